This is an optimization exercise on Yosys and OpenROAD, whose aim is small area, not a production implementation. In this exercise RTL edits were held to simulation tests only and were not proved equivalent to the original. The runs stand in the order in which they began. Some may have run side by side, so a run need not build on the results above it, and the first need not be the original design. Some runs may be left out. An edit can pass the tests and still lose a function that they never use. No activity file was given, so power comes from the tool's default toggle rates.

## flow/run.sh

```bash
#!/bin/bash
# synth_recipe.tcl (not shown) runs the flow's synth.tcl, then flattens the netlist and writes it again
# the make line also repeats each setting of config.mk as NAME=value (left out here)
make -C /OpenROAD-flow-scripts/flow DESIGN_CONFIG=/design/flow/config.mk WORK_HOME=/design/flow/orfs CLKGATE_MAP_FILE= SYNTH_SCRIPT=/design/flow/synth_recipe.tcl finish
```

## flow/config.mk

```make
export PLATFORM = sky130hd
export DESIGN_NAME = write_back_regfile
export DESIGN_NICKNAME = write_back_regfile
export VERILOG_FILES = /design/flow/design.v
export SDC_FILE = /design/flow/constraint.sdc
export NUM_CORES = 8
export LEC_CHECK = 0
export CAP_MARGIN = 20
export CORE_MARGIN = 2
export CORE_UTILIZATION = 40
export SLEW_MARGIN = 20
```

## flow/constraint.sdc

```tcl
create_clock -name core_clock -period 8.0 [get_ports {clk_i}]
set_input_delay 1.6000 -clock core_clock [delete_from_list [all_inputs] [get_ports {clk_i}]]
set_output_delay 1.6000 -clock core_clock [all_outputs]
set_load 0.01 [all_outputs]
```

## flow/design.v

```verilog
module write_back_regfile #(
   parameter int NREG  = 15,
   parameter int CNT_W = 20
) (
   input  logic        clk_i,
   input  logic        rst_n_i,
   input  logic        valid_i,
   input  logic [3:0]  icode_i,
   input  logic [2:0]  stat_i,
   input  logic        dmem_error_i,
   input  logic [63:0] valE_i,
   input  logic [63:0] valM_i,
   input  logic [3:0]  dstE_i,
   input  logic [3:0]  dstM_i,
   input  logic [3:0]  srcA_i,
   input  logic [3:0]  srcB_i,
   output logic [63:0] valA_o,
   output logic [63:0] valB_o,
   output logic [2:0]  stat_o,
   output logic        halted_o,
   output logic [63:0] retired_o
);
   logic [63:0]      regs_n_q [NREG];   
   logic [NREG-1:0]  wr_q;           
   logic [2:0]       stat_q;
   logic [CNT_W-1:0] retired_q;
   logic halted, aok, retire, fault;
   logic [NREG-1:0] weE, weM, we, rdA, rdB;
   logic unused_icode;
   assign unused_icode = ^icode_i;
   assign halted = (stat_q != 3'd1);
   assign aok    = !dmem_error_i && (stat_i == 3'd1);
   assign retire = valid_i && !halted && aok;
   assign fault  = valid_i && !halted && !aok;
   for (genvar r = 0; r < NREG; r++) begin : g_sel
      assign weM[r] = retire && (dstM_i == 4'(r));
      assign weE[r] = retire && (dstE_i == 4'(r)) && (dstM_i != 4'(r));
      assign we[r]  = weM[r] || weE[r];
      assign rdA[r] = wr_q[r] && (srcA_i == 4'(r));
      assign rdB[r] = wr_q[r] && (srcB_i == 4'(r));
   end
   for (genvar r = 0; r < NREG; r++) begin : g_reg
      always_ff @(posedge clk_i) begin
         regs_n_q[r] <= ~(({64{!we[r]}} & ~regs_n_q[r]) |
                          ({64{weE[r]}} & valE_i) |
                          ({64{weM[r]}} & valM_i));
      end
   end
   always_ff @(posedge clk_i or negedge rst_n_i) begin
      if (!rst_n_i) begin
         wr_q      <= '0;
         stat_q    <= 3'd1;
         retired_q <= '0;
      end else begin
         wr_q <= wr_q | we;
         if (retire) retired_q <= retired_q + 1'b1;
         if (fault) begin
            if (dmem_error_i) stat_q <= 3'd3;
            else if (stat_i == 3'd2 || stat_i == 3'd3) stat_q <= stat_i;
            else stat_q <= 3'd4;
         end
      end
   end
   always_comb begin
      valA_o = '0;
      valB_o = '0;
      for (int r = 0; r < NREG; r++) begin
         valA_o = valA_o | ({64{rdA[r]}} & ~regs_n_q[r]);
         valB_o = valB_o | ({64{rdB[r]}} & ~regs_n_q[r]);
      end
   end
   assign stat_o    = stat_q;
   assign halted_o  = halted;
   assign retired_o = {{(64-CNT_W){1'b0}}, retired_q};
endmodule
```

==> results of run 1 <==
-- critical path, stage by stage --
cell and delay (ns):
clkdlybuf4s50_1 1.01, nor4b_1 0.98, nand2_4 0.76, buf_12 0.48, o22ai_1 0.20, nor2_1 0.06
nand4_1 0.31, clkdlybuf4s50_1 0.63
-- power breakdown --
part | switching (mW) | internal [mW] | total [mW] | leakage (nW)
Clock | 2.31 | 3.06 | 5.37 | 1.84
Sequential | 0 | 4.97 | 4.97 | 8.25
Combinational | 0.287 | 0.125 | 0.412 | 10.2
-- cell type report --
type,count,area (sq um)
fillers,10739,59300
repair buffers,451,4460
flip-flops and latches,998,20200
well taps,1500,1880
clock inverters,45,515
diodes,24,60.1
clock buffers,160,3230
inverters,7,26.3
multi-input cells,3764,23100
-- synth_stat cells, drive strengths merged, types with 2 or more instances --
library cell	instances
dfxtp	960
and4	4
o22ai	867
or3b	2
nand4	62
buf	206
xnor2	16
a22oi	64
nor4b	3
a221oi	895
nor3	35
nor4	121
nand3b	18
or3	9
nor2	1306
nor3b	10
or4	3
dfrtp	37
nor4bb	3
o22a	3
a31oi	2
nand2b	10
inv	7
and3	2
nor2b	10
o21a	76
nand2	66
and2	3
o21ai	5
a32oi	3
a21oi	3
nand3	60
o21bai	2
o2111ai	10
clkbuf	478
nand4b	10
o31a	3
xor2	3
or2	20
-- path summary, 6_finish.rpt --
path                                         to  slack (ns)  cells past startpoint
worst max-delay path                 valB_o[23]        0.34                      8
min in group asynchronous          retired_q[7]        0.78                      1
max in group asynchronous             stat_q[0]        6.68                      2
worst min-delay path              retired_q[19]        0.48                      1
worst max register to register  regs_n_q[5][37]        3.87                      7
worst min register to register    retired_q[19]        0.48                      1
-- kinds of logic after synthesis --
logic type | count (synthesis)
AND/OR/NAND/NOR | 1758
flip-flops | 998
multiplexers | 1
adder cells (fa/ha/maj) | 1
AO/OA/AOI/OAI | 1941
other | 1
buffers and inverters | 691
XOR/XNOR | 19
-- sequential cells by signal (all words and copies together) (netlist names) --
name	flops
regs_n_q	960
retired_q	20
stat_q	3
wr_q	15
-- per-layer routing --
metal	up-vias	global-route usage [%]	share of wire, %
met2	6018	58.9	40
met4	25	28.4	8.3
met5	-	0.408	0.089
li1	20906	-	-
met3	1730	16.2	17
met1	25645	53.2	35
==> reports/qor.yml, run 1 <==
placed_design:
  dp_cells: 6718
  gp_congestion: 0.931
  io_buffers: 302
  dp_hpwl_um: 133000
  dpl_worst_slack_ns: 0.727
  place_area_sq_um: 49600
clock_tree:
  postCtsSetupRepairBufs: 0
  root_buffer: "clkbuf_16"
  cts_tree: "done"
  clkLatencyLatePin_ns: 0.72
  cts.sinks: 998
  htreeDepth: 3
  path_clk_slew_ns: 0.06
  cts_resized: 0
  cts_max_path_buffers: 3
  cts-hold-fix-buffers: 0
  numCtsBuffers: 109
sta:
  skew_ns: 0.0205
  hold_slack_ns: 0.479
  period_minus_slack_ns: 7.66
  slew_violations: 0
  setup_tns_ns: 0
  worst_slack_ns: 0.338
  post-route-period-util_pct: 95.8
  setup_viol: 0
  fmax_ghz: 0.131
  final_hold_viol_count: 0
  rsz0062_at_grt: "no"
  relSlewSlack_pct: 10.4
  tightestPinTransition_ns: 1.34
floorplan:
  dieArea_sq_um: 117000
  placementRows: 123
  die_height_um: 342
  initial_core_util_pct: 40.5
  core_sq_um: 113000
  die_w_um: 342
  pin_count: 351
logic_synthesis:
  yosysSeqAreaShare_pct: 44.2
  synthXorXnorAreaFrac_pct: 0.365
  synth_comb_area_leader: "compound AO/OA/AOI/OAI gates"
  yosys_most_used_dff: "dfxtp_1"
  async_flop_share_pct: 3.81
  syn_avg_cell_area_sq_um: 8.44
  synth_seq_cells: 998
  synth_compound_area_share_pct: 32.0
  synth_fa_ha_area_share_pct: 0.0274
  synth_warnings: 2
  synthDistinctLibCells: 61
  netlist.area_leader.share_pct: 42.1
  synth_simple_gate_area_share_pct: 17.0
  syn_area_sq_um: 45600
  synthMuxAreaShare_pct: 0.0247
  synth_edf_count: 0
  synthCells: 5410
  synth_area_leaders: "dfxtp_1 (42%), a221oi_1 (17%), o22ai_1 (12%), nor2_1 (11%), clkbuf_1 (3.9%)"
  synth.largest_area_cell: "dfxtp_1"
job:
  cap_violations: 0
critical_path:
  r2r_start: "stat_q[0]"
  critPathKind: "in -> out"
  crit_start: "srcB_i[2]"
  cp.arrival_ns: 6.06
  end_kind: "output port"
  worstPathRequired_ns: 6.40
  cp-start-kind: "primary input"
  critPathMaxFanout: 32
routing:
  drt-initial-drc-count: 11787
  dr.pass1.iters: 13
  ant_nets: 0
  via_per_inst: 7.82
  routedWlPerCell_um: 37.4
  route.detailed.drc: 0
  wl_um: 260000
  vias: 54324
hold_path:
  hp-class: "reg -> reg"
  hold_start: "retired_q[19]"
global_routing:
  grt_usage_pct: 42.1
  grt_first_pass_wirelength_um: 362000
  grt.overflow.total: 0
  grt_start_max_net_pins: 56
  grt_pass1_vias: 49652
  antenna_found_initial: 27
finish:
  final_common_cell: "nor2_1"
  fin_area_sq_um: 53500
  nNetsFinal: 5487
  syn_to_final_growth_pct: 17.1
  stdcell_count: 6949
  final_cell_mix: "nor2_1 (1297), dfxtp_1 (960), a221oi_1 (895), o22ai_1 (867), clkdlybuf4s50_1 (301)"
  drive_gt1_share_pct: 7.69
  fin_util_pct: 47.4
pwr:
  ir_worst_vdd_uv: 178
  fin_total_pwr_mw: 10.8
  leakagePower_nw: 20.3
  power.density_nw_per_um2: 201
run_status:
  status: "timing/DRC/antenna clean"
==> inputs of run 2 (changes only) <==
==> flow/flow/run.sh (new file) <==
#!/bin/bash
# Standard layout with smaller port buffers and a clock tree without dummy loads.
set -euo pipefail
export BUFFER_PORTS_ARGS="-buffer_cell sky130_fd_sc_hd__buf_1"
export CTS_ARGS="-sink_clustering_enable -repair_clock_nets -dont_use_dummy_load -buf_list {sky130_fd_sc_hd__clkbuf_4 sky130_fd_sc_hd__clkbuf_8}"
bash standard.sh > make_finish.log 2>&1
==> flow/standard.sh (new file) <==
#!/bin/bash
# synth_recipe.tcl (not shown) runs the flow's synth.tcl, then flattens the netlist and writes it again
# the make line also repeats each setting of config.mk as NAME=value (left out here)
make -C /OpenROAD-flow-scripts/flow DESIGN_CONFIG=/design/flow/config.mk WORK_HOME=/design/flow/orfs CLKGATE_MAP_FILE= SYNTH_SCRIPT=/design/flow/synth_recipe.tcl "${@:-finish}"
--- a/flow/config.mk
+++ b/flow/config.mk
@@ -6,6 +6,7 @@
 export NUM_CORES = 8
 export LEC_CHECK = 0
-export CAP_MARGIN = 20
+export CAP_MARGIN = 0
 export CORE_MARGIN = 2
-export CORE_UTILIZATION = 40
-export SLEW_MARGIN = 20
+export CORE_UTILIZATION = 55
+export CTS_BUF_LIST = sky130_fd_sc_hd__clkbuf_4 sky130_fd_sc_hd__clkbuf_8
+export SLEW_MARGIN = 0
removed: flow/run.sh
==> run 2 against run 1 <==
Effect of this change:
- register-to-register slack lost 0.04 ns
- utilization grew 13 points
- first-iteration DRC count grew 1.4%
- clock-buffer cell count grew 6
==> reports/qor.yml, run 2 <==
global_routing:
  top_usage_layer: "met2"
  grt_start_max_net_pins: 62
  grt_first_pass_wirelength_um: 351000
  grt_pass1_vias: 49820
  grt_usage_pct: 55.9
  use_met2_pct: 76.2
  antenna_found_initial: 31
  gr-usage-met1_pct: 69.2
  use_met3_pct: 24.6
  grt.overflow.total: 0
logic_synthesis:
  synth_edf_count: 0
  yosys_most_used_dff: "dfxtp_1"
  synth_seq_cells: 998
  synth_common_cells: "nor2_1 (1304), dfxtp_1 (960), a221oi_1 (895)"
  async_flop_share_pct: 3.81
  synth_area_leaders: "dfxtp_1 (42%), a221oi_1 (17%), o22ai_1 (12%), nor2_1 (11%), clkbuf_1 (3.9%)"
  yosys.cell_count.top_type: "nor2_1"
  yosysSeqAreaShare_pct: 44.2
  synth.largest_area_cell: "dfxtp_1"
  synth_warnings: 2
  synthCells: 5410
  netlist.area_leader.share_pct: 42.1
  syn_area_sq_um: 45600
  syn_avg_cell_area_sq_um: 8.44
  synthDistinctLibCells: 61
hold_path:
  hp-class: "reg -> reg"
floorplan:
  die_height_um: 292
  core_sq_um: 82100
  die_w_um: 292
  dieArea_sq_um: 85300
  initial_core_util_pct: 55.6
  pin_count: 351
  placementRows: 105
finish:
  multiInputGateArea_sq_um: 23100
  final_common_cell: "nor2_1"
  final_cell_mix: "nor2_1 (1297), dfxtp_1 (960), a221oi_1 (895), o22ai_1 (867), buf_1 (301)"
  drive_gt1_share_pct: 7.13
  fillerInstances: 7469
  largest_register: "regs_n_q"
  stdcell_count: 6466
  nNetsFinal: 5527
  largest_reg_flops: 960
  top_regs: "regs_n_q (960), retired_q (20), wr_q (15)"
  seqCellArea_sq_um: 20200
  syn_to_final_growth_pct: 7.78
clock_tree:
  cts_max_path_buffers: 3
  htreeDepth: 4
  root_buffer: "clkbuf_8"
  postCtsSetupRepairBufs: 0
  clkLatencyLatePin_ns: 0.86
  numCtsBuffers: 166
  path_clk_slew_ns: 0.05
  cts.sinks: 998
  cts_tree: "done"
  cts-hold-fix-buffers: 0
  cts_resized: 0
routing:
  drt-initial-drc-count: 11948
  dr.pass1.iters: 12
  vias: 54252
  ant_nets: 0
  wl_um: 251000
  routedWlPerCell_um: 38.8
  route.detailed.drc: 0
  via_per_inst: 8.39
sta:
  skew_ns: 0.0420
  post-route-period-util_pct: 85.0
  tightestPinTransition_ns: 1.36
  rsz0062_at_grt: "no"
  slew_violations: 0
  period_minus_slack_ns: 6.80
  relSlewSlack_pct: 9.38
  setup_viol: 0
  final_hold_viol_count: 0
  fmax_ghz: 0.147
  setup_tns_ns: 0
placed_design:
  io_buffers: 302
  dp_cells: 6273
  dp_hpwl_um: 121000
  gp_congestion: 0.943
critical_path:
  end_kind: "output port"
  critPathMaxFanout: 36
  critPathKind: "in -> out"
  cp.arrival_ns: 5.20
  worstPathRequired_ns: 6.40
  cp-start-kind: "primary input"
pwr:
  power.density_nw_per_um2: 186
  leakagePower_nw: 18.7
  ir_worst_vdd_uv: 152
run_status:
  status: "timing/DRC/antenna clean"
job:
  cap_violations: 0
run 2: cell counts after synthesis:
No cell type changed its count.
run 2: kinds of logic (layout without fill, tap and decap cells):
family | Yosys count | after routing | share of synthesized area [%]
other | 1 | 71 | 0.00822
AO/OA/AOI/OAI | 1941 | 1941 | 32.0
buffers and inverters | 691 | 607 | 6.41
adder cells (fa/ha/maj) | 1 | 1 | 0.0274
flip-flops | 998 | 998 | 44.2
XOR/XNOR | 19 | 19 | 0.365
AND/OR/NAND/NOR | 1758 | 1758 | 17.0
multiplexers | 1 | 1 | 0.0247
run 2: worst paths after layout:
kind	cells after the start	start	endpoint	slack [ns]
max	8	srcA_i[3]	valA_o[21]	1.20
min	1	retired_q[19]	retired_q[19]	0.49
max reg2reg	7	stat_q[0]	regs_n_q[12][0]	3.83
min reg2reg	1	retired_q[19]	retired_q[19]	0.49
max in group asynchronous	2	rst_n_i	wr_q[5]	6.69
min in group asynchronous	2	rst_n_i	retired_q[18]	0.83
run 2: worst max-delay path, stage by stage:
cell	delay (ns)
buf_1	0.41
nor2b_1	0.89
nand3_4	1.01
buf_12	0.57
o22ai_1	0.18
nor4_1	0.07
nand2_1	0.21
buf_1	0.19
run 2: through the flow:
stage	hold slack, ns	instance area (sq um)	setup slack, ns	utilization [%]	total power [mW]
finish	0.486	49200	1.20	59.9	9.13
global route	0.509	49200	1.31	59.9	9.26
CTS	0.485	49100	1.49	59.8	9.04
detailed placement	0.470	46800	1.50	57.0	5.39
global placement	0.465	46800	1.53	57.0	5.39
floorplan	0.454	45800	3.18	-	5.26
run 2: per-layer routing:
| metal | share of wire (%) | vias to the layer above | routed length [um] |
|---|---|---|---|
| met5 | 0.071 | - | 177 |
| met4 | 9.6 | 22 | 24000 |
| met3 | 18 | 1964 | 46100 |
| met2 | 38 | 6150 | 96100 |
| met1 | 34 | 25249 | 84400 |
| li1 | - | 20867 | - |
run 2: cell type report:
type                            count  area share (%)
Clock buffer                      166            4.64
Inverter                            7          0.0534
Tap cell                         1070            2.72
Sequential cell                   998            41.0
Timing Repair Buffer              434            4.45
Antenna cell                       27           0.137
Multi-Input combinational cell   3764            47.0
run 2: power breakdown:
part	internal (mW)	switching, mW
sequential	4.98	0
combinational	0.0541	0.275
clock	1.82	2.01
==> inputs of run 3 (changes only) <==
==> flow/run.sh (new file) <==
#!/bin/bash
# synth_recipe.tcl (not shown) runs the flow's synth.tcl, then flattens the netlist and writes it again
# the make line also repeats each setting of config.mk as NAME=value (left out here)
make -C /OpenROAD-flow-scripts/flow DESIGN_CONFIG=/design/flow/config.mk WORK_HOME=/design/flow/orfs CLKGATE_MAP_FILE= SYNTH_SCRIPT=/design/flow/synth_recipe.tcl finish
removed: flow/flow/run.sh
removed: flow/standard.sh
==> run 3 against run 2 <==
Effect of this change:
- critical endpoint is now valA_o[29]
- final cell count rose by 2.4%
- still clean
- combinational power rose by 24%
- critical path type unchanged
- highest routed layer unchanged
- first-iteration DRC count rose by 8.4%
- synthesized area did not move
- sequential power barely moved
- flip-flop and latch count did not move
- critical path depth did not move
- utilization rose by 4.3 points
==> reports/qor.yml, run 3 <==
run_status:
  status: "timing/DRC/antenna clean"
floorplan:
  die_w_um: 292
  die_height_um: 292
  placementRows: 105
  core_sq_um: 82100
  initial_core_util_pct: 55.6
  dieArea_sq_um: 85300
  pin_count: 351
routing:
  route.detailed.drc: 0
  vias: 55096
  wl_um: 251000
  drt-initial-drc-count: 12955
  ant_nets: 0
  dr.pass1.iters: 17
  routedWlPerCell_um: 37.9
  via_per_inst: 8.33
critical_path:
  crit_start: "srcA_i[2]"
  cp.arrival_ns: 5.65
  critPathKind: "in -> out"
  worstPathRequired_ns: 6.40
  r2r_slack_ns: 4.13
  cp-start-kind: "primary input"
  reg2reg_to: "regs_n_q[4][20]"
  r2r_start: "stat_q[0]"
  end_kind: "output port"
  endpoint: "valA_o[29]"
  critPathMaxFanout: 34
  reg2reg_depth: 8
sta:
  period_minus_slack_ns: 7.25
  setup_tns_ns: 0
  skew_ns: 0.0348
  tightestPinTransition_ns: 1.38
  setup_viol: 0
  slew_violations: 0
  fmax_ghz: 0.138
  post-route-period-util_pct: 90.6
  final_hold_viol_count: 0
  rsz0062_at_grt: "no"
  relSlewSlack_pct: 7.96
logic_synthesis:
  synth_warnings: 2
  async_flop_share_pct: 3.81
  synth_common_cells: "nor2_1 (1304), dfxtp_1 (960), a221oi_1 (895)"
  synth.largest_area_cell: "dfxtp_1"
  netlist.area_leader.share_pct: 42.1
  synthCells: 5410
  syn_area_sq_um: 45600
  synth_area_leaders: "dfxtp_1 (42%), a221oi_1 (17%), o22ai_1 (12%), nor2_1 (11%), clkbuf_1 (3.9%)"
  syn_avg_cell_area_sq_um: 8.44
  yosysSeqAreaShare_pct: 44.2
  synthDistinctLibCells: 61
  synth_seq_cells: 998
  yosys.cell_count.top_type: "nor2_1"
  synth_edf_count: 0
  yosys_most_used_dff: "dfxtp_1"
finish:
  syn_to_final_growth_pct: 15.6
  largest_reg_flops: 960
  final_common_cell: "nor2_1"
  drive_gt1_share_pct: 9.84
  nNetsFinal: 5550
  fillerInstances: 7132
  fin_util_pct: 64.2
  final_cell_mix: "nor2_1 (1297), dfxtp_1 (960), a221oi_1 (895), o22ai_1 (867), clkdlybuf4s50_1 (301)"
  largest_register: "regs_n_q"
  top_regs: "regs_n_q (960), retired_q (20), wr_q (15)"
job:
  cap_violations: 0
pwr:
  fin_total_pwr_mw: 10.5
  leakagePower_nw: 20.4
  power.density_nw_per_um2: 199
  ir_worst_vdd_uv: 167
clock_tree:
  path_clk_slew_ns: 0.07
  clkLatencyLatePin_ns: 0.87
  cts_resized: 0
  cts_tree: "done"
  numCtsBuffers: 169
  postCtsSetupRepairBufs: 0
  root_buffer: "clkbuf_8"
  cts-hold-fix-buffers: 0
  cts.sinks: 998
  htreeDepth: 4
  cts_max_path_buffers: 3
placed_design:
  dp_hpwl_um: 125000
  io_buffers: 302
  gp_congestion: 0.943
hold_path:
  hold_start: "retired_q[7]"
  hp-class: "reg -> reg"
global_routing:
  antenna_found_initial: 22
  grt_first_pass_wirelength_um: 354000
  grt_usage_pct: 56.1
  grt_pass1_vias: 50830
  grt_start_max_net_pins: 61
  grt.overflow.total: 0
run 3: final cells by class:
cell class	count	area [sq um]	area share, %
timing repair buffer	454	4330	8.22
tap	1070	1340	2.54
antenna	18	45.0	0.0854
multi-input combinational	3764	23100	43.8
clock inverter	27	238	0.451
inverter	7	26.3	0.0498
sequential	998	20200	38.2
clock buffer	280	3480	6.61
run 3: power breakdown:
| group | leakage, nW | switching, mW | internal (mW) |
|---|---|---|---|
| registers | 8.25 | 0 | 4.97 |
| clock network | 1.99 | 2.27 | 2.84 |
| logic | 10.2 | 0.282 | 0.124 |
run 3: worst min-delay path by stage:
stage	end	slack, ns	cells past startpoint
4_1_cts	retired_q[19]	0.49	1
3_5_place_dp	retired_q[19]	0.47	1
2_1_floorplan	regs_n_q[10][39]	0.45	1
6_report	retired_q[7]	0.49	1
3_3_place_gp	retired_q[19]	0.47	1
5_1_grt	retired_q[19]	0.51	1
run 3: per-layer routing:
layer	GRT usage, %	vias up	part of all wire [%]
li1	-	21040	-
met1	70.2	25530	33
met2	75.8	6489	38
met3	24.6	2019	19
met4	40.6	18	9.6
met5	2.50	-	0.11
run 3: per-stage QoR:
stage / worst slack, ns / cell area (sq um) / hold WS (ns) / std cells
after CTS: 1.10 / 52700 / 0.486 / 6600
after global routing: 0.876 / 52700 / 0.506 / 6609
after detailed placement: 1.12 / 49000 / 0.466 / 6293
after floorplan: 3.18 / 45800 / 0.454 / 5453
final: 0.755 / 52800 / 0.486 / 6618
after global placement: 1.13 / 49000 / 0.467 / 6293
run 3: critical path, cell delays in order:
cell,delay (ns)
clkdlybuf4s50_1,0.75
nor2b_1,0.70
nand3_4,0.98
buf_4,0.57
o22ai_1,0.14
nor4_1,0.08
nand2_1,0.20
clkdlybuf4s50_1,0.59
run 3: kinds of logic (layout without fill, tap and decap cells):
kind of cell | count (synthesis) | after routing | synth area share, %
AND/OR/NAND/NOR | 1758 | 1758 | 17.0
XOR/XNOR | 19 | 19 | 0.365
AO/OA/AOI/OAI | 1941 | 1941 | 32.0
other | 1 | 62 | 0.00822
multiplexers | 1 | 1 | 0.0247
buffers and inverters | 691 | 768 | 6.41
flip-flops | 998 | 998 | 44.2
adder cells (fa/ha/maj) | 1 | 1 | 0.0274
==> inputs of run 4 (changes only) <==
==> flow/flow/run.sh (new file) <==
#!/bin/bash
# Standard layout with smaller port buffers and a clock tree without dummy loads.
set -euo pipefail
export BUFFER_PORTS_ARGS="-buffer_cell sky130_fd_sc_hd__buf_1"
export REMOVE_ABC_BUFFERS=1
export CTS_ARGS="-sink_clustering_enable -repair_clock_nets -dont_use_dummy_load -sink_clustering_size 25 -sink_clustering_max_diameter 70 -buf_list {sky130_fd_sc_hd__clkbuf_8 sky130_fd_sc_hd__clkbuf_16}"
bash standard.sh > make_finish.log 2>&1
==> flow/standard.sh (new file) <==
#!/bin/bash
# synth_recipe.tcl (not shown) runs the flow's synth.tcl, then flattens the netlist and writes it again
# the make line also repeats each setting of config.mk as NAME=value (left out here)
make -C /OpenROAD-flow-scripts/flow DESIGN_CONFIG=/design/flow/config.mk WORK_HOME=/design/flow/orfs CLKGATE_MAP_FILE= SYNTH_SCRIPT=/design/flow/synth_recipe.tcl "${@:-finish}"
--- a/flow/config.mk
+++ b/flow/config.mk
@@ -9,4 +9,4 @@
 export CORE_MARGIN = 2
 export CORE_UTILIZATION = 55
-export CTS_BUF_LIST = sky130_fd_sc_hd__clkbuf_4 sky130_fd_sc_hd__clkbuf_8
+export GPL_TIMING_DRIVEN = 0
 export SLEW_MARGIN = 0
removed: flow/run.sh
==> run 4 against run 3 <==
Effect of this change:
- still clean
- sequential power about the same
- clock-buffer cell count decreased by 225
- via count decreased by 0.90%
- synthesized area unchanged
- total power decreased by 21%
- clock skew increased by 0.038 ns
- flip-flop and latch count unchanged
- critical path type unchanged
- critical endpoint is now valB_o[29]
- largest cell class unchanged
==> reports/qor.yml, run 4 <==
run_status:
  status: "timing/DRC/antenna clean"
logic_synthesis:
  synth_seq_cells: 998
  yosysSeqAreaShare_pct: 44.2
  synthDistinctLibCells: 61
  yosys.cell_count.top_type: "nor2_1"
  synth_area_leaders: "dfxtp_1 (42%), a221oi_1 (17%), o22ai_1 (12%), nor2_1 (11%), clkbuf_1 (3.9%)"
  synth_warnings: 2
  synth.largest_area_cell: "dfxtp_1"
  syn_area_sq_um: 45600
  async_flop_share_pct: 3.81
  yosys_most_used_dff: "dfxtp_1"
  syn_avg_cell_area_sq_um: 8.44
  synthCells: 5410
  synth_common_cells: "nor2_1 (1304), dfxtp_1 (960), a221oi_1 (895)"
  netlist.area_leader.share_pct: 42.1
  synth_edf_count: 0
finish:
  final_common_cell: "nor2_1"
  top_regs: "regs_n_q (960), retired_q (20), wr_q (15)"
  final_cell_mix: "nor2_1 (1297), dfxtp_1 (960), a221oi_1 (895), o22ai_1 (867), buf_1 (301)"
  syn_to_final_growth_pct: 15.2
  nNetsFinal: 5574
  largest_register: "regs_n_q"
  largest_reg_flops: 960
  drive_gt1_share_pct: 7.98
clock_tree:
  cts-hold-fix-buffers: 0
  root_buffer: "clkbuf_16"
  postCtsSetupRepairBufs: 0
  path_clk_slew_ns: 0.08
  numCtsBuffers: 55
  cts_resized: 0
  htreeDepth: 2
  cts.sinks: 998
  cts_tree: "done"
  cts_max_path_buffers: 3
  clkLatencyLatePin_ns: 0.73
global_routing:
  grt_start_max_net_pins: 44
  grt.overflow.total: 0
  grt_usage_pct: 55.5
  grt_first_pass_wirelength_um: 350000
  grt_pass1_vias: 50160
  antenna_found_initial: 28
placed_design:
  gp_congestion: 0.864
  dpl_worst_slack_ns: 1.46
  io_buffers: 302
  dp_hpwl_um: 154000
routing:
  drt-initial-drc-count: 12321
  ant_nets: 0
  route.detailed.drc: 0
  routedWlPerCell_um: 38.4
  dr.pass1.iters: 13
  wl_um: 250000
  vias: 54598
  via_per_inst: 8.39
floorplan:
  dieArea_sq_um: 85300
  initial_core_util_pct: 55.6
  die_height_um: 292
  pin_count: 351
  core_sq_um: 82100
  placementRows: 105
  die_w_um: 292
critical_path:
  critPathKind: "in -> out"
  path_common_cell: "buf_8"
  slowest_stage: "nand4_1"
  cp.arrival_ns: 5.20
  critPathMaxFanout: 17
  cp-start-kind: "primary input"
  end_kind: "output port"
  worstPathRequired_ns: 6.40
  worst_path_largest_cell_delay_ns: 0.71
  crit_chain: "buf_1 > nor2b_1 > nand4_1 > buf_8 > buf_8 > buf_16 > buf_8 > o22ai_1 > nor2_1 > nand4_1 > buf_1"
pwr:
  p_sw_mw: 2.04
  ir_worst_vdd_uv: 177
  p_int_mw: 6.24
  p_comb_share_pct: 4.0
  power_frac_clock_pct: 36.0
  p_sw_share_pct: 24.6
  fin_total_pwr_mw: 8.28
  power.density_nw_per_um2: 158
  leakagePower_nw: 20.1
  pwr-share-seq_pct: 60.0
sta:
  final_hold_viol_count: 0
  tightestPinTransition_ns: 1.31
  period_minus_slack_ns: 6.80
  fmax_ghz: 0.147
  skew_ns: 0.0731
  slew_violations: 0
  relSlewSlack_pct: 12.6
  worst_slack_ns: 1.20
  post-route-period-util_pct: 85.0
  setup_viol: 0
  rsz0062_at_grt: "no"
  hold_slack_ns: 0.474
job:
  cap_violations: 0
hold_path:
  hp-class: "reg -> reg"
run 4: cell types whose count changed in the layout (fill, tap and decap cells not counted), moves of 85 or more:
cell	change
buf_1	+301
buf_16	+85
buf_4	-126
buf_8	+100
clkbuf_8	-221
clkdlybuf4s50_1	-301
run 4: cell families (layout without fill, tap and decap cells):
logic type                 count (synthesis)  after routing  share of synthesized area (%)
AOI/OAI and AO/OA                       1941           1941                           32.0
xor gates and xnor gates                  19             19                          0.365
adders and majority gates                  1              1                         0.0274
buffers and inverters                    691            654                           6.41
DFF                                      998            998                           44.2
muxes                                      1              1                         0.0247
other                                      1             69                        0.00822
and+or+nand+nor                         1758           1758                           17.0
run 4: worst paths after layout:
kind | startpoint | end | slack [ns] | cells after the start
max | srcB_i[3] | valB_o[29] | 1.20 | 11
min | retired_q[19] | retired_q[19] | 0.47 | 1
max reg2reg | stat_q[0] | regs_n_q[5][19] | 3.70 | 7
min reg2reg | retired_q[19] | retired_q[19] | 0.47 | 1
max in group asynchronous | rst_n_i | retired_q[7] | 6.75 | 2
min in group asynchronous | rst_n_i | retired_q[10] | 0.79 | 1
run 4: layout make-up:
type | instances | area, sq um
antenna | 25 | 62.6
clock buffer | 55 | 1380
fill | 6956 | 29500
inverter | 7 | 26.3
multi-input combinational | 3764 | 23100
sequential | 998 | 20200
tap | 1070 | 1340
timing repair buffer | 592 | 6480
run 4: stage by stage:
step | instance area, sq um | std cells | utilization (%) | TNS, ns
finish | 52600 | 6511 | 64.0 | 0
global route | 52600 | 6501 | 64.0 | 0
CTS | 52500 | 6486 | 64.0 | 0
detailed placement | 51100 | 6431 | 62.3 | 0
global placement | 45400 | 6141 | 55.3 | -2833.76
floorplan | 42900 | 4769 | - | -12.92
run 4: critical path, delay by kind of cell:
kind / cells / cell delay [ns]
buf+inv: 6 / 1.98
compound gates: 1 / 0.13
simple gates: 4 / 1.45
run 4: routing by layer:
layer / global-route usage (%) / routed length [um]
met5: 1.53 / 138
met3: 23.1 / 45700
met2: 76.8 / 97600
met1: 68.8 / 83100
met4: 40.4 / 23700
run 4: power by group through the flow:
stage	clock network, mW	registers [mW]	logic, mW
2_1_floorplan	0	5.08	0.0751
3_3_place_gp	0	5.08	0.300
3_5_place_dp	0	5.08	0.312
4_1_cts	2.91	4.97	0.313
5_1_grt	3.09	4.97	0.343
6_report	2.98	4.97	0.333
==> inputs of run 5 (changes only) <==
==> flow/flow/run.sh (replaced) <==
#!/bin/bash
# Own layout flow: the standard ORFS flow with
#  - ABC mapping the combinational logic for area (flow/area.abc),
#  - buf_1 port buffers,
#  - a clock tree of larger sink clusters without dummy loads.
set -euo pipefail
W=$PWD
F=$W/flow
mkdir -p $W/own
# ORFS synth.tcl with only the abc call changed to use area.abc.
sed 's|^  log_cmd abc {\*}\$abc_args$|  log_cmd abc -script $::env(OWN_ABC_SCRIPT) {*}[lrange $abc_args 2 end]|' \
  $FLOW_HOME/scripts/synth.tcl > $W/own/synth.tcl
grep -q 'OWN_ABC_SCRIPT' $W/own/synth.tcl
export OWN_SYNTH_TCL=$W/own/synth.tcl
export OWN_ABC_SCRIPT=$F/area.abc
sed "s|SYNTH_SCRIPT=[^ ]*|SYNTH_SCRIPT=$F/synth_wrap.tcl|" standard.sh > $W/own/standard.sh
grep -q "SYNTH_SCRIPT=$F/synth_wrap.tcl" $W/own/standard.sh
export BUFFER_PORTS_ARGS="-buffer_cell sky130_fd_sc_hd__buf_1"
export CTS_ARGS="-sink_clustering_enable -repair_clock_nets -dont_use_dummy_load -sink_clustering_size 25 -sink_clustering_max_diameter 70 -buf_list {sky130_fd_sc_hd__clkbuf_8 sky130_fd_sc_hd__clkbuf_16}"
bash $W/own/standard.sh > $W/make_finish.log 2>&1
==> flow/flow/area.abc (new file) <==
strash
dch -p
map -a
==> flow/flow/synth_wrap.tcl (new file) <==
# synth_recipe.tcl with an area-only ABC mapping: the same ORFS synthesis
# (fsm and share skipped, flattened, function nets renamed), but ABC maps the
# combinational logic with area.abc instead of the speed script.
proc synth {args} { yosys synth -nofsm -noshare {*}$args }
source $::env(OWN_SYNTH_TCL)
# left out here: clear keep_hierarchy, flatten, clean up, hide names made inside functions, write 1_2_yosys.v
--- a/flow/config.mk
+++ b/flow/config.mk
@@ -6,7 +6,6 @@
 export NUM_CORES = 8
 export LEC_CHECK = 0
-export CAP_MARGIN = 0
+export CAP_MARGIN = 20
 export CORE_MARGIN = 2
 export CORE_UTILIZATION = 55
-export GPL_TIMING_DRIVEN = 0
-export SLEW_MARGIN = 0
+export SLEW_MARGIN = 20
==> run 5 against run 4 <==
Effect of this change:
- clock-buffer cell count shrank 2
- via count shrank 6.1%
- worst hold slack lost 0.019 ns
- flip-flop and latch count is the same
- sequential share of layout area grew 4.2 points
- fmax grew 4.1%
- first-iteration DRC count shrank 14%
- clock power shrank 3%
- total power shrank 2.2%
- clock skew shrank 0.012 ns
- combinational power shrank 27%
- synthesized cell count shrank 13%
- critical path type unchanged
- largest cell class unchanged
- highest routed layer unchanged
==> reports/qor.yml, run 5 <==
run_status:
  status: "timing/DRC/antenna clean"
hold_path:
  hp-class: "reg -> reg"
logic_synthesis:
  synth_seq_cells: 998
  yosysSeqAreaShare_pct: 47.7
  async_flop_share_pct: 3.81
  syn_area_sq_um: 42300
  synthDistinctLibCells: 26
  synthCells: 4701
  yosys_most_used_dff: "dfxtp_1"
  synth_area_leaders: "dfxtp_1 (45%), a221oi_1 (20%), o22ai_1 (13%), nor2_1 (9.8%), nor4_1 (3.9%)"
  netlist.area_leader.share_pct: 45.4
  synth.largest_area_cell: "dfxtp_1"
  syn_avg_cell_area_sq_um: 9.00
  yosys.cell_count.top_type: "nor2_1"
  synth_common_cells: "nor2_1 (1107), dfxtp_1 (960), a221oi_1 (958)"
  synth_edf_count: 0
  synth_warnings: 2
clock_tree:
  cts.sinks: 998
  cts_max_path_buffers: 3
  path_clk_slew_ns: 0.07
  cts_resized: 0
  htreeDepth: 2
  postCtsSetupRepairBufs: 0
  clkLatencyLatePin_ns: 0.70
  cts-hold-fix-buffers: 0
  numCtsBuffers: 53
  cts_tree: "done"
  root_buffer: "clkbuf_16"
sta:
  post-route-period-util_pct: 81.6
  skew_ns: 0.0616
  final_hold_viol_count: 0
  fmax_ghz: 0.153
  relSlewSlack_pct: 9.46
  worst_slack_ns: 1.47
  setup_viol: 0
  rsz0062_at_grt: "no"
  tightestPinTransition_ns: 1.36
  period_minus_slack_ns: 6.53
  slew_violations: 0
routing:
  routedWlPerCell_um: 34.7
  ant_nets: 0
  via_per_inst: 8.25
  vias: 51268
  drt-initial-drc-count: 10576
  route.detailed.drc: 0
  wl_um: 216000
  dr.pass1.iters: 8
placed_design:
  dpl_worst_slack_ns: 1.82
  gp_congestion: 0.887
  io_buffers: 302
  dp_hpwl_um: 106000
finish:
  largest_reg_flops: 960
  top_regs: "regs_n_q (960), retired_q (20), wr_q (15)"
  fin_util_pct: 62.3
  fillerInstances: 6797
  nNetsFinal: 5313
  largest_register: "regs_n_q"
  final_common_cell: "nor2_1"
  final_cell_mix: "nor2_1 (1093), dfxtp_1 (960), a221oi_1 (958), o22ai_1 (898), buf_1 (301)"
  syn_to_final_growth_pct: 12.1
  drive_gt1_share_pct: 4.79
critical_path:
  cp-start-kind: "primary input"
  critPathMaxFanout: 35
  crit_chain: "buf_1 > clkinv_1 > nor2_1 > nand3_4 > buf_4 > o22ai_1 > nor4_1 > nand2_1 > buf_1"
  cp.arrival_ns: 4.93
  path_common_cell: "buf_1"
  critPathKind: "in -> out"
  end_kind: "output port"
  slowest_stage: "nand3_4"
  worst_path_largest_cell_delay_ns: 0.89
  worstPathRequired_ns: 6.40
pwr:
  ir_worst_vdd_uv: 187
  fin_total_pwr_mw: 8.10
  power.density_nw_per_um2: 171
  leakagePower_nw: 17.8
global_routing:
  grt_usage_pct: 52.0
  grt_pass1_vias: 46436
  grt_start_max_net_pins: 66
  grt_first_pass_wirelength_um: 308000
  grt.overflow.total: 0
  antenna_found_initial: 28
floorplan:
  die_height_um: 281
  die_w_um: 281
  dieArea_sq_um: 79100
  pin_count: 351
  placementRows: 101
  initial_core_util_pct: 55.6
  core_sq_um: 76100
job:
  cap_violations: 0
run 5: worst max-delay path: cells and delay by family:
kind | cells | cell delay (ns)
buffers and inverters | 4 | 1.11
AO/OA/AOI/OAI | 1 | 0.25
AND/OR/NAND/NOR | 4 | 1.84
run 5: logic make-up after synthesis:
| group | synth area share (%) |
|---|---|
| buf+inv | 1.54 |
| flops | 47.7 |
| compound gates | 33.6 |
| other cells | 0.00887 |
| simple gates | 16.9 |
| fa+ha+maj | 0.0296 |
| xor+xnor | 0.269 |
run 5: path summary, 6_finish.rpt:
check                          start  slack, ns         endpoint  cells after the start
setup / recovery           srcB_i[0]       1.47       valB_o[38]                      9
hold / removal             stat_q[0]       0.46        stat_q[0]                      2
setup reg to reg           stat_q[0]       3.21  regs_n_q[5][10]                     13
hold reg to reg            stat_q[0]       0.46        stat_q[0]                      2
max in group asynchronous    rst_n_i       6.28         wr_q[13]                      1
min in group asynchronous    rst_n_i       1.09     retired_q[3]                      1
run 5: stage by stage:
stage / instances / instance area [sq um] / hold slack (ns) / setup TNS [ns]
finish: 6217 / 47400 / 0.455 / 0
global route: 6201 / 47400 / 0.489 / 0
CTS: 6184 / 47300 / 0.462 / 0
detailed placement: 6131 / 46000 / 0.451 / 0
global placement: 6131 / 46000 / 0.448 / 0
floorplan: 4744 / 42500 / 0.454 / -14.07
run 5: per-layer routing:
metal | global-route usage (%) | vias up | part of all wire (%)
met5 | 1.38 | - | 0.084
met4 | 35.5 | 14 | 8.1
met3 | 20.9 | 1414 | 18
met1 | 65.9 | 23986 | 34
met2 | 71.8 | 5414 | 40
li1 | - | 20440 | -
run 5: cell type report:
class                      instances  area [sq um]  share of cell area, %
timing repair buffer             402          1940                   4.10
inverter                          86           348                  0.734
multi-input combinational       3616         22300                   46.9
clock buffer                      53          1330                   2.80
tap                             1030          1290                   2.72
sequential                       998         20200                   42.5
antenna                           32          80.1                  0.169
run 5: report_power, final:
group	total, mW	leakage [nW]	internal, mW	switching, mW
sequential	4.97	8.20	4.97	0
combinational	0.242	8.97	0.0269	0.215
clock	2.89	0.653	1.18	1.71
==> inputs of run 6 (changes only) <==
--- a/flow/design.v
+++ b/flow/design.v
@@ -33,16 +33,30 @@
    assign retire = valid_i && !halted && aok;
    assign fault  = valid_i && !halted && !aok;
+   function automatic logic [3:0] dec2(input logic [1:0] a);
+      dec2 = 4'b0001 << a;
+   endfunction
+   logic [3:0] dEl, dEh, dMl, dMh, sAl, sAh, sBl, sBh;
+   assign dEl = dec2(dstE_i[1:0]);
+   assign dEh = dec2(dstE_i[3:2]) & {4{retire}};
+   assign dMl = dec2(dstM_i[1:0]);
+   assign dMh = dec2(dstM_i[3:2]) & {4{retire}};
+   assign sAl = dec2(srcA_i[1:0]);
+   assign sAh = dec2(srcA_i[3:2]);
+   assign sBl = dec2(srcB_i[1:0]);
+   assign sBh = dec2(srcB_i[3:2]);
    for (genvar r = 0; r < NREG; r++) begin : g_sel
-      assign weM[r] = retire && (dstM_i == 4'(r));
-      assign weE[r] = retire && (dstE_i == 4'(r)) && (dstM_i != 4'(r));
+      assign weM[r] = dMh[r/4] && dMl[r%4];
+      assign weE[r] = dEh[r/4] && dEl[r%4] && !weM[r];
       assign we[r]  = weM[r] || weE[r];
-      assign rdA[r] = wr_q[r] && (srcA_i == 4'(r));
-      assign rdB[r] = wr_q[r] && (srcB_i == 4'(r));
+      assign rdA[r] = wr_q[r] && sAh[r/4] && sAl[r%4];
+      assign rdB[r] = wr_q[r] && sBh[r/4] && sBl[r%4];
    end
+   logic [63:0] valM_n;
+   assign valM_n = ~valM_i;
    for (genvar r = 0; r < NREG; r++) begin : g_reg
+      logic [63:0] keep_m;
+      assign keep_m = ~((valM_n | {64{!weM[r]}}) & (regs_n_q[r] | {64{we[r]}}));
       always_ff @(posedge clk_i) begin
-         regs_n_q[r] <= ~(({64{!we[r]}} & ~regs_n_q[r]) |
-                          ({64{weE[r]}} & valE_i) |
-                          ({64{weM[r]}} & valM_i));
+         regs_n_q[r] <= ~(({64{weE[r]}} & valE_i) | keep_m);
       end
    end
--- a/flow/flow/run.sh
+++ b/flow/flow/run.sh
@@ -1,5 +1,6 @@
 #!/bin/bash
 # Own layout flow: the standard ORFS flow with
-#  - ABC mapping the combinational logic for area (flow/area.abc),
+#  - ABC mapping the combinational logic for area (flow/area.abc), then
+#    a peephole rewrite of the register-file write cells (flow/peephole.py),
 #  - buf_1 port buffers,
 #  - a clock tree of larger sink clusters without dummy loads.
@@ -14,4 +15,5 @@
 export OWN_SYNTH_TCL=$W/own/synth.tcl
 export OWN_ABC_SCRIPT=$F/area.abc
+export OWN_PEEPHOLE=$F/peephole.py
 sed "s|SYNTH_SCRIPT=[^ ]*|SYNTH_SCRIPT=$F/synth_wrap.tcl|" standard.sh > $W/own/standard.sh
 grep -q "SYNTH_SCRIPT=$F/synth_wrap.tcl" $W/own/standard.sh
==> flow/flow/peephole.py (new file) <==
#!/usr/bin/env python3
"""Area peephole on the synthesized netlist (sky130hd), run after synthesis.

Each register-file bit is mapped by ABC as
    D = a221oi(M, sM, E, sE, nor2(Q, hn))   = ~(M&sM | E&sE | ~Q&~hn)
with M, E the valM_i/valE_i bits. The same function is
    D = a21oi(E, sE, o22ai(~M, ~sM, Q, hn))
which is 11.26 um2 instead of 12.51 um2 per bit; ~M is shared by the 15
registers of a bit and ~sM by the 64 bits of a register. Only that exact
pattern is rewritten; everything else, the flip-flops included, is kept.

usage: peephole.py NETLIST   (rewrites it in place)
"""
import re
import sys

CELL = re.compile(r'^  (sky130_fd_sc_hd__\w+) (\S+)\s+\((.*?)\n  \);\n', re.S | re.M)
PIN = re.compile(r'\.(\w+)\(([^()]*(?:\([^()]*\))?[^()]*)\)')
OUTS = ('X', 'Y', 'Q', 'Q_N', 'HI', 'LO')


def main(path):
    text = open(path).read()
    cells = []
    for m in CELL.finditer(text):
        pins = {k: v.strip() for k, v in PIN.findall(m.group(3))}
        cells.append({'type': m.group(1), 'name': m.group(2), 'pins': pins,
                      'span': m.span()})
    driver = {}
    loads = {}
    for c in cells:
        for k, v in c['pins'].items():
            if k in OUTS:
                driver[v] = c
            else:
                loads.setdefault(v, []).append(c)

    def short(c):
        return c['type'].replace('sky130_fd_sc_hd__', '')

    remove = set()
    new_cells = []
    new_wires = []
    inv_of = {}
    count = [0]

    def inverted(net):
        if net not in inv_of:
            w = f'pp_n{len(inv_of)}'
            new_wires.append(w)
            new_cells.append(('sky130_fd_sc_hd__inv_1', f'pp_inv{len(inv_of)}',
                              [('A', net), ('Y', w)]))
            inv_of[net] = w
        return inv_of[net]

    data_m = re.compile(r'^valM_i\[\d+\]$')
    data_e = re.compile(r'^valE_i\[\d+\]$')
    for c in cells:
        if short(c) != 'a221oi_1':
            continue
        p = c['pins']
        y = p['Y']
        # the a221oi must feed exactly one flip-flop D, whose Q goes back
        # through a private nor2 into C1
        ld = loads.get(y, [])
        if len(ld) != 1 or not short(ld[0]).startswith('dfxtp') or ld[0]['pins'].get('D') != y:
            continue
        q = ld[0]['pins']['Q']
        n2 = driver.get(p['C1'])
        if n2 is None or short(n2) != 'nor2_1' or len(loads.get(p['C1'], [])) != 1:
            continue
        if q == n2['pins']['A']:
            hn = n2['pins']['B']
        elif q == n2['pins']['B']:
            hn = n2['pins']['A']
        else:
            continue
        pairs = [(p['A1'], p['A2']), (p['B1'], p['B2'])]
        pm = pe = None
        for a, b in pairs:
            if data_m.match(a):
                pm = (a, b)
            elif data_m.match(b):
                pm = (b, a)
            elif data_e.match(a):
                pe = (a, b)
            elif data_e.match(b):
                pe = (b, a)
        if pm is None or pe is None:
            continue
        m, sm = pm
        e, se = pe
        t = f'pp_t{count[0]}'
        new_wires.append(t)
        new_cells.append(('sky130_fd_sc_hd__o22ai_1', f'pp_o{count[0]}',
                          [('A1', inverted(m)), ('A2', inverted(sm)),
                           ('B1', q), ('B2', hn), ('Y', t)]))
        new_cells.append(('sky130_fd_sc_hd__a21oi_1', f'pp_a{count[0]}',
                          [('A1', e), ('A2', se), ('B1', t), ('Y', y)]))
        remove.add(c['name'])
        remove.add(n2['name'])
        count[0] += 1

    out = []
    pos = 0
    for c in cells:
        if c['name'] in remove:
            s, e = c['span']
            out.append(text[pos:s])
            pos = e
    out.append(text[pos:])
    text = ''.join(out)
    decl = ''.join(f'  wire {w};\n' for w in new_wires)
    inst = ''.join(
        f'  {t} {n} (\n' + ',\n'.join(f'    .{k}({v}{" " if v.startswith(chr(92)) else ""})' for k, v in pins) + '\n  );\n'
        for t, n, pins in new_cells)
    i = text.index('\n  sky130_fd_sc_hd__')
    text = text[:i + 1] + decl + text[i + 1:]
    j = text.rindex('endmodule')
    text = text[:j] + inst + text[j:]
    open(path, 'w').write(text)
    print(f'peephole: rewrote {count[0]} register bits, {len(inv_of)} inverters')


if __name__ == '__main__':
    main(sys.argv[1])
--- a/flow/flow/synth_wrap.tcl
+++ b/flow/flow/synth_wrap.tcl
@@ -5,2 +5,4 @@
 source $::env(OWN_SYNTH_TCL)
 # left out here: clear keep_hierarchy, flatten, clean up, hide names made inside functions, write 1_2_yosys.v
+# Rewrite the register-file write cells to a smaller equivalent (peephole.py).
+exec python3 $::env(OWN_PEEPHOLE) $::env(RESULTS_DIR)/1_2_yosys.v >@ stdout 2>@ stderr
==> run 6 against run 5 <==
Effect of this change:
- total power up 0.18%
- largest power group unchanged
- utilization fell by 0.17 points
- first-iteration DRC count up 7.6%
- worst hold slack gained 0.0082 ns
- via count shrank 0.49%
- register-to-register slack better by 0.13 ns
- global-route usage is 1.4 points higher
==> reports/qor.yml, run 6 <==
global_routing:
  grt.overflow.total: 0
  grt_start_max_net_pins: 66
  antenna_found_initial: 18
  grt_pass1_vias: 47302
  grt_usage_pct: 53.4
  grt_first_pass_wirelength_um: 310000
clock_tree:
  cts_max_path_buffers: 3
  clkLatencyLatePin_ns: 0.69
  htreeDepth: 2
  cts_tree: "done"
  cts-hold-fix-buffers: 0
  root_buffer: "clkbuf_16"
  postCtsSetupRepairBufs: 0
  numCtsBuffers: 54
  cts.sinks: 998
  cts_resized: 0
  path_clk_slew_ns: 0.06
sta:
  skew_ns: 0.0462
  tightestPinTransition_ns: 1.35
  rsz0062_at_grt: "no"
  post-route-period-util_pct: 81.5
  period_minus_slack_ns: 6.52
  final_hold_viol_count: 0
  setup_viol: 0
  relSlewSlack_pct: 9.95
  setup_tns_ns: 0
  hold_slack_ns: 0.464
  worst_slack_ns: 1.48
  slew_violations: 0
  fmax_ghz: 0.153
pwr:
  ir_worst_vdd_uv: 171
  p_int_mw: 6.19
  fin_total_pwr_mw: 8.11
  power_frac_clock_pct: 35.8
  leakagePower_nw: 18.2
  pwr-share-seq_pct: 61.2
  p_comb_share_pct: 3.0
  p_sw_share_pct: 23.7
  p_sw_mw: 1.92
  power.density_nw_per_um2: 176
logic_synthesis:
  synthCells: 4742
  synth_warnings: 2
  syn_area_sq_um: 41100
  syn_avg_cell_area_sq_um: 8.68
finish:
  final_cell_mix: "o22ai_1 (1856), a21oi_1 (976), dfxtp_1 (960), buf_1 (301), nor4_1 (267)"
  drive_gt1_share_pct: 4.74
  fillerInstances: 6701
  largest_register: "regs_n_q"
  fin_util_pct: 62.2
  stdcell_count: 6177
  fin_area_sq_um: 46100
  multiInputGateArea_sq_um: 20800
  nNetsFinal: 5352
  seqCellArea_sq_um: 20200
  top_regs: "regs_n_q (960), retired_q (20), wr_q (15)"
  largest_reg_flops: 960
  syn_to_final_growth_pct: 12.1
  final_common_cell: "o22ai_1"
critical_path:
  critPathKind: "in -> out"
  end_kind: "output port"
  critPathBufInv: 4
  path_common_cell: "buf_1"
  critPathMaxFanout: 45
  slowest_stage: "nand3_4"
  worstPathRequired_ns: 6.40
  cp-start-kind: "primary input"
  cp.arrival_ns: 4.92
  crit_chain: "buf_1 > clkinv_1 > nor2_1 > nand3_4 > buf_4 > o22ai_1 > nor4_1 > nand2_1 > buf_1"
  worst_path_largest_cell_delay_ns: 1.02
  critPathTopFamily: "simple AND/OR/NAND/NOR gates"
routing:
  routedWlPerCell_um: 35.3
  via_per_inst: 8.26
  drt-initial-drc-count: 11383
  dr.pass1.iters: 14
  route.detailed.drc: 0
  ant_nets: 0
  wl_um: 218000
  vias: 51017
placed_design:
  dp_hpwl_um: 109000
  dpl_worst_slack_ns: 1.80
  place_area_sq_um: 44600
  gp_congestion: 0.907
  dp_cells: 6105
  io_buffers: 302
floorplan:
  pin_count: 351
  core_sq_um: 74200
  placementRows: 100
  die_w_um: 277
  dieArea_sq_um: 77000
  die_height_um: 277
  initial_core_util_pct: 55.4
hold_path:
  hp-class: "reg -> reg"
run_status:
  status: "timing/DRC/antenna clean"
job:
  cap_violations: 0
run 6: worst register-to-register path: stages, from the launching register on:
cell,delay (ns)
dfstp_2,0.54
clkinv_1,0.07
nor3_1,0.22
nand2_1,0.11
nor2_1,0.10
buf_4,0.25
clkinv_1,0.30
nor3_1,0.75
nand2_1,0.20
nor2_4,0.92
buf_4,0.85
a21oi_1,0.18
run 6: layout make-up:
cell class	instances	share of cell area (%)
flip-flops and latches	998	43.7
diodes	14	0.0760
well taps	969	2.63
inverters	141	1.32
clock buffers	54	2.93
repair buffers	399	4.24
multi-input cells	3602	45.1
run 6: worst paths after layout:
| kind | startpoint | to | slack, ns | cells after the start |
|---|---|---|---|---|
| max in group asynchronous | rst_n_i | stat_q[0] | 6.62 | 2 |
| min | stat_q[0] | stat_q[0] | 0.46 | 2 |
| min in group asynchronous | rst_n_i | retired_q[15] | 0.85 | 1 |
| max | srcA_i[1] | valA_o[60] | 1.48 | 9 |
| max reg2reg | stat_q[0] | regs_n_q[4][53] | 3.34 | 11 |
| min reg2reg | stat_q[0] | stat_q[0] | 0.46 | 2 |
run 6: per-layer routing:
layer / GRT usage, % / routed length [um] / vias up
met1: 66.9 / 74100 / 23407
met2: 74.1 / 85700 / 5546
met4: 37.5 / 18500 / 20
met5: 0.938 / 290 / -
met3: 21.8 / 39600 / 1543
li1: - / - / 20501
run 6: power groups by stage:
| stage | Clock, mW | Sequential (mW) | Combinational [mW] |
|---|---|---|---|
| final | 2.91 | 4.97 | 0.242 |
| after floorplan | 0 | 5.08 | 0.0913 |
| after CTS | 2.85 | 4.97 | 0.226 |
| after detailed placement | 0 | 5.08 | 0.226 |
| after global routing | 3.02 | 4.97 | 0.251 |
| after global placement | 0 | 5.08 | 0.228 |
==> inputs of run 7 (changes only) <==
--- a/flow/flow/run.sh
+++ b/flow/flow/run.sh
@@ -4,4 +4,6 @@
 #    a peephole rewrite of the register-file write cells (flow/peephole.py),
 #  - buf_1 port buffers,
+#  - one buf_6 per high-fanout select net, placed with the design
+#    (flow/prebuf_gp.tcl, flow/prebuf_unlock.tcl),
 #  - a clock tree of larger sink clusters without dummy loads.
 set -euo pipefail
@@ -18,4 +20,6 @@
 sed "s|SYNTH_SCRIPT=[^ ]*|SYNTH_SCRIPT=$F/synth_wrap.tcl|" standard.sh > $W/own/standard.sh
 grep -q "SYNTH_SCRIPT=$F/synth_wrap.tcl" $W/own/standard.sh
+export PRE_GLOBAL_PLACE_TCL=$F/prebuf_gp.tcl
+export PRE_RESIZE_TCL=$F/prebuf_unlock.tcl
 export BUFFER_PORTS_ARGS="-buffer_cell sky130_fd_sc_hd__buf_1"
 export CTS_ARGS="-sink_clustering_enable -repair_clock_nets -dont_use_dummy_load -sink_clustering_size 25 -sink_clustering_max_diameter 70 -buf_list {sky130_fd_sc_hd__clkbuf_8 sky130_fd_sc_hd__clkbuf_16}"
--- a/flow/flow/peephole.py
+++ b/flow/flow/peephole.py
@@ -7,6 +7,9 @@
     D = a21oi(E, sE, o22ai(~M, ~sM, Q, hn))
 which is 11.26 um2 instead of 12.51 um2 per bit; ~M is shared by the 15
-registers of a bit and ~sM by the 64 bits of a register. Only that exact
-pattern is rewritten; everything else, the flip-flops included, is kept.
+registers of a bit and ~sM by the 64 bits of a register. Each read-port output
+    nand2(nor4(p1..p4), nor4(nor2(a, b), p5, p6, p7))
+becomes o211ai(a, b, nor4(p1..p4), nor3(p5, p6, p7)), 1.25 um2 smaller.
+Only these exact patterns are rewritten; everything else, the flip-flops
+included, is kept.
 
 usage: peephole.py NETLIST   (rewrites it in place)
@@ -102,4 +105,40 @@
         count[0] += 1
 
+    # Read ports: nand2(nor4(p1..p4), nor4(nor2(a, b), p5, p6, p7))
+    #   = o211ai(a, b, nor4(p1..p4), nor3(p5, p6, p7)), 1.25 um2 smaller.
+    nread = 0
+    for c in cells:
+        if short(c) != 'nand2_1' or c['name'] in remove:
+            continue
+        ins = [c['pins']['A'], c['pins']['B']]
+        drv = [driver.get(n) for n in ins]
+        if any(d is None or short(d) != 'nor4_1' or d['name'] in remove
+               or len(loads.get(n, [])) != 1 for d, n in zip(drv, ins)):
+            continue
+        done = False
+        for k in (0, 1):
+            big, other = drv[k], drv[1 - k]
+            bp = big['pins']
+            for pin in ('A', 'B', 'C', 'D'):
+                n2 = driver.get(bp[pin])
+                if (n2 is None or short(n2) != 'nor2_1' or n2['name'] in remove
+                        or len(loads.get(bp[pin], [])) != 1):
+                    continue
+                rest = [bp[x] for x in ('A', 'B', 'C', 'D') if x != pin]
+                w = f'pp_r{nread}'
+                new_wires.append(w)
+                new_cells.append(('sky130_fd_sc_hd__nor3_1', f'pp_rn{nread}',
+                                  [('A', rest[0]), ('B', rest[1]), ('C', rest[2]), ('Y', w)]))
+                new_cells.append(('sky130_fd_sc_hd__o211ai_1', f'pp_ro{nread}',
+                                  [('A1', n2['pins']['A']), ('A2', n2['pins']['B']),
+                                   ('B1', c['pins'][('A', 'B')[1 - k]]), ('C1', w),
+                                   ('Y', c['pins']['Y'])]))
+                remove.update((c['name'], big['name'], n2['name']))
+                nread += 1
+                done = True
+                break
+            if done:
+                break
+
     out = []
     pos = 0
@@ -120,5 +159,6 @@
     text = text[:j] + inst + text[j:]
     open(path, 'w').write(text)
-    print(f'peephole: rewrote {count[0]} register bits, {len(inv_of)} inverters')
+    print(f'peephole: rewrote {count[0]} register bits, {len(inv_of)} inverters, '
+          f'{nread} read-port outputs')
 
 
==> flow/flow/prebuf_gp.tcl (new file) <==
# Before global placement: give each high-fanout signal net (the register
# file's select lines) one buf_6, and keep it and its net out of the
# timing-driven placer's buffer removal and repair, so that the select lines
# are not rebuilt as large buffer trees. prebuf_unlock.tcl releases them
# before the resizer's own repair.
set prebuf_block [ord::get_db_block]
set prebuf_dbu [$prebuf_block getDbUnitsPerMicron]
set prebuf_nets {}
foreach net [$prebuf_block getNets] {
  if {[$net getSigType] != "SIGNAL"} continue
  if {[llength [$net getBTerms]] > 0} continue
  set loads {}
  set drivers 0
  foreach it [$net getITerms] {
    if {[$it isOutputSignal]} { incr drivers } else { lappend loads $it }
  }
  if {$drivers != 1 || [llength $loads] < 20} continue
  set is_clk 0
  foreach it $loads {
    if {[[$it getMTerm] getSigType] == "CLOCK"} { set is_clk 1; break }
  }
  if {$is_clk} continue
  lappend prebuf_nets $net
}
set prebuf_insts {}
foreach net $prebuf_nets {
  set sx 0.0; set sy 0.0; set n 0
  foreach it [$net getITerms] {
    if {[$it isOutputSignal]} continue
    set loc [[$it getInst] getLocation]
    set sx [expr {$sx + [lindex $loc 0]}]; set sy [expr {$sy + [lindex $loc 1]}]; incr n
  }
  set x [expr {$sx / $n / $prebuf_dbu}]
  set y [expr {$sy / $n / $prebuf_dbu}]
  lappend prebuf_insts [insert_buffer -buffer_cell sky130_fd_sc_hd__buf_6 \
    -net [$net getName] -location [list $x $y] -buffer_name prebuf]
}
foreach sta_inst $prebuf_insts {
  set inst [[ord::get_db_block] findInst [get_full_name $sta_inst]]
  set_dont_touch [get_cells [$inst getName]]
  foreach it [$inst getITerms] {
    set n [$it getNet]
    if {$n != "NULL" && [$n getSigType] == "SIGNAL"} { set_dont_touch [get_nets [$n getName]] }
  }
}
puts "prebuf: buffered [llength $prebuf_insts] high-fanout nets"
==> flow/flow/prebuf_unlock.tcl (new file) <==
# Release the buffers and nets that prebuf_gp.tcl kept from the placer's
# repair, so that repair_design may resize or extend them.
set prebuf_n 0
foreach inst [[ord::get_db_block] getInsts] {
  if {![string match prebuf* [$inst getName]]} continue
  if {![string match sky130_fd_sc_hd__buf_* [[$inst getMaster] getName]]} continue
  unset_dont_touch [get_cells [$inst getName]]
  foreach it [$inst getITerms] {
    set n [$it getNet]
    if {$n != "NULL" && [$n getSigType] == "SIGNAL"} { unset_dont_touch [get_nets [$n getName]] }
  }
  incr prebuf_n
}
puts "prebuf: released $prebuf_n buffers"
==> run 7 against run 6 <==
Effect of this change:
- utilization down 0.92 points
- largest cell class is now flip-flops and latches
- synthesized area decreased by 0.39%
- clock-buffer cell count down 1
- die area is 0.39% lower
- final cell count decreased by 2.5%
- critical path type unchanged
- register-to-register slack gained 0.76 ns
- total power shrank 0.38%
- critical endpoint is now valB_o[37]
- flip-flop and latch count unchanged
- combinational power shrank 6%
- wire length decreased by 1.4%
- clock skew is 0.0068 ns lower
==> reports/qor.yml, run 7 <==
run_status:
  status: "timing/DRC/antenna clean"
logic_synthesis:
  synthCells: 4614
  syn_avg_cell_area_sq_um: 8.88
  syn_area_sq_um: 41000
  synth_warnings: 2
clock_tree:
  clkLatencyLatePin_ns: 0.67
  cts_resized: 0
  cts_tree: "done"
  path_clk_slew_ns: 0.09
  numCtsBuffers: 53
  postCtsSetupRepairBufs: 0
  htreeDepth: 2
  cts_max_path_buffers: 3
  cts-hold-fix-buffers: 0
  root_buffer: "clkbuf_16"
  cts.sinks: 998
pwr:
  p_sw_mw: 1.91
  power.density_nw_per_um2: 178
  power_frac_clock_pct: 35.7
  leakagePower_nw: 16.8
  ir_worst_vdd_uv: 187
  p_sw_share_pct: 23.6
  p_int_mw: 6.17
  pwr-share-seq_pct: 61.5
  p_comb_share_pct: 2.8
placed_design:
  io_buffers: 302
  dp_hpwl_um: 84700
  gp_congestion: 0.844
  dpl_worst_slack_ns: 2.66
hold_path:
  min_to: "stat_q[0]"
  min_path_cells: 2
  hp-class: "reg -> reg"
  hold_start: "stat_q[0]"
finish:
  final_cell_mix: "o22ai_1 (1856), a21oi_1 (976), dfxtp_1 (960), buf_1 (301), nor4_1 (139)"
  fillerInstances: 6736
  drive_gt1_share_pct: 2.95
  nNetsFinal: 5202
  largest_reg_flops: 960
  largest_register: "regs_n_q"
  final_common_cell: "o22ai_1"
  top_regs: "regs_n_q (960), retired_q (20), wr_q (15)"
  syn_to_final_growth_pct: 10.7
  seqCellArea_sq_um: 20200
  multiInputGateArea_sq_um: 20100
floorplan:
  initial_core_util_pct: 55.3
  core_sq_um: 74100
  pin_count: 351
  die_height_um: 277
  placementRows: 100
  die_w_um: 277
  dieArea_sq_um: 76700
sta:
  worst_slack_ns: 2.31
  tightestPinTransition_ns: 1.19
  setup_viol: 0
  relSlewSlack_pct: 20.4
  post-route-period-util_pct: 71.2
  setup_tns_ns: 0
  period_minus_slack_ns: 5.69
  skew_ns: 0.0394
  final_hold_viol_count: 0
  slew_violations: 0
  rsz0062_at_grt: "no"
  fmax_ghz: 0.176
global_routing:
  grt_usage_pct: 52.5
  grt.overflow.total: 0
  grt_first_pass_wirelength_um: 303000
  grt_pass1_vias: 45579
  antenna_found_initial: 13
  grt_start_max_net_pins: 66
routing:
  routedWlPerCell_um: 35.7
  dr.pass1.iters: 14
  wl_um: 215000
  vias: 50363
  drt-initial-drc-count: 11238
  ant_nets: 0
  via_per_inst: 8.36
  route.detailed.drc: 0
critical_path:
  cp.arrival_ns: 4.09
  cp-start-kind: "primary input"
  critPathKind: "in -> out"
  worstPathRequired_ns: 6.40
  r2r_slack_ns: 4.10
  reg2reg_depth: 12
  critPathMaxFanout: 64
  r2r_start: "stat_q[0]"
  reg2reg_to: "regs_n_q[5][21]"
  crit_start: "srcB_i[0]"
  end_kind: "output port"
job:
  cap_violations: 0
-- run 7: worst max path at each step --
stage                  to  cells after the start
3_3_place_gp   valA_o[52]                      8
5_1_grt        valB_o[37]                      8
3_5_place_dp   valB_o[52]                      8
4_1_cts        valB_o[52]                      8
2_1_floorplan    wr_q[12]                      6
6_report       valB_o[37]                      8
-- run 7: power by group through the flow --
| stage | Combinational (mW) | Sequential [mW] | Clock (mW) |
|---|---|---|---|
| 2_1_floorplan | 0.0913 | 5.08 | 0 |
| 6_report | 0.227 | 4.97 | 2.89 |
| 4_1_cts | 0.214 | 4.97 | 2.83 |
| 3_5_place_dp | 0.214 | 5.08 | 0 |
| 3_3_place_gp | 0.216 | 5.08 | 0 |
| 5_1_grt | 0.238 | 4.97 | 3.01 |
-- run 7: metrics by stage --
step	utilization (%)	hold slack, ns	power (mW)	std cells	instance area (sq um)
2_1_floorplan	-	0.454	5.17	4657	41100
3_3_place_gp	59.4	0.443	5.30	5960	44000
3_5_place_dp	59.4	0.441	5.30	5960	44000
4_1_cts	61.2	0.454	8.01	6013	45300
5_1_grt	61.2	0.484	8.21	6020	45400
6_report	61.2	0.454	8.08	6024	45400
-- run 7: final cells by class --
class                      count  share of cell area, %
antenna                       11                 0.0607
timing repair buffer         378                   4.39
sequential                   998                   44.5
tap                          969                   2.67
inverter                     141                   1.17
clock buffer                  53                   2.92
multi-input combinational   3474                   44.3
-- run 7: layer usage --
metal | wire, um | share of wire, % | up-vias | track usage [%]
met2 | 84900 | 39 | 5602 | 72.1
li1 | - | - | 20182 | -
met3 | 39500 | 18 | 1584 | 21.9
met1 | 72500 | 34 | 22989 | 66.2
met4 | 18200 | 8.5 | 6 | 36.6
met5 | 121 | 0.056 | - | 1.06
-- run 7: worst max-delay path, cell delays in order --
cell	delay, ns
buf_1	0.13
nor2_1	0.12
nand3_1	0.12
buf_6	0.80
o22ai_1	0.15
nor4_1	0.72
o211ai_1	0.24
buf_1	0.18
==> inputs of run 8 (changes only) <==
--- a/flow/flow/run.sh
+++ b/flow/flow/run.sh
@@ -2,5 +2,6 @@
 # Own layout flow: the standard ORFS flow with
 #  - ABC mapping the combinational logic for area (flow/area.abc), then
-#    a peephole rewrite of the register-file write cells (flow/peephole.py),
+#    a peephole rewrite of the register-file write and read-port cells into
+#    smaller equivalents (flow/peephole.py),
 #  - buf_1 port buffers,
 #  - one buf_6 per high-fanout select net, placed with the design
@@ -23,4 +24,4 @@
 export PRE_RESIZE_TCL=$F/prebuf_unlock.tcl
 export BUFFER_PORTS_ARGS="-buffer_cell sky130_fd_sc_hd__buf_1"
-export CTS_ARGS="-sink_clustering_enable -repair_clock_nets -dont_use_dummy_load -sink_clustering_size 25 -sink_clustering_max_diameter 70 -buf_list {sky130_fd_sc_hd__clkbuf_8 sky130_fd_sc_hd__clkbuf_16}"
+export CTS_ARGS="-sink_clustering_enable -repair_clock_nets -dont_use_dummy_load -sink_clustering_size 25 -sink_clustering_max_diameter 100 -buf_list {sky130_fd_sc_hd__clkbuf_8 sky130_fd_sc_hd__clkbuf_16}"
 bash $W/own/standard.sh > $W/make_finish.log 2>&1
==> run 8 against run 7 <==
Effect of this change:
- synthesized cell count did not move
- first-iteration DRC count barely moved
- worst hold slack got worse by 0.0015 ns
- critical path type unchanged
- clock skew fell by 0.0029 ns
- critical endpoint unchanged
- largest power group unchanged
==> reports/qor.yml, run 8 <==
run_status:
  status: "timing/DRC/antenna clean"
sta:
  skew_ns: 0.0365
  setup_tns_ns: 0
  rsz0062_at_grt: "no"
  tightestPinTransition_ns: 1.21
  post-route-period-util_pct: 70.9
  period_minus_slack_ns: 5.67
  hold_slack_ns: 0.453
  relSlewSlack_pct: 19.2
  fmax_ghz: 0.176
  setup_viol: 0
  slew_violations: 0
  final_hold_viol_count: 0
floorplan:
  core_sq_um: 74100
  die_w_um: 277
  die_height_um: 277
  initial_core_util_pct: 55.3
  placementRows: 100
  pin_count: 351
  dieArea_sq_um: 76700
placed_design:
  gp_congestion: 0.844
  dp_hpwl_um: 84700
  io_buffers: 302
clock_tree:
  cts-hold-fix-buffers: 0
  postCtsSetupRepairBufs: 0
  numCtsBuffers: 46
  path_clk_slew_ns: 0.08
  htreeDepth: 2
  cts_resized: 0
  cts_max_path_buffers: 3
  clkLatencyLatePin_ns: 0.69
  cts_tree: "done"
  cts.sinks: 998
  root_buffer: "clkbuf_16"
job:
  cap_violations: 0
pwr:
  power.density_nw_per_um2: 175
  fin_total_pwr_mw: 7.92
  ir_worst_vdd_uv: 191
  leakagePower_nw: 16.7
critical_path:
  cp-start-kind: "primary input"
  worst_path_largest_cell_delay_ns: 0.79
  crit_start: "srcB_i[0]"
  slowest_stage: "buf_6"
  critPathMaxFanout: 64
  cp.arrival_ns: 4.07
  crit_chain: "buf_1 > nor2_1 > nand3_1 > buf_6 > o22ai_1 > nor4_1 > o211ai_1 > buf_1"
  end_kind: "output port"
  worstPathRequired_ns: 6.40
  r2r_start: "stat_q[0]"
  path_common_cell: "buf_1"
  reg2reg_depth: 12
  cp.depth: 8
  critPathTopFamily: "buffers and inverters"
  critPathBufInv: 3
  critPathKind: "in -> out"
hold_path:
  hp-class: "reg -> reg"
  min_path_cells: 2
  hold_start: "stat_q[0]"
routing:
  via_per_inst: 8.41
  dr.pass1.iters: 10
  ant_nets: 0
  routedWlPerCell_um: 35.8
  wl_um: 215000
  drt-initial-drc-count: 11235
  vias: 50576
  route.detailed.drc: 0
logic_synthesis:
  syn_avg_cell_area_sq_um: 8.88
  syn_area_sq_um: 41000
  synth_warnings: 2
  synthCells: 4614
finish:
  largest_reg_flops: 960
  fillerInstances: 6743
  top_regs: "regs_n_q (960), retired_q (20), wr_q (15)"
  final_cell_mix: "o22ai_1 (1856), a21oi_1 (976), dfxtp_1 (960), buf_1 (301), nor4_1 (139)"
  drive_gt1_share_pct: 2.82
  final_common_cell: "o22ai_1"
  syn_to_final_growth_pct: 10.3
  nNetsFinal: 5195
  largest_register: "regs_n_q"
global_routing:
  antenna_found_initial: 14
  grt_first_pass_wirelength_um: 303000
  grt_start_max_net_pins: 66
  grt_usage_pct: 52.3
  grt.overflow.total: 0
  grt_pass1_vias: 45520
==> run 8: cell type report <==
class                   instances  area [sq um]  area share [%]
diodes                         11          27.5          0.0609
clock buffers                  46          1150            2.55
inverters                     141           529            1.17
multi-input cells            3474         20100            44.5
flip-flops and latches        998         20200            44.6
well taps                     969          1210            2.68
repair buffers                378          1990            4.41
==> run 8: final timing paths <==
kind	end	slack (ns)
worst max-delay path	valB_o[37]	2.33
worst min-delay path	stat_q[0]	0.45
worst max register to register	regs_n_q[5][21]	4.01
worst min register to register	stat_q[0]	0.45
max in group asynchronous	wr_q[6]	6.31
min in group asynchronous	stat_q[2]	1.08
==> run 8: worst register-to-register path, delay by kind of cell, from the launching register on <==
family / cells / cell delay, ns
compound gates: 3 / 0.68
buf+inv: 5 / 1.43
flops: 1 / 0.54
simple gates: 4 / 1.30
==> run 8: per-stage QoR <==
step | instances | setup WS (ns) | area (sq um) | utilization (%)
2_1_floorplan | 4657 | 1.31 | 41100 | -
3_5_place_dp | 5960 | 2.66 | 44000 | 59.4
4_1_cts | 6006 | 2.66 | 45200 | 61.0
3_3_place_gp | 5960 | 2.68 | 44000 | 59.4
6_report | 6017 | 2.33 | 45200 | 61.0
5_1_grt | 6012 | 2.39 | 45200 | 61.0
==> run 8: metal layers <==
layer	wire length (um)	track usage (%)	up-vias
li1	-	-	20151
met5	80	0.375	-
met4	18400	36.6	8
met3	38200	21.4	1604
met1	73500	65.9	23200
met2	85200	72.4	5613
==> run 8: where the power goes <==
group | internal (mW) | total, mW | switching, mW
clock network | 1.03 | 2.73 | 1.69
logic | 0.0268 | 0.227 | 0.200
registers | 4.97 | 4.97 | 0
==> inputs of run 9 (changes only) <==
--- a/flow/config.mk
+++ b/flow/config.mk
@@ -8,4 +8,4 @@
 export CAP_MARGIN = 20
 export CORE_MARGIN = 2
-export CORE_UTILIZATION = 55
+export CORE_UTILIZATION = 65
 export SLEW_MARGIN = 20
==> run 9 against run 8 <==
Effect of this change:
- combinational power is essentially flat
- worst setup slack gained 0.073 ns
- final cell count shrank 2.0%
- synthesized area is the same
- die area shrank 15%
- utilization grew 11 points
- global-route usage grew 7.4 points
- wire length shrank 5.1%
- worst hold slack gained 0.0063 ns
- critical endpoint is now valB_o[59]
==> reports/qor.yml, run 9 <==
critical_path:
  path_common_cell: "buf_1"
  reg2reg_depth: 12
  crit_chain: "buf_1 > nor2_1 > nand3_1 > buf_6 > o22ai_1 > nor4_1 > o211ai_1 > buf_1"
  worst_path_largest_cell_delay_ns: 0.74
  critPathMaxFanout: 64
  critPathKind: "in -> out"
  worstPathRequired_ns: 6.40
  cp.arrival_ns: 4.00
  end_kind: "output port"
  r2r_slack_ns: 4.16
  critPathTopFamily: "buffers and inverters"
  reg2reg_to: "regs_n_q[7][27]"
  r2r_start: "stat_q[0]"
  crit_start: "srcB_i[0]"
  cp-start-kind: "primary input"
  slowest_stage: "buf_6"
  critPathBufInv: 3
floorplan:
  pin_count: 351
  die_w_um: 255
  dieArea_sq_um: 65100
  core_sq_um: 62700
  initial_core_util_pct: 65.3
  placementRows: 92
  die_height_um: 255
routing:
  wl_um: 204000
  route.detailed.drc: 0
  dr.pass1.iters: 17
  drt-initial-drc-count: 14373
  vias: 51342
  via_per_inst: 8.71
  routedWlPerCell_um: 34.7
  ant_nets: 0
hold_path:
  hp-class: "reg -> reg"
  hold_start: "stat_q[0]"
  min_path_cells: 2
  min_to: "stat_q[0]"
finish:
  top_regs: "regs_n_q (960), retired_q (20), wr_q (15)"
  fin_util_pct: 71.8
  seqCellArea_sq_um: 20200
  largest_register: "regs_n_q"
  final_common_cell: "o22ai_1"
  fillerInstances: 5196
  largest_reg_flops: 960
  fin_area_sq_um: 45000
  stdcell_count: 5895
  drive_gt1_share_pct: 2.80
  syn_to_final_growth_pct: 9.86
  nNetsFinal: 5194
  multiInputGateArea_sq_um: 20100
  final_cell_mix: "o22ai_1 (1856), a21oi_1 (976), dfxtp_1 (960), buf_1 (301), nor4_1 (139)"
clock_tree:
  cts_resized: 0
  clkLatencyLatePin_ns: 0.66
  root_buffer: "clkbuf_16"
  cts_max_path_buffers: 3
  postCtsSetupRepairBufs: 0
  numCtsBuffers: 45
  cts_tree: "done"
  cts.sinks: 998
  htreeDepth: 2
  path_clk_slew_ns: 0.10
  cts-hold-fix-buffers: 0
sta:
  period_minus_slack_ns: 5.60
  hold_slack_ns: 0.459
  slew_violations: 0
  worst_slack_ns: 2.40
  fmax_ghz: 0.179
  skew_ns: 0.0351
  rsz0062_at_grt: "no"
  relSlewSlack_pct: 22.5
  final_hold_viol_count: 0
  setup_tns_ns: 0
  post-route-period-util_pct: 70.0
  tightestPinTransition_ns: 1.16
  setup_viol: 0
pwr:
  p_int_mw: 6.01
  power.density_nw_per_um2: 174
  power_frac_clock_pct: 33.8
  leakagePower_nw: 16.7
  ir_worst_vdd_uv: 181
  fin_total_pwr_mw: 7.84
  p_sw_mw: 1.83
  pwr-share-seq_pct: 63.4
  p_comb_share_pct: 2.9
  p_sw_share_pct: 23.4
global_routing:
  grt_usage_pct: 59.7
  grt.overflow.total: 0
  grt_pass1_vias: 46514
  grt_first_pass_wirelength_um: 291000
  antenna_found_initial: 15
  grt_start_max_net_pins: 66
placed_design:
  dpl_worst_slack_ns: 2.73
  io_buffers: 302
  place_area_sq_um: 43900
  gp_congestion: 0.886
  dp_hpwl_um: 81700
  dp_cells: 5837
logic_synthesis:
  synthCells: 4614
  syn_avg_cell_area_sq_um: 8.88
  synth_warnings: 2
  syn_area_sq_um: 41000
run_status:
  status: "timing/DRC/antenna clean"
job:
  cap_violations: 0
[run 9: worst reg2reg max path, stage by stage, from the launching register on]
cell and delay [ns]:
dfstp_2 0.54, clkinv_1 0.07, nor3_1 0.20, nand2_1 0.11, nor2_1 0.14, buf_6 0.21
clkinv_1 0.30, nor3_1 0.83, a21oi_1 0.15, clkinv_1 0.09, buf_6 0.69, o22ai_1 0.27
a21oi_1 0.17
[run 9: cell type report]
cell class	instances	area share, %
antenna	13	0.0723
sequential	998	44.8
tap	846	2.35
timing repair buffer	378	4.42
inverter	141	1.18
clock buffer	45	2.50
multi-input combinational	3474	44.7
[run 9: how the worst max path moves through the flow]
stage | end | cells past startpoint | slack, ns
final | valB_o[59] | 8 | 2.40
after global routing | valA_o[45] | 8 | 2.50
after CTS | valB_o[10] | 8 | 2.73
after detailed placement | valB_o[10] | 8 | 2.73
after global placement | valA_o[10] | 8 | 2.73
after floorplan | wr_q[12] | 6 | 1.31
[run 9: power by group through the flow]
stage | Clock (mW) | Sequential, mW | Combinational (mW)
finish | 2.65 | 4.97 | 0.225
global route | 2.74 | 4.97 | 0.236
CTS | 2.58 | 4.97 | 0.210
detailed placement | 0 | 5.08 | 0.210
global placement | 0 | 5.08 | 0.210
floorplan | 0 | 5.08 | 0.0913
[run 9: per-layer routing]
| layer | part of all wire, % | global-route usage, % | wire length (um) | vias to the layer above |
|---|---|---|---|---|
| met5 | 0.025 | 0.902 | 52 | - |
| met4 | 10 | 43.8 | 20500 | 6 |
| met3 | 21 | 36.0 | 42700 | 2029 |
| met2 | 37 | 77.4 | 75800 | 6258 |
| met1 | 32 | 71.3 | 65400 | 22906 |
| li1 | - | - | - | 20143 |
==> inputs of run 10 (changes only) <==
--- a/flow/flow/run.sh
+++ b/flow/flow/run.sh
@@ -5,5 +5,5 @@
 #    smaller equivalents (flow/peephole.py),
 #  - buf_1 port buffers,
-#  - one buf_6 per high-fanout select net, placed with the design
+#  - one buf_6 (or an inv_6 driver) per high-fanout select net, placed with the design
 #    (flow/prebuf_gp.tcl, flow/prebuf_unlock.tcl),
 #  - a clock tree of larger sink clusters without dummy loads.
--- a/flow/flow/prebuf_gp.tcl
+++ b/flow/flow/prebuf_gp.tcl
@@ -1,4 +1,5 @@
 # Before global placement: give each high-fanout signal net (the register
-# file's select lines) one buf_6, and keep it and its net out of the
+# file's select lines) one buf_6, or make its driver an inv_6 if that is a
+# small inverter, and keep these cells and nets out of the
 # timing-driven placer's buffer removal and repair, so that the select lines
 # are not rebuilt as large buffer trees. prebuf_unlock.tcl releases them
@@ -24,5 +25,18 @@
 }
 set prebuf_insts {}
+set prebuf_invs 0
 foreach net $prebuf_nets {
+  # a net driven by a small inverter alone: make that inverter an inv_6
+  # instead of adding a buffer after it
+  set drv ""
+  foreach it [$net getITerms] { if {[$it isOutputSignal]} { set drv [$it getInst] } }
+  set dm [[$drv getMaster] getName]
+  if {[lsearch -exact {sky130_fd_sc_hd__inv_1 sky130_fd_sc_hd__inv_2 sky130_fd_sc_hd__clkinv_1 sky130_fd_sc_hd__clkinv_2} $dm] >= 0} {
+    replace_cell [get_cells [$drv getName]] sky130_fd_sc_hd__inv_6
+    set_dont_touch [get_cells [$drv getName]]
+    set_dont_touch [get_nets [$net getName]]
+    incr prebuf_invs
+    continue
+  }
   set sx 0.0; set sy 0.0; set n 0
   foreach it [$net getITerms] {
@@ -44,3 +58,3 @@
   }
 }
-puts "prebuf: buffered [llength $prebuf_insts] high-fanout nets"
+puts "prebuf: buffered [llength $prebuf_insts] high-fanout nets, upsized $prebuf_invs inverters"
==> flow/flow/prebuf_unlock.tcl (replaced) <==
# Release the cells and nets that prebuf_gp.tcl kept from the placer's
# repair, so that repair_design may resize or extend them.
set prebuf_n 0
foreach inst [[ord::get_db_block] getInsts] {
  if {[$inst isDoNotTouch]} { unset_dont_touch [get_cells [$inst getName]]; incr prebuf_n }
}
foreach net [[ord::get_db_block] getNets] {
  if {[$net isDoNotTouch]} { unset_dont_touch [get_nets [$net getName]] }
}
puts "prebuf: released $prebuf_n cells"
--- a/flow/config.mk
+++ b/flow/config.mk
@@ -8,4 +8,4 @@
 export CAP_MARGIN = 20
 export CORE_MARGIN = 2
-export CORE_UTILIZATION = 65
+export CORE_UTILIZATION = 55
 export SLEW_MARGIN = 20
==> run 10 against run 9 <==
Effect of this change:
- via count fell by 1.9%
- worst hold slack lost 0.0052 ns
- first-iteration DRC count is 17% lower
- critical endpoint is now valA_o[52]
- highest routed layer unchanged
- die area up 18%
- fmax is 1.0% higher
==> reports/qor.yml, run 10 <==
finish:
  syn_to_final_growth_pct: 9.84
  drive_gt1_share_pct: 2.81
  top_regs: "regs_n_q (960), retired_q (20), wr_q (15)"
  final_common_cell: "o22ai_1"
  fin_util_pct: 60.8
  nNetsFinal: 5167
  stdcell_count: 5994
  multiInputGateArea_sq_um: 20100
  largest_register: "regs_n_q"
  seqCellArea_sq_um: 20200
  fillerInstances: 6773
  largest_reg_flops: 960
  final_cell_mix: "o22ai_1 (1856), a21oi_1 (976), dfxtp_1 (960), buf_1 (301), nor4_1 (139)"
floorplan:
  placementRows: 100
  dieArea_sq_um: 76700
  core_sq_um: 74100
  pin_count: 351
  die_height_um: 277
  die_w_um: 277
  initial_core_util_pct: 55.3
sta:
  setup_tns_ns: 0
  setup_viol: 0
  slew_violations: 0
  hold_slack_ns: 0.454
  rsz0062_at_grt: "no"
  period_minus_slack_ns: 5.54
  skew_ns: 0.0326
  final_hold_viol_count: 0
  tightestPinTransition_ns: 1.17
  post-route-period-util_pct: 69.3
  relSlewSlack_pct: 21.9
  fmax_ghz: 0.180
clock_tree:
  cts-hold-fix-buffers: 0
  cts_resized: 0
  cts_tree: "done"
  htreeDepth: 2
  cts_max_path_buffers: 3
  cts.sinks: 998
  postCtsSetupRepairBufs: 0
  clkLatencyLatePin_ns: 0.66
  root_buffer: "clkbuf_16"
  numCtsBuffers: 45
  path_clk_slew_ns: 0.10
routing:
  dr.pass1.iters: 12
  via_per_inst: 8.40
  ant_nets: 0
  routedWlPerCell_um: 35.6
  drt-initial-drc-count: 11867
  wl_um: 213000
  vias: 50375
  route.detailed.drc: 0
job:
  cap_violations: 0
logic_synthesis:
  syn_avg_cell_area_sq_um: 8.88
  syn_area_sq_um: 41000
  synth_warnings: 2
  synthCells: 4614
global_routing:
  antenna_found_initial: 15
  grt_pass1_vias: 45458
  grt.overflow.total: 0
  grt_usage_pct: 52.1
  grt_start_max_net_pins: 66
  grt_first_pass_wirelength_um: 301000
critical_path:
  cp.arrival_ns: 3.94
  end_kind: "output port"
  reg2reg_depth: 11
  critPathMaxFanout: 64
  critPathBufInv: 3
  path_common_cell: "buf_1"
  cp.depth: 8
  cp-start-kind: "primary input"
  critPathTopFamily: "buffers and inverters"
  crit_chain: "buf_1 > nor2_1 > nand3_1 > buf_6 > o22ai_1 > nor4_1 > o211ai_1 > buf_1"
  worstPathRequired_ns: 6.40
  critPathKind: "in -> out"
  slowest_stage: "buf_6"
  worst_path_largest_cell_delay_ns: 0.71
pwr:
  power_frac_clock_pct: 34.0
  p_int_mw: 6.01
  ir_worst_vdd_uv: 169
  p_sw_mw: 1.87
  pwr-share-seq_pct: 63.1
  p_sw_share_pct: 23.7
  power.density_nw_per_um2: 175
  p_comb_share_pct: 2.9
  leakagePower_nw: 16.6
placed_design:
  dp_hpwl_um: 84000
  gp_congestion: 0.862
  io_buffers: 302
  dp_cells: 5933
run_status:
  status: "timing/DRC/antenna clean"
hold_path:
  min_path_cells: 2
  hp-class: "reg -> reg"
-- run 10: per-stage QoR --
stage | setup slack [ns] | power [mW] | cell area, sq um
finish | 2.46 | 7.88 | 45000
global route | 2.44 | 8.00 | 45000
CTS | 2.66 | 7.81 | 45000
detailed placement | 2.67 | 5.30 | 43800
global placement | 2.70 | 5.30 | 43800
floorplan | 1.31 | 5.17 | 41100
-- run 10: layout make-up --
| cell class | instances | area share (%) |
|---|---|---|
| sequential | 998 | 44.8 |
| multi-input combinational | 3474 | 44.7 |
| timing repair buffer | 351 | 3.75 |
| tap | 969 | 2.69 |
| clock buffer | 45 | 2.50 |
| inverter | 141 | 1.48 |
| antenna | 16 | 0.0890 |
-- run 10: worst paths after layout --
check	startpoint	endpoint	slack, ns
setup reg to reg	stat_q[0]	regs_n_q[7][42]	4.12
hold reg to reg	stat_q[0]	stat_q[0]	0.45
hold / removal	stat_q[0]	stat_q[0]	0.45
max in group asynchronous	rst_n_i	retired_q[7]	6.29
min in group asynchronous	rst_n_i	retired_q[19]	1.11
setup / recovery	srcA_i[1]	valA_o[52]	2.46
-- run 10: metal layers --
metal	part of all wire, %	wire length [um]	up-vias	global-route usage (%)
li1	-	-	20107	-
met1	34	73600	23114	66.1
met2	39	83200	5681	71.5
met3	18	38700	1467	22.6
met4	8.3	17700	6	33.8
met5	0.061	131	-	1.94
-- run 10: power groups by stage --
stage | Combinational, mW | Sequential (mW) | Clock, mW
2_1_floorplan | 0.0913 | 5.08 | 0
3_3_place_gp | 0.215 | 5.08 | 0
3_5_place_dp | 0.214 | 5.08 | 0
4_1_cts | 0.214 | 4.97 | 2.63
5_1_grt | 0.237 | 4.97 | 2.79
6_report | 0.226 | 4.97 | 2.68
-- run 10: worst reg2reg max path: stages, from the launching register on --
cell and delay [ns]:
dfstp_2 0.54, clkinv_1 0.06, nor3_1 0.21, nand2_1 0.11, nor2_1 0.13, buf_6 0.21
clkinv_1 0.29, nor3_1 0.84, a21oi_1 0.29, inv_6 0.76, o22ai_1 0.24, a21oi_1 0.16
==> inputs of run 11 (changes only) <==
--- a/flow/design.v
+++ b/flow/design.v
@@ -68,5 +68,5 @@
       end else begin
          wr_q <= wr_q | we;
-         if (retire) retired_q <= retired_q + 1'b1;
+         retired_q <= retired_q ^ carry[CNT_W-1:0];
          if (fault) begin
             if (dmem_error_i) stat_q <= 3'd3;
@@ -75,4 +75,9 @@
          end
       end
+   end
+   logic [CNT_W:0] carry;
+   assign carry[0] = retire;
+   for (genvar i = 0; i < CNT_W; i++) begin : g_cnt
+      assign carry[i+1] = carry[i] & retired_q[i];
    end
    always_comb begin
==> run 11 against run 10 <==
Effect of this change:
- total power hardly changed
- via count is 1.9% lower
- worst setup slack worse by 0.11 ns
- register-to-register slack worse by 0.86 ns
- still clean on timing, DRC and antenna
- first-iteration DRC count is 3.9% lower
- highest routed layer unchanged
- sequential share of layout area is 0.32 points higher
- non-clock buffer count is 2 higher
- largest cell class unchanged
- critical endpoint is now valA_o[6]
- design area is 0.70% lower
- flip-flop and latch count stayed put
- worst hold slack better by 0.016 ns
- critical path type unchanged
==> reports/qor.yml, run 11 <==
run_status:
  status: "timing/DRC/antenna clean"
finish:
  final_cell_mix: "o22ai_1 (1856), a21oi_1 (970), dfxtp_1 (960), buf_1 (301), nor3_1 (130)"
  nNetsFinal: 5098
  final_common_cell: "o22ai_1"
  top_regs: "regs_n_q (960), retired_q (20), wr_q (15)"
  drive_gt1_share_pct: 2.78
  stdcell_count: 5893
  largest_reg_flops: 960
  syn_to_final_growth_pct: 9.87
  largest_register: "regs_n_q"
  fin_util_pct: 61.2
clock_tree:
  numCtsBuffers: 45
  clkLatencyLatePin_ns: 0.67
  postCtsSetupRepairBufs: 0
  cts_tree: "done"
  cts_max_path_buffers: 3
  cts-hold-fix-buffers: 0
  cts.sinks: 998
  cts_resized: 0
  root_buffer: "clkbuf_16"
  path_clk_slew_ns: 0.10
  htreeDepth: 2
sta:
  setup_tns_ns: 0
  final_hold_viol_count: 0
  relSlewSlack_pct: 19.9
  skew_ns: 0.0240
  rsz0062_at_grt: "no"
  period_minus_slack_ns: 5.65
  fmax_ghz: 0.177
  slew_violations: 0
  worst_slack_ns: 2.35
  tightestPinTransition_ns: 1.20
  post-route-period-util_pct: 70.7
  setup_viol: 0
pwr:
  p_int_mw: 6.01
  p_sw_share_pct: 23.7
  fin_total_pwr_mw: 7.87
  power.density_nw_per_um2: 176
  p_sw_mw: 1.86
  p_comb_share_pct: 2.9
  ir_worst_vdd_uv: 150
  leakagePower_nw: 16.7
  power_frac_clock_pct: 34.0
  pwr-share-seq_pct: 63.1
routing:
  wl_um: 212000
  drt-initial-drc-count: 11410
  vias: 49436
  ant_nets: 0
  via_per_inst: 8.39
  route.detailed.drc: 0
  dr.pass1.iters: 19
  routedWlPerCell_um: 35.9
critical_path:
  critPathMaxFanout: 64
  cp-start-kind: "primary input"
  cp.arrival_ns: 4.05
  end_kind: "output port"
  critPathKind: "in -> out"
  worstPathRequired_ns: 6.40
global_routing:
  grt_first_pass_wirelength_um: 297000
  antenna_found_initial: 7
  grt_start_max_net_pins: 66
  grt.overflow.total: 0
  grt_usage_pct: 52.4
  grt_pass1_vias: 44731
logic_synthesis:
  syn_avg_cell_area_sq_um: 8.99
  syn_area_sq_um: 40700
  synthCells: 4525
  synth_warnings: 2
floorplan:
  die_w_um: 276
  pin_count: 351
  placementRows: 99
  dieArea_sq_um: 76100
  core_sq_um: 73100
  initial_core_util_pct: 55.7
  die_height_um: 276
job:
  cap_violations: 0
placed_design:
  dpl_worst_slack_ns: 2.05
  dp_hpwl_um: 83500
  gp_congestion: 0.845
  io_buffers: 302
  dp_cells: 5836
hold_path:
  hp-class: "reg -> reg"
## run 11: critical path: stages
cell      delay [ns]
buf_1           0.14
nor2_1          0.12
nand3_1         0.12
buf_6           0.79
o22ai_1         0.14
nor4_1          0.68
o211ai_1        0.23
buf_1           0.18
## run 11: path summary, 6_finish.rpt
path / start / end / slack [ns] / depth (start not counted)
setup / recovery: srcA_i[0] / valA_o[6] / 2.35 / 8
hold / removal: retired_q[19] / retired_q[19] / 0.47 / 1
setup reg to reg: stat_q[1] / retired_q[19] / 3.26 / 25
hold reg to reg: retired_q[19] / retired_q[19] / 0.47 / 1
max in group asynchronous: rst_n_i / retired_q[11] / 6.30 / 1
min in group asynchronous: rst_n_i / stat_q[2] / 1.09 / 1
## run 11: per-layer routing
metal | up-vias | global-route usage (%) | part of all wire, %
met5 | - | 0.439 | 0.0057
met4 | 2 | 34.2 | 7.9
met3 | 1421 | 21.9 | 18
met2 | 5494 | 72.1 | 40
met1 | 22700 | 67.1 | 34
li1 | 19819 | - | -
## run 11: area by class of cell
type / instances / area [sq um]
tap: 959 / 1200
clock buffer: 45 / 1130
multi-input combinational: 3414 / 19900
timing repair buffer: 353 / 1710
inverter: 112 / 541
sequential: 998 / 20200
fill: 6692 / 28400
antenna: 12 / 30.0
## run 11: metrics by stage
stage,hold WS [ns],cell area (sq um)
after global routing,0.496,44700
after CTS,0.474,44700
after floorplan,0.464,40800
final,0.469,44700
after detailed placement,0.461,43500
after global placement,0.454,43500
## run 11: power by group through the flow
| stage | sequential (mW) | combinational [mW] | clock, mW |
|---|---|---|---|
| global placement | 5.08 | 0.215 | 0 |
| global route | 4.97 | 0.239 | 2.79 |
| finish | 4.97 | 0.227 | 2.68 |
| CTS | 4.97 | 0.214 | 2.63 |
| detailed placement | 5.08 | 0.214 | 0 |
| floorplan | 5.08 | 0.0912 | 0 |
==> inputs of run 12 (changes only) <==
--- a/flow/flow/run.sh
+++ b/flow/flow/run.sh
@@ -4,4 +4,5 @@
 #    a peephole rewrite of the register-file write and read-port cells into
 #    smaller equivalents (flow/peephole.py),
+#  - one tie cell for all constant outputs,
 #  - buf_1 port buffers,
 #  - one buf_6 (or an inv_6 driver) per high-fanout select net, placed with the design
@@ -23,4 +24,6 @@
 export PRE_GLOBAL_PLACE_TCL=$F/prebuf_gp.tcl
 export PRE_RESIZE_TCL=$F/prebuf_unlock.tcl
+export SKIP_REPAIR_TIE_FANOUT=1
+export SYNTH_INSBUF=0
 export BUFFER_PORTS_ARGS="-buffer_cell sky130_fd_sc_hd__buf_1"
 export CTS_ARGS="-sink_clustering_enable -repair_clock_nets -dont_use_dummy_load -sink_clustering_size 25 -sink_clustering_max_diameter 100 -buf_list {sky130_fd_sc_hd__clkbuf_8 sky130_fd_sc_hd__clkbuf_16}"
==> run 12 against run 11 <==
Effect of this change:
- still clean
- sequential share of layout area increased by 0.17 points
- synthesized cell count decreased by 0.97%
- combinational power about the same
- total power increased by 0.11%
==> reports/qor.yml, run 12 <==
routing:
  ant_nets: 0
  drt-initial-drc-count: 11215
  wl_um: 214000
  route.detailed.drc: 0
  dr.pass1.iters: 9
  vias: 49893
  via_per_inst: 8.53
  routedWlPerCell_um: 36.6
clock_tree:
  cts_max_path_buffers: 3
  root_buffer: "clkbuf_16"
  cts_resized: 0
  htreeDepth: 2
  cts_tree: "done"
  clkLatencyLatePin_ns: 0.65
  cts.sinks: 998
  postCtsSetupRepairBufs: 0
  numCtsBuffers: 45
  path_clk_slew_ns: 0.11
  cts-hold-fix-buffers: 0
critical_path:
  critPathBufInv: 4
  critPathTopFamily: "buffers and inverters"
  critPathMaxFanout: 64
  path_common_cell: "buf_1"
  worst_path_largest_cell_delay_ns: 0.63
  worstPathRequired_ns: 6.40
  cp.arrival_ns: 3.97
  slowest_stage: "buf_6"
  crit_chain: "buf_1 > clkinv_1 > nor2_1 > nand3_1 > buf_6 > o22ai_1 > nor4_1 > o211ai_1 > buf_1"
  end_kind: "output port"
  cp-start-kind: "primary input"
  critPathKind: "in -> out"
finish:
  fillerInstances: 6683
  largest_register: "regs_n_q"
  multiInputGateArea_sq_um: 19800
  largest_reg_flops: 960
  final_common_cell: "o22ai_1"
  drive_gt1_share_pct: 2.81
  final_cell_mix: "o22ai_1 (1856), a21oi_1 (970), dfxtp_1 (960), buf_1 (301), nor3_1 (130)"
  seqCellArea_sq_um: 20200
  top_regs: "regs_n_q (960), retired_q (20), wr_q (15)"
  syn_to_final_growth_pct: 10.4
  nNetsFinal: 5055
hold_path:
  hp-class: "reg -> reg"
pwr:
  leakagePower_nw: 16.5
  power_frac_clock_pct: 34.1
  p_int_mw: 6.01
  power.density_nw_per_um2: 177
  p_comb_share_pct: 2.9
  p_sw_mw: 1.87
  p_sw_share_pct: 23.7
  pwr-share-seq_pct: 63.1
  ir_worst_vdd_uv: 226
  fin_total_pwr_mw: 7.88
sta:
  tightestPinTransition_ns: 1.19
  hold_slack_ns: 0.490
  post-route-period-util_pct: 69.7
  setup_tns_ns: 0
  rsz0062_at_grt: "no"
  slew_violations: 0
  setup_viol: 0
  final_hold_viol_count: 0
  fmax_ghz: 0.179
  period_minus_slack_ns: 5.57
  relSlewSlack_pct: 20.6
  skew_ns: 0.0287
run_status:
  status: "timing/DRC/antenna clean"
logic_synthesis:
  synthCells: 4481
  syn_avg_cell_area_sq_um: 9.00
  syn_area_sq_um: 40300
  synth_warnings: 2
placed_design:
  io_buffers: 302
  gp_congestion: 0.850
  dp_hpwl_um: 82800
floorplan:
  die_height_um: 275
  die_w_um: 275
  dieArea_sq_um: 75500
  pin_count: 351
  core_sq_um: 72800
  placementRows: 99
  initial_core_util_pct: 55.4
global_routing:
  grt_start_max_net_pins: 66
  grt_pass1_vias: 44813
  grt_usage_pct: 53.4
  grt_first_pass_wirelength_um: 300000
  grt.overflow.total: 0
  antenna_found_initial: 13
job:
  cap_violations: 0
## run 12: worst register-to-register path, cell delays in order, from the launching register on
cell	delay [ns]
dfrtp_1	0.40
clkinv_1	0.09
nand4_1	0.11
clkinv_1	0.07
nand2_1	0.13
clkinv_1	0.22
ha_1	0.25
ha_1	0.18
ha_1	0.18
ha_1	0.18
ha_1	0.18
ha_1	0.18
ha_1	0.17
ha_1	0.18
ha_1	0.18
ha_1	0.18
ha_1	0.18
ha_1	0.18
ha_1	0.18
ha_1	0.24
ha_1	0.21
ha_1	0.18
ha_1	0.18
ha_1	0.18
ha_1	0.19
xor2_1	0.16
## run 12: final cells by class
type / count / area share, %
sequential: 998 / 45.3
multi-input combinational: 3371 / 44.4
timing repair buffer: 353 / 3.84
tap: 959 / 2.69
clock buffer: 45 / 2.53
inverter: 112 / 1.21
antenna: 11 / 0.0618
## run 12: path summary, 6_finish.rpt
kind	start	slack, ns	to	depth (start not counted)
worst max-delay path	srcA_i[2]	2.43	valA_o[12]	9
worst min-delay path	retired_q[19]	0.49	retired_q[19]	1
worst max register to register	stat_q[1]	3.15	retired_q[19]	25
worst min register to register	retired_q[19]	0.49	retired_q[19]	1
max in group asynchronous	rst_n_i	6.32	wr_q[10]	1
min in group asynchronous	rst_n_i	1.07	retired_q[14]	1
## run 12: power by group through the flow
| stage | logic, mW | registers [mW] | clock network [mW] |
|---|---|---|---|
| finish | 0.227 | 4.97 | 2.68 |
| global route | 0.237 | 4.97 | 2.80 |
| CTS | 0.214 | 4.97 | 2.63 |
| detailed placement | 0.213 | 5.08 | 0 |
| global placement | 0.215 | 5.08 | 0 |
| floorplan | 0.0752 | 5.08 | 0 |
## run 12: routing by layer
layer	part of all wire (%)	GRT usage (%)	routed length (um)	vias up
met5	0.019	0.501	41	-
met4	8.4	36.2	17900	6
met3	19	24.3	40000	1603
met2	39	72.2	83200	5587
met1	34	67.6	72700	22925
li1	-	-	-	19772
## run 12: per-stage QoR
| step | util (%) | area, sq um | std cells | setup slack (ns) |
|---|---|---|---|---|
| final | 61.1 | 44500 | 5849 | 2.43 |
| after global routing | 61.1 | 44500 | 5843 | 2.31 |
| after CTS | 61.1 | 44500 | 5838 | 2.57 |
| after detailed placement | 59.6 | 43400 | 5793 | 1.90 |
| after global placement | 59.6 | 43400 | 5793 | 1.97 |
| after floorplan | - | 40300 | 4481 | 1.78 |

## separate check: timing with driven ports
Ports are ideal in the flow. The routed layouts listed here were re-timed in OpenROAD. Step 1 assumes that a clkbuf_16 drives the clock port and a buf_2 every other input. Step 2 also shifts input and output timing later by t, the mid clock arrival at the registers, as if the neighbouring blocks saw the same clock. Three values: no drivers, after step 1, after step 2; two values: the first two.
| run | shift t [ns] | slack for setup (ns) | hold slack, ns |
|---|---|---|---|
| run 1 | 0.801 | 0.338 / 0.201 / 0.201 | 0.479 / 0.479 / 0.479 |
| run 2 | 0.922 | 1.204 / 1.074 / 1.074 | 0.486 / 0.486 / 0.486 |
| run 3 | 0.935 | 0.755 / 0.604 / 0.604 | 0.486 / 0.486 / 0.486 |
| run 4 | 0.766 | 1.202 / 1.176 / 1.176 | 0.474 / 0.474 / 0.474 |
| run 5 | 0.739 | 1.470 / 1.399 / 1.399 | 0.455 / 0.455 / 0.455 |
| run 6 | 0.732 | 1.483 / 1.433 / 1.433 | 0.464 / 0.464 / 0.464 |
| run 7 | 0.734 | 2.306 / 2.257 / 2.257 | 0.454 / 0.454 / 0.454 |
| run 8 | 0.738 | 2.325 / 2.270 / 2.270 | 0.453 / 0.453 / 0.453 |
| run 9 | 0.717 | 2.398 / 2.344 / 2.344 | 0.459 / 0.459 / 0.459 |
| run 10 | 0.718 | 2.456 / 2.408 / 2.408 | 0.454 / 0.454 / 0.454 |
| run 11 | 0.728 | 2.347 / 2.317 / 2.056 | 0.469 / 0.469 / 0.469 |
| run 12 | 0.714 | 2.428 / 2.378 / 1.936 | 0.490 / 0.490 / 0.490 |
After both steps every run listed still meets setup and hold. The setup slack of run 12, which loses most, moves by -0.050 ns with the drivers and by -0.492 ns with both steps.
